From an optimization exercise on the open Yosys and OpenROAD flow, aimed at small area; shortcuts taken in it are not production practice.
Only simulation tests tie the RTL to the original design; equivalence was not proved.
The runs stand in the order in which they began. Some may have run side by side, so a run need not build on the results above it, and the first need not be the original design.
Not every run is shown, and edits may drop behaviour that the tests do not exercise.
Power figures rest on the tool's default switching activity, not on a simulated workload.

<file path="design.v">
package iida_pkg;
    localparam int DEPTH = 16;
    localparam int IDX_W = $clog2(DEPTH);
    localparam int CNT_W = 5;
    localparam int WORD_W = 32;
    typedef enum logic [2:0] {
        MODE_APPEND = 3'd0,
        MODE_INSERT = 3'd1,
        MODE_DELETE = 3'd2,
        MODE_DROP   = 3'd3,
        MODE_READ   = 3'd4
    } t_mode;
    typedef enum logic [1:0] {
        ST_OK    = 2'd0,
        ST_FULL  = 2'd1,
        ST_RANGE = 2'd2,
        ST_EMPTY = 2'd3
    } t_status;
    typedef struct packed {
        logic                     append;
        logic                     insert;
        logic                     delete_at;
        logic [CNT_W-1:0]         pos;
        logic [CNT_W-1:0]         count;
        logic signed [WORD_W-1:0] value;
    } t_cell_cmd;
endpackage
module iida_cell (
    input  logic                              i_clk,
    input  logic [iida_pkg::IDX_W-1:0]        i_index,
    input  iida_pkg::t_cell_cmd               i_cmd,
    input  logic signed [iida_pkg::WORD_W-1:0] i_left,
    input  logic signed [iida_pkg::WORD_W-1:0] i_right,
    output logic signed [iida_pkg::WORD_W-1:0] o_word
);
    logic signed [iida_pkg::WORD_W-1:0] r_word;
    logic signed [iida_pkg::WORD_W-1:0] n_word;
    logic [iida_pkg::CNT_W-1:0]         index_ext;
    assign index_ext = iida_pkg::CNT_W'(i_index);
    always_comb begin
        n_word = r_word;
        if (i_cmd.append && (index_ext == i_cmd.count)) begin
            n_word = i_cmd.value;
        end else if (i_cmd.insert) begin
            if (index_ext == i_cmd.pos) begin
                n_word = i_cmd.value;
            end else if (index_ext > i_cmd.pos) begin
                n_word = i_left;
            end
        end else if (i_cmd.delete_at && (index_ext >= i_cmd.pos)) begin
            n_word = i_right;
        end
    end
    always_ff @(posedge i_clk) begin
        r_word <= n_word;
    end
    assign o_word = r_word;
endmodule
module indexed_insert_delete_array_top (
    input  logic                               i_clk,
    input  logic                               i_rst_n,
    input  logic                               i_cfg_valid,
    output logic                               o_cfg_ready,
    input  logic [iida_pkg::CNT_W-1:0]         i_cfg_capacity_limit,
    input  logic                               i_in_valid,
    output logic                               o_in_ready,
    input  logic [2:0]                         i_mode,
    input  logic [iida_pkg::CNT_W-1:0]         i_position,
    input  logic signed [iida_pkg::WORD_W-1:0] i_value,
    output logic                               o_out_valid,
    input  logic                               i_out_ready,
    output logic [1:0]                         o_status,
    output logic signed [iida_pkg::WORD_W-1:0] o_read_word,
    output logic [iida_pkg::CNT_W-1:0]         o_entry_count
);
    logic [iida_pkg::CNT_W-1:0]         r_cap_reg;
    logic [iida_pkg::CNT_W-1:0]         r_count;
    logic [iida_pkg::CNT_W-1:0]         n_count;
    logic                     r_out_valid;
    logic [1:0]               r_status;
    logic signed [iida_pkg::WORD_W-1:0] r_read_word;
    logic [iida_pkg::CNT_W-1:0]         r_entry_count;
    logic                     accept;
    logic [iida_pkg::CNT_W-1:0]         cap;
    logic                     full;
    iida_pkg::t_status                  status;
    logic signed [iida_pkg::WORD_W-1:0] word;
    iida_pkg::t_cell_cmd                cmd;
    logic signed [iida_pkg::WORD_W-1:0] cell_word [iida_pkg::DEPTH];
    assign o_cfg_ready = 1'b1;
    assign o_in_ready  = !r_out_valid || i_out_ready;
    assign accept      = i_in_valid && o_in_ready;
    always_comb begin
        if (r_cap_reg == '0) begin
            cap = iida_pkg::CNT_W'(1);
        end else if (r_cap_reg > iida_pkg::CNT_W'(iida_pkg::DEPTH)) begin
            cap = iida_pkg::CNT_W'(iida_pkg::DEPTH);
        end else begin
            cap = r_cap_reg;
        end
    end
    assign full = (r_count >= cap);
    always_comb begin
        status        = iida_pkg::ST_OK;
        word          = '0;
        n_count       = r_count;
        cmd.append    = 1'b0;
        cmd.insert    = 1'b0;
        cmd.delete_at = 1'b0;
        cmd.pos       = i_position;
        cmd.count     = r_count;
        cmd.value     = i_value;
        unique case (i_mode)
            iida_pkg::MODE_APPEND: begin
                if (full) begin
                    status = iida_pkg::ST_FULL;
                end else begin
                    cmd.append = accept;
                    n_count    = r_count + iida_pkg::CNT_W'(1);
                end
            end
            iida_pkg::MODE_INSERT: begin
                if (i_position > r_count) begin
                    status = iida_pkg::ST_RANGE;
                end else if (full) begin
                    status = iida_pkg::ST_FULL;
                end else begin
                    cmd.insert = accept;
                    n_count    = r_count + iida_pkg::CNT_W'(1);
                end
            end
            iida_pkg::MODE_DELETE: begin
                if (r_count == '0) begin
                    status = iida_pkg::ST_EMPTY;
                end else if (i_position >= r_count) begin
                    status = iida_pkg::ST_RANGE;
                end else begin
                    cmd.delete_at = accept;
                    n_count       = r_count - iida_pkg::CNT_W'(1);
                end
            end
            iida_pkg::MODE_DROP: begin
                if (r_count == '0) begin
                    status = iida_pkg::ST_EMPTY;
                end else begin
                    n_count = r_count - iida_pkg::CNT_W'(1);
                end
            end
            iida_pkg::MODE_READ: begin
                if (i_position >= r_count) begin
                    status = iida_pkg::ST_RANGE;
                end else begin
                    word = cell_word[i_position[iida_pkg::IDX_W-1:0]];
                end
            end
            default: begin
            end
        endcase
    end
    for (genvar g = 0; g < iida_pkg::DEPTH; g++) begin : g_cell
        logic signed [iida_pkg::WORD_W-1:0] left_word;
        logic signed [iida_pkg::WORD_W-1:0] right_word;
        if (g == 0) begin : g_first
            assign left_word = '0;
        end else begin : g_inner_l
            assign left_word = cell_word[g-1];
        end
        if (g == iida_pkg::DEPTH - 1) begin : g_last
            assign right_word = '0;
        end else begin : g_inner_r
            assign right_word = cell_word[g+1];
        end
        iida_cell u_cell (
            .i_clk   (i_clk),
            .i_index (iida_pkg::IDX_W'(g)),
            .i_cmd   (cmd),
            .i_left  (left_word),
            .i_right (right_word),
            .o_word  (cell_word[g])
        );
    end
    always_ff @(posedge i_clk) begin
        if (!i_rst_n) begin
            r_cap_reg   <= iida_pkg::CNT_W'(iida_pkg::DEPTH);
            r_count     <= '0;
            r_out_valid <= 1'b0;
        end else begin
            if (i_cfg_valid) begin
                r_cap_reg <= i_cfg_capacity_limit;
            end
            if (accept) begin
                r_count     <= n_count;
                r_out_valid <= 1'b1;
            end else if (i_out_ready) begin
                r_out_valid <= 1'b0;
            end
        end
    end
    always_ff @(posedge i_clk) begin
        if (accept) begin
            r_status      <= status;
            r_read_word   <= word;
            r_entry_count <= n_count;
        end
    end
    assign o_out_valid   = r_out_valid;
    assign o_status      = r_status;
    assign o_read_word   = r_read_word;
    assign o_entry_count = r_entry_count;
endmodule
</file>
<file path="run.sh">
#!/bin/bash
# synth_recipe.tcl (not shown) runs the flow's synth.tcl, then flattens the netlist and writes it again
# the make line also repeats each setting of config.mk as NAME=value (left out here)
make -C /OpenROAD-flow-scripts/flow DESIGN_CONFIG=/design/flow/config.mk WORK_HOME=/design/flow/orfs CLKGATE_MAP_FILE= SYNTH_SCRIPT=/design/flow/synth_recipe.tcl finish
</file>
<file path="config.mk">
export PLATFORM = sky130hd
export DESIGN_NAME = indexed_insert_delete_array_top
export DESIGN_NICKNAME = indexed_insert_delete_array_top
export VERILOG_FILES = /design/flow/design.v
export SDC_FILE = /design/flow/constraint.sdc
export NUM_CORES = 4
export LEC_CHECK = 0
export CAP_MARGIN = 20
export CORE_MARGIN = 2
export CORE_UTILIZATION = 40
export SLEW_MARGIN = 20
</file>
<file path="constraint.sdc">
create_clock -name core_clock -period 5.0 [get_ports {i_clk}]
set_input_delay 1.0000 -clock core_clock [delete_from_list [all_inputs] [get_ports {i_clk}]]
set_output_delay 1.0000 -clock core_clock [all_outputs]
set_load 0.01 [all_outputs]
</file>
==> results of run 1 <==
## power by group
part / leakage, nW / switching [mW] / internal, mW
clock: 1.02 / 2.10 / 2.79
sequential: 5.05 / 0.0293 / 5.17
combinational: 6.39 / 0.682 / 0.351
## critical path, delay by kind of cell, from the launching register on
family / cells / cell delay, ps
AOI/OAI and AO/OA: 3 / 700
adders and majority gates: 1 / 350
DFF: 1 / 500
and+or+nand+nor: 2 / 690
buffers and inverters: 4 / 1610
## final cells by class
class / count / area, um2 / area share, %
well taps: 1050 / 1314 / 3.591
diodes: 5 / 12.51 / 0.03420
inverters: 16 / 60.06 / 0.1642
clock inverters: 41 / 357.8 / 0.9781
flip-flops and latches: 562 / 16770 / 45.83
multi-input cells: 1984 / 13860 / 37.89
clock buffers: 77 / 1735 / 4.744
repair buffers: 267 / 2476 / 6.768
## per-layer routing
layer | track usage (%) | part of all wire [%] | vias to the layer above
li1 | - | - | 11860
met1 | 46.94 | 36 | 14770
met5 | 1.337 | 0.091 | -
met2 | 53.77 | 41 | 2964
met3 | 14.57 | 16 | 727
met4 | 22.42 | 7.2 | 8
## per-stage QoR
stage               util, %  setup slack, ps  hold WS, ps
global placement      43.84            451.1        490.1
global route          46.52            712.7        565.6
detailed placement    43.84            444.9        520.6
floorplan                 -           -917.1        461.1
CTS                   46.50            857.9        537.6
finish                46.54            711.3        526.6
## cell families (layout without fill, tap and decap cells)
family          Yosys count  in the layout  share of synthesized area [%]
compound gates         1199           1199                          28.88
simple gates            719            719                          11.08
flops                   562            562                          53.04
buf+inv                 349            401                          4.778
mux                      48             48                          1.544
fa+ha+maj                16             16                         0.6334
other cells               1              6                        0.01186
xor+xnor                  1              1                        0.02771
## synthesized netlist by cell type (all sizes together) (7+ instances only)
cell type	instances
a221o	71
a2bb2oi	318
nor3	45
o21ai	153
a222oi	18
a221oi	17
and2	9
ha	16
buf	152
a22o	29
nand2	65
o22ai	237
o2111ai	10
o31ai	7
nor2	262
a21oi	64
mux2i	42
a22oi	132
nand3	166
or2	34
a21o	7
dfxtp	11
a211oi	8
o21a	8
and3	71
a32o	35
o221a	32
nand4	23
a32oi	9
nor2b	14
edfxtp	551
inv	14
clkbuf	181
## final timing paths
check                                                     to  slack (ps)  cells after the start
worst min-delay path                            r_cap_reg[0]         530                      2
worst max-delay path            g_cell[11].u_cell.r_word[11]         710                     10
worst min register to register                  r_cap_reg[0]         530                      2
worst max register to register  g_cell[11].u_cell.r_word[11]         710                     10
==> impl_metrics.toml, run 1 <==
[run_status]
status = "complete, no violations"

[worst_setup_path]
crit_slowest_cell = "nand4_1"
cp_data_required_time_ps = 5230
path_cells = "inv_1 -> ha_1 -> nor2b_1 -> o21ai_1 -> a211oi_4 -> buf_12 -> nand4_1 -> buf_4 -> o21ai_4 -> buf_4"
slowest_delay_ps = 580
crit_arrival_ps = 4520
startpoint = "r_count[0]"
start_kind = "flip-flop"
setup.worst_path.class = "reg -> reg"
cpMostUsedCell = "buf_4"
endpoint_kind = "flip-flop"
worstReg2RegStart = "r_count[0]"
worstPathMaxFanout = 76

[drt]
num_vias = 30330
drt-total-wl_um = 156700
drtPass1Iterations = 9
drc = 0
ant_nets = 0
wl_per_cell_um = 39.16
via_per_inst = 7.578
drtIter0Drc = 5826

[synthesis]
synth_area_leaders = "edfxtp_1 52%, a2bb2oi_1 8.8%, o22ai_1 4.7%, a22oi_1 3.1%, nor2_1 3.1%"
synth_edf_count = 551
avgSynthCellArea_um2 = 10.92
ys_seq_elements = 562
async_reset_ff_share_pct = 0
netlist.area_leader.share_pct = 52.35
yosysTopAreaCell = "edfxtp_1"
syn-cell-area_um2 = 31610
synth.distinct_cells = 79
synth.yosys.warnings = 3
ys.flop_type = "edfxtp_1"
syn_inst = 2895
seq_area_frac_synth_pct = 53.04

[grt]
grt-ovfl-total = 0
antenna_found_initial = 8
grt_pass1_wl_um = 217900
grt_pass1_vias = 28820
grt_max_degree = 117
grtUsageTotal_pct = 37.25

[placement]
gp_congestion = 0.9870
hpwl_um = 97640
portBuffers = 90
place_inst = 3879
placed_cell_area_um2 = 34460

[power]
total_power_mw = 11.12
p_leak_nw = 12.45
vdd_drop_max_v = 0.0001844
power_density_nw_per_um2 = 304.0

[cts]
cts.clk_slew.worst_paths_ps = 60
worstSkewPairLatency_ps = 630
ctsResizeCount = 0
numCtsBuffers = 66
htree_levels = 3
clk_path_buf_depth = 3
cts_setup_buffers = 0
holdBufCountCts = 0
cts_root_buffer = "clkbuf_16"
clock-sinks = 562
cts_tree = "built"

[cells_and_area]
instances_no_fill = 4002
largest-register = "g_cell.u_cell.r_word"
post-route-cell-area_um2 = 36580
layout-drive-gt1-share_pct = 13.74
mostFrequentLayoutCell = "edfxtp_1"
fillers = 7132
mostFrequentLayoutCells = "551 x edfxtp_1, 318 x a2bb2oi_1, 260 x nor2_1"
syn_to_final_growth_pct = 15.74
reg_top3 = "g_cell.u_cell.r_word (512), r_read_word (32)"
final_nets = 2963
largest_reg_flops = 512

[floorplan]
die_w_um = 285.1
core_um2 = 78610
rows = 103
io_pins = 92
initial_core_util_pct = 40.21
die_height_um = 285.1
dieArea_um2 = 81280

[run]
drv_cap = 0

[sta]
period_share_pct = 85.77
hold_viol = 0
setup_viol = 0
tns_ps = 0
rsz0062_at_grt = "no"
tightest_slew_ps = 1242
max_freq_mhz = 233.2
relSlewSlack_pct = 16.89
skew_ps = 30.54
fin_crit_ps = 4289
slew_viol_final = 0

[hold_path]
worst_hold_path_type = "reg -> reg"
worstHoldStart = "r_cap_reg[0]"
==> inputs of run 2 (changes only) <==
==> design.v (replaced) <==
package iida_pkg;
    localparam int DEPTH = 16;
    localparam int IDX_W = $clog2(DEPTH);
    localparam int CNT_W = 5;
    localparam int WORD_W = 32;
    typedef enum logic [2:0] {
        MODE_APPEND = 3'd0,
        MODE_INSERT = 3'd1,
        MODE_DELETE = 3'd2,
        MODE_DROP   = 3'd3,
        MODE_READ   = 3'd4
    } t_mode;
    typedef enum logic [1:0] {
        ST_OK    = 2'd0,
        ST_FULL  = 2'd1,
        ST_RANGE = 2'd2,
        ST_EMPTY = 2'd3
    } t_status;
endpackage
module iida_cell (
    input  logic                               i_clk,
    input  logic                               i_we,
    input  logic signed [iida_pkg::WORD_W-1:0] i_value,
    output logic signed [iida_pkg::WORD_W-1:0] o_word
);
    logic signed [iida_pkg::WORD_W-1:0] r_word;
    always_ff @(posedge i_clk) begin
        if (i_we) begin
            r_word <= i_value;
        end
    end
    assign o_word = r_word;
endmodule
module indexed_insert_delete_array_top (
    input  logic                               i_clk,
    input  logic                               i_rst_n,
    input  logic                               i_cfg_valid,
    output logic                               o_cfg_ready,
    input  logic [iida_pkg::CNT_W-1:0]         i_cfg_capacity_limit,
    input  logic                               i_in_valid,
    output logic                               o_in_ready,
    input  logic [2:0]                         i_mode,
    input  logic [iida_pkg::CNT_W-1:0]         i_position,
    input  logic signed [iida_pkg::WORD_W-1:0] i_value,
    output logic                               o_out_valid,
    input  logic                               i_out_ready,
    output logic [1:0]                         o_status,
    output logic signed [iida_pkg::WORD_W-1:0] o_read_word,
    output logic [iida_pkg::CNT_W-1:0]         o_entry_count
);
    localparam int D = iida_pkg::DEPTH;
    localparam int IW = iida_pkg::IDX_W;
    localparam int CW = iida_pkg::CNT_W;
    logic [IW-1:0]            r_cap_m1;
    logic [CW-1:0]            r_count;
    logic [CW-1:0]            n_count;
    logic                     r_out_valid;
    logic [1:0]               r_status;
    logic                     r_rd_ok;
    logic [IW-1:0]            r_rd_slot;
    logic                     accept;
    logic                     full;
    iida_pkg::t_status        status;
    logic                     rd_ok;
    logic                     ins;
    logic                     del;
    logic [IW-1:0]            ins_pos;
    logic [IW-1:0]            pos_slot;
    logic [IW-1:0]            r_perm [D];
    logic [IW-1:0]            n_perm [D];
    logic [D-1:0]             slot_we;
    logic signed [iida_pkg::WORD_W-1:0] slot_word [D];
    assign o_cfg_ready = 1'b1;
    assign o_in_ready  = !r_out_valid || i_out_ready;
    assign accept      = i_in_valid && o_in_ready;
    assign full = (r_count > CW'(r_cap_m1));
    always_comb begin
        status  = iida_pkg::ST_OK;
        n_count = r_count;
        rd_ok   = 1'b0;
        ins     = 1'b0;
        del     = 1'b0;
        unique case (i_mode)
            iida_pkg::MODE_APPEND: begin
                if (full) begin
                    status = iida_pkg::ST_FULL;
                end else begin
                    ins     = 1'b1;
                    n_count = r_count + CW'(1);
                end
            end
            iida_pkg::MODE_INSERT: begin
                if (i_position > r_count) begin
                    status = iida_pkg::ST_RANGE;
                end else if (full) begin
                    status = iida_pkg::ST_FULL;
                end else begin
                    ins     = 1'b1;
                    n_count = r_count + CW'(1);
                end
            end
            iida_pkg::MODE_DELETE: begin
                if (r_count == '0) begin
                    status = iida_pkg::ST_EMPTY;
                end else if (i_position >= r_count) begin
                    status = iida_pkg::ST_RANGE;
                end else begin
                    del     = 1'b1;
                    n_count = r_count - CW'(1);
                end
            end
            iida_pkg::MODE_DROP: begin
                if (r_count == '0) begin
                    status = iida_pkg::ST_EMPTY;
                end else begin
                    n_count = r_count - CW'(1);
                end
            end
            iida_pkg::MODE_READ: begin
                if (i_position >= r_count) begin
                    status = iida_pkg::ST_RANGE;
                end else begin
                    rd_ok = 1'b1;
                end
            end
            default: begin
            end
        endcase
    end
    assign ins_pos  = i_mode[0] ? i_position[IW-1:0] : r_count[IW-1:0];
    assign pos_slot = r_perm[i_position[IW-1:0]];
    always_comb begin
        for (int i = 0; i < D; i++) begin
            n_perm[i] = r_perm[i];
            if (ins) begin
                if (IW'(i) == ins_pos) begin
                    n_perm[i] = r_perm[D-1];
                end else if (IW'(i) > ins_pos) begin
                    n_perm[i] = r_perm[(i+D-1)%D];
                end
            end else if (del) begin
                if (i == D-1) begin
                    n_perm[i] = pos_slot;
                end else if (IW'(i) >= i_position[IW-1:0]) begin
                    n_perm[i] = r_perm[i+1];
                end
            end
        end
    end
    for (genvar g = 0; g < D; g++) begin : g_slot
        assign slot_we[g] = accept && ins && (r_perm[D-1] == IW'(g));
        iida_cell u_cell (
            .i_clk   (i_clk),
            .i_we    (slot_we[g]),
            .i_value (i_value),
            .o_word  (slot_word[g])
        );
    end
    always_ff @(posedge i_clk) begin
        if (!i_rst_n) begin
            r_cap_m1    <= IW'(D-1);
            r_count     <= '0;
            r_out_valid <= 1'b0;
            for (int i = 0; i < D; i++) begin
                r_perm[i] <= IW'(i);
            end
        end else begin
            if (i_cfg_valid) begin
                if (i_cfg_capacity_limit == '0) begin
                    r_cap_m1 <= '0;
                end else if (i_cfg_capacity_limit > CW'(D)) begin
                    r_cap_m1 <= IW'(D-1);
                end else begin
                    r_cap_m1 <= IW'(i_cfg_capacity_limit - CW'(1));
                end
            end
            if (accept) begin
                r_count     <= n_count;
                r_out_valid <= 1'b1;
                for (int i = 0; i < D; i++) begin
                    r_perm[i] <= n_perm[i];
                end
            end else if (i_out_ready) begin
                r_out_valid <= 1'b0;
            end
        end
    end
    always_ff @(posedge i_clk) begin
        if (accept) begin
            r_status  <= status;
            r_rd_ok   <= rd_ok;
            r_rd_slot <= pos_slot;
        end
    end
    assign o_out_valid   = r_out_valid;
    assign o_status      = r_status;
    assign o_read_word   = r_rd_ok ? slot_word[r_rd_slot] : '0;
    assign o_entry_count = r_count;
endmodule
==> run 2 against run 1 <==
Still clean on timing, DRC and antenna. Sequential share of layout area increased by 12 points. Synthesized cell count decreased by 37%. Critical path depth decreased by 2. Clock power about the same. Final cell count decreased by 29%. Via count decreased by 41%. Combinational power about the same. Setup slack got worse by 570 ps. Clock skew about the same. Critical path type is now reg -> out. Largest cell class unchanged. Largest power group unchanged.
==> impl_metrics.toml, run 2 <==
[run_status]
status = "complete, no violations"

[synthesis]
ys.flop_type = "edfxtp_1"
synth_common_cells = "519 x edfxtp_1, 109 x nor2_1, 107 x a22oi_1, 83 x nand2_1, 82 x o21ai_0"
synth_area_leaders = "edfxtp_1 62%, dfxtp_1 5.9%, a22oi_1 3.2%, mux2i_1 2.2%, o21ai_0 1.6%"
yosysMostFrequentCell = "edfxtp_1"
async_reset_ff_share_pct = 0
syn-cell-area_um2 = 25070
avgSynthCellArea_um2 = 13.79
synth.yosys.warnings = 7
yosysTopAreaCell = "edfxtp_1"
netlist.area_leader.share_pct = 62.16
synth_edf_count = 519
seq_area_frac_synth_pct = 68.07
synth.distinct_cells = 90
ys_seq_elements = 593
syn_inst = 1818

[cells_and_area]
syn_to_final_growth_pct = 18.63
largest_reg_flops = 512
mostFrequentLayoutCells = "519 x edfxtp_1, 107 x a22oi_1, 89 x clkdlybuf4s50_1"
layout-drive-gt1-share_pct = 14.46
fillers = 5335
mostFrequentLayoutCell = "edfxtp_1"
final_nets = 2015
reg_top3 = "g_slot.u_cell.r_word (512), r_perm (64), r_count (5)"
largest-register = "g_slot.u_cell.r_word"
post-route-util_pct = 48.11

[power]
p_leak_nw = 9.926
vdd_drop_max_v = 0.0002342
power_density_nw_per_um2 = 384.5

[cts]
numCtsBuffers = 66
cts_tree = "built"
clk_path_buf_depth = 3
ctsResizeCount = 0
htree_levels = 3
cts.clk_slew.worst_paths_ps = 60
cts_root_buffer = "clkbuf_16"
cts_setup_buffers = 0
holdBufCountCts = 0
clock-sinks = 593
worstSkewPairLatency_ps = 610

[drt]
drt-total-wl_um = 82140
wl_per_cell_um = 28.96
drtPass1Iterations = 6
ant_nets = 0
num_vias = 17840
via_per_inst = 6.291
drc = 0
drtIter0Drc = 2202

[worst_setup_path]
worstPathMaxFanout = 8
crit_arrival_ps = 3860
startpoint = "r_rd_slot[0]"
reg2reg_slack_ps = 1280
worstReg2RegStart = "r_count[4]"
worstReg2RegEnd = "g_slot[4].u_cell.r_word[13]"
start_kind = "flip-flop"
cp_data_required_time_ps = 4000
setup.worst_path.class = "reg -> out"
r2r_cells = 9
endpoint_kind = "output pin"

[floorplan]
die_height_um = 254.4
core_um2 = 61830
die_w_um = 254.4
io_pins = 92
initial_core_util_pct = 40.55
dieArea_um2 = 64700
rows = 91

[grt]
grt_pass1_wl_um = 119600
grtUsageTotal_pct = 25.38
grt_pass1_vias = 17430
antenna_found_initial = 1
grt_max_degree = 42
grt-ovfl-total = 0

[hold_path]
worstHoldStart = "r_perm[1][1]"
holdPathEnd = "r_perm[1][1]"
holdPathStages = 2
worst_hold_path_type = "reg -> reg"

[sta]
max_freq_mhz = 205.6
rsz0062_at_grt = "no"
relSlewSlack_pct = 34.54
period_share_pct = 97.26
slew_viol_final = 0
fin_crit_ps = 4863
tightest_slew_ps = 981.9
setup_viol = 0
hold_viol = 0
tns_ps = 0
skew_ps = 30.86

[placement]
gp_congestion = 0.9209
portBuffers = 90
hpwl_um = 50990

[run]
drv_cap = 0
-- run 2: cell types whose count changed after synthesis, sizes merged, moves of 30 or more --
cell	previous run	this run
edfxtp	551	519
mux2	6	36
dfxtp	11	74
or2	34	4
nor2	262	110
o21ai	153	84
buf	152	46
a221o	71	1
clkbuf	181	73
a2bb2oi	318	0
and3	71	14
nand3	166	50
o22ai	237	24
-- run 2: layer usage --
layer | vias up | track usage [%] | wire [um]
li1 | 7625 | - | -
met1 | 9006 | 36.18 | 33910
met2 | 1053 | 39.48 | 37490
met3 | 156 | 4.685 | 8525
met4 | 0 | 7.866 | 2217
met5 | - | 0 | 0
-- run 2: power breakdown --
| group | total (mW) | switching (mW) | internal (mW) |
|---|---|---|---|
| Clock | 4.92 | 1.97 | 2.95 |
| Sequential | 5.47 | 0.0487 | 5.42 |
| Combinational | 1.05 | 0.677 | 0.369 |
| Total | 11.4 | 2.70 | 8.74 |
-- run 2: cell type report --
| class | count | area, um2 | share of cell area, % |
|---|---|---|---|
| diodes | 1 | 2.502 | 0.008413 |
| clock buffers | 79 | 1773 | 5.961 |
| clock inverters | 36 | 409.1 | 1.376 |
| inverters | 40 | 150.1 | 0.5048 |
| multi-input cells | 1066 | 7543 | 25.36 |
| flip-flops and latches | 593 | 17070 | 57.38 |
| well taps | 837 | 1047 | 3.521 |
| repair buffers | 184 | 1752 | 5.889 |
-- run 2: critical path, cell delays in order, from the launching register on --
cell and delay, ps:
edfxtp_1 500, buf_4 230, or2_2 330, nor2_2 710, buf_4 270, a22o_1 150
a221oi_1 50, a31oi_1 400, clkdlybuf4s50_1 620
-- run 2: worst max path at each step --
stage / endpoint / slack (ps) / cells past startpoint
finish: o_read_word[27] / 140 / 8
global route: o_read_word[27] / 30 / 8
CTS: o_read_word[27] / 160 / 8
detailed placement: g_slot[4].u_cell.r_word[14] / 680 / 9
global placement: g_slot[4].u_cell.r_word[25] / 690 / 9
floorplan: g_slot[13].u_cell.r_word[0] / 320 / 11
-- run 2: cells by family after synthesis --
group	share of synthesized area, %
flip-flops	68.07
AO/OA/AOI/OAI	16.62
AND/OR/NAND/NOR	7.870
buffers and inverters	2.660
multiplexers	3.902
adder cells (fa/ha/maj)	0.7286
XOR/XNOR	0.1398
other	0.01496
-- run 2: through the flow --
step	std cells	total power [mW]	cell area, um2	hold slack, ps	setup slack [ps]
floorplan	1818	6.101	25090	456.8	320.8
global placement	2720	6.586	27560	480.5	686.2
detailed placement	2720	6.597	27560	498.2	678.0
CTS	2835	11.47	29740	505.2	159.1
global route	2836	11.73	29740	519.8	30.50
finish	2836	11.44	29740	506.7	136.9
==> inputs of run 3 (changes only) <==
--- a/design.v
+++ b/design.v
@@ -58,4 +58,3 @@
     logic [1:0]               r_status;
-    logic                     r_rd_ok;
-    logic [IW-1:0]            r_rd_slot;
+    logic [D-1:0]             r_rd_sel;
     logic                     accept;
@@ -66,3 +65,6 @@
     logic                     del;
-    logic [IW-1:0]            ins_pos;
+    logic [IW-1:0]            op_pos;
+    logic [D-1:0]             at_pos;
+    logic [D-1:0]             from_pos;
+    logic [D-1:0]             perm_en;
     logic [IW-1:0]            pos_slot;
@@ -129,3 +131,3 @@
     end
-    assign ins_pos  = i_mode[0] ? i_position[IW-1:0] : r_count[IW-1:0];
+    assign op_pos   = (i_mode[0] || i_mode[1]) ? i_position[IW-1:0] : r_count[IW-1:0];
     assign pos_slot = r_perm[i_position[IW-1:0]];
@@ -133,15 +135,28 @@
         for (int i = 0; i < D; i++) begin
-            n_perm[i] = r_perm[i];
-            if (ins) begin
-                if (IW'(i) == ins_pos) begin
-                    n_perm[i] = r_perm[D-1];
-                end else if (IW'(i) > ins_pos) begin
-                    n_perm[i] = r_perm[(i+D-1)%D];
-                end
-            end else if (del) begin
-                if (i == D-1) begin
-                    n_perm[i] = pos_slot;
-                end else if (IW'(i) >= i_position[IW-1:0]) begin
-                    n_perm[i] = r_perm[i+1];
-                end
+            at_pos[i] = (op_pos == IW'(i));
+            if (i == 0) begin
+                from_pos[i] = at_pos[i];
+            end else begin
+                from_pos[i] = from_pos[i-1] || at_pos[i];
+            end
+        end
+    end
+    always_comb begin
+        for (int i = 0; i < D; i++) begin
+            if (!i_rst_n) begin
+                n_perm[i] = IW'(i);
+            end else if (ins) begin
+                n_perm[i] = at_pos[i] ? r_perm[D-1] : r_perm[(i+D-1)%D];
+            end else if (i == D-1) begin
+                n_perm[i] = pos_slot;
+            end else begin
+                n_perm[i] = r_perm[(i+1)%D];
+            end
+            perm_en[i] = !i_rst_n || (accept && (ins || del) && from_pos[i]);
+        end
+    end
+    always_ff @(posedge i_clk) begin
+        for (int i = 0; i < D; i++) begin
+            if (perm_en[i]) begin
+                r_perm[i] <= n_perm[i];
             end
@@ -163,5 +178,2 @@
             r_out_valid <= 1'b0;
-            for (int i = 0; i < D; i++) begin
-                r_perm[i] <= IW'(i);
-            end
         end else begin
@@ -179,5 +191,2 @@
                 r_out_valid <= 1'b1;
-                for (int i = 0; i < D; i++) begin
-                    r_perm[i] <= n_perm[i];
-                end
             end else if (i_out_ready) begin
@@ -190,4 +199,5 @@
             r_status  <= status;
-            r_rd_ok   <= rd_ok;
-            r_rd_slot <= pos_slot;
+            for (int i = 0; i < D; i++) begin
+                r_rd_sel[i] <= rd_ok && (pos_slot == IW'(i));
+            end
         end
@@ -196,3 +206,8 @@
     assign o_status      = r_status;
-    assign o_read_word   = r_rd_ok ? slot_word[r_rd_slot] : '0;
+    always_comb begin
+        o_read_word = '0;
+        for (int i = 0; i < D; i++) begin
+            o_read_word = o_read_word | (slot_word[i] & {iida_pkg::WORD_W{r_rd_sel[i]}});
+        end
+    end
     assign o_entry_count = r_count;
==> run 3 against run 2 <==
Utilization down 1.0 points. Area after synthesis down 2.4%. Via count down 15%. Critical path depth down 4. Combinational power down 31%. Still clean. Critical path type unchanged. Maximum frequency up 16%. Clock-buffer cell count down 3. Global-route usage down 4.6 points. First-iteration DRC count down 36%. Synthesized cell count down 14%. Largest cell class unchanged. Critical endpoint is now o_read_word[11].
==> impl_metrics.toml, run 3 <==
[synthesis]
syn_inst = 1556
synth_edf_count = 594
yosysMostFrequentCell = "edfxtp_1"
syn-cell-area_um2 = 24480
synth_area_leaders = "edfxtp_1 73%, a22o_1 4.6%, a221oi_1 4.6%, nand2_1 1.7%, clkbuf_1 1.2%"
synth_common_cells = "594 x edfxtp_1, 129 x a22o_1, 128 x a221oi_1, 108 x nand2_1, 77 x clkbuf_1"
synth.distinct_cells = 80
async_reset_ff_share_pct = 0
synth.yosys.warnings = 7
avgSynthCellArea_um2 = 15.73
yosysTopAreaCell = "edfxtp_1"
netlist.area_leader.share_pct = 72.86
ys_seq_elements = 604
ys.flop_type = "edfxtp_1"
seq_area_frac_synth_pct = 73.68

[worst_setup_path]
start_kind = "flip-flop"
r2r_cells = 9
worstReg2RegStart = "r_count[1]"
crit_arrival_ps = 3190
cp_data_required_time_ps = 4000
worstReg2RegEnd = "g_slot[5].u_cell.r_word[14]"
worstPathMaxFanout = 18
setup.worst_path.class = "reg -> out"
reg2reg_slack_ps = 1220
endpoint_kind = "output pin"

[drt]
drc = 0
ant_nets = 0
wl_per_cell_um = 26.76
via_per_inst = 6.083
num_vias = 15090
drtPass1Iterations = 5
drtIter0Drc = 1399
drt-total-wl_um = 66380

[cts]
cts.clk_slew.worst_paths_ps = 60
htree_levels = 2
cts_tree = "built"
clock-sinks = 604
cts_setup_buffers = 0
holdBufCountCts = 0
numCtsBuffers = 60
ctsResizeCount = 0
cts_root_buffer = "clkbuf_16"
clk_path_buf_depth = 3
worstSkewPairLatency_ps = 630

[cells_and_area]
antenna_cells = 0
layout-drive-gt1-share_pct = 10.48
largest-register = "g_slot.u_cell.r_word"
post-route-util_pct = 47.07
largest_reg_flops = 512
syn_to_final_growth_pct = 16.26
mostFrequentLayoutCell = "edfxtp_1"
mostFrequentLayoutCells = "594 x edfxtp_1, 129 x a22o_1, 128 x a221oi_1"
final_nets = 1722
reg_top3 = "g_slot.u_cell.r_word (512), r_perm (64), r_rd_sel (16)"

[sta]
rsz0062_at_grt = "no"
fin_crit_ps = 4191
period_share_pct = 83.82
slew_viol_final = 0
tightest_slew_ps = 1138
hold_viol = 0
relSlewSlack_pct = 24.13
max_freq_mhz = 238.6
skew_ps = 45.26
setup_ws_ps = 809.1
tns_ps = 0
setup_viol = 0

[floorplan]
dieArea_um2 = 63190
die_w_um = 251.4
initial_core_util_pct = 40.48
core_um2 = 60470
io_pins = 92
rows = 90
die_height_um = 251.4

[grt]
antenna_found_initial = 1
grtUsageTotal_pct = 20.82
grt-ovfl-total = 0
grt_pass1_vias = 15090
grt_pass1_wl_um = 98000
grt_max_degree = 60

[run_status]
status = "complete, no violations"

[placement]
hpwl_um = 38210
gp_congestion = 0.9013
portBuffers = 90
place_ws_ps = 571.0

[power]
p_leak_nw = 9.370
vdd_drop_max_v = 0.0002870
power_density_nw_per_um2 = 377.2

[hold_path]
holdPathStages = 2
worst_hold_path_type = "reg -> reg"
holdPathEnd = "r_cap_m1[2]"
worstHoldStart = "r_cap_m1[2]"

[run]
drv_cap = 0
-- run 3: worst max-delay path: stages (launching register included) --
cell and delay [ps]:
edfxtp_1 840, buf_4 430, a221oi_1 460, nand4_1 260, clkdlybuf4s50_1 540
-- run 3: area by class of cell --
cell class,instances,area [um2]
repair buffers,152,1486
well taps,782,978.4
flip-flops and latches,604,18040
clock buffers,76,1562
inverters,22,82.58
fillers,5064,32010
multi-input cells,818,6017
clock inverters,27,297.8
-- run 3: cell families (layout without fill, tap and decap cells) --
group	Yosys count	after routing	share of synthesized area (%)
other	1	1	0.01532
AO/OA/AOI/OAI	449	449	15.10
buffers and inverters	134	277	2.295
adder cells (fa/ha/maj)	14	14	0.7463
AND/OR/NAND/NOR	321	321	6.762
multiplexers	30	30	1.288
flip-flops	604	604	73.68
XOR/XNOR	3	3	0.1074
-- run 3: worst max path at each step --
stage	from	cells past startpoint	slack [ps]	end
6_report	r_rd_sel[5]	4	810	o_read_word[11]
4_1_cts	r_rd_sel[5]	5	830	o_read_word[23]
5_1_grt	r_rd_sel[5]	4	750	o_read_word[11]
3_3_place_gp	i_position[1]	9	610	g_slot[0].u_cell.r_word[15]
2_1_floorplan	i_position[0]	10	410	g_slot[10].u_cell.r_word[0]
3_5_place_dp	i_position[1]	9	570	g_slot[0].u_cell.r_word[17]
-- run 3: layer usage --
layer / GRT usage, % / part of all wire (%) / up-vias
met5: 0 / 0.014 / -
met1: 28.14 / 41 / 7680
met3: 3.324 / 7.3 / 125
met4: 5.697 / 2.4 / 2
li1: - / - / 6625
met2: 34.99 / 49 / 661
-- run 3: stage by stage --
stage	cells	power [mW]	hold WS [ps]	area, um2
3_3_place_gp	2378	6.562	465.0	26600
2_1_floorplan	1556	6.230	444.2	24490
5_1_grt	2481	11.07	536.9	28460
3_5_place_dp	2378	6.575	478.1	26600
6_report	2481	10.73	518.6	28460
4_1_cts	2481	10.82	515.5	28460
-- run 3: where the power goes --
group | internal (mW) | switching (mW)
logic | 0.257 | 0.466
clock network | 2.41 | 1.85
registers | 5.66 | 0.0936
total | 8.32 | 2.41
==> inputs of run 4 (changes only) <==
--- a/config.mk
+++ b/config.mk
@@ -9,3 +9,5 @@
 export CORE_MARGIN = 2
-export CORE_UTILIZATION = 40
+export CORE_UTILIZATION = 70
+export CTS_BUF_LIST = sky130_fd_sc_hd__clkbuf_4
+export PLACE_DENSITY = 0.8
 export SLEW_MARGIN = 20
==> run 4 against run 3 <==
Final area fell by 2.3%. Synthesized cell count stayed put. Still clean on timing, DRC and antenna. Utilization up 34 points. Clock power decreased by 8.7%. Die area shrank 42%. Critical endpoint is now o_read_word[18]. Combinational power down 1%. Sequential share of layout area rose by 1.5 points. Power down 3.5%. Clock-buffer cell count rose by 132. Sequential power is essentially flat. Area after synthesis did not move.
==> impl_metrics.toml, run 4 <==
[cells_and_area]
reg_top3 = "g_slot.u_cell.r_word (512), r_perm (64), r_rd_sel (16)"
final_nets = 1801
fillers = 1858
largest-register = "g_slot.u_cell.r_word"
post-route-cell-area_um2 = 27810
instances_no_fill = 2277
mostFrequentLayoutCells = "594 x edfxtp_1, 208 x clkbuf_4, 129 x a22o_1"
syn_to_final_growth_pct = 13.59
largest_reg_flops = 512
layout-drive-gt1-share_pct = 17.08
mostFrequentLayoutCell = "edfxtp_1"

[power]
total_power_mw = 10.36
p_leak_nw = 9.462
power_density_nw_per_um2 = 372.7
vdd_drop_max_v = 0.0002173

[sta]
max_freq_mhz = 220.5
fin_crit_ps = 4536
slew_viol_final = 0
worst_hold_slack_ps = 487.8
tightest_slew_ps = 1245
hold_viol = 0
skew_ps = 45.16
relSlewSlack_pct = 16.99
rsz0062_at_grt = "no"
period_share_pct = 90.72
tns_ps = 0
setup_viol = 0

[synthesis]
synth.yosys.warnings = 7
syn_inst = 1556
synth_edf_count = 594
yosysTopAreaCell = "edfxtp_1"
avgSynthCellArea_um2 = 15.73
netlist.area_leader.share_pct = 72.86
synth_common_cells = "594 x edfxtp_1, 129 x a22o_1, 128 x a221oi_1, 108 x nand2_1, 77 x clkbuf_1"
async_reset_ff_share_pct = 0
synth.distinct_cells = 80
synth_area_leaders = "edfxtp_1 73%, a22o_1 4.6%, a221oi_1 4.6%, nand2_1 1.7%, clkbuf_1 1.2%"
yosysMostFrequentCell = "edfxtp_1"
seq_area_frac_synth_pct = 73.68
ys_seq_elements = 604
ys.flop_type = "edfxtp_1"
syn-cell-area_um2 = 24480

[cts]
ctsResizeCount = 0
cts_root_buffer = "clkbuf_4"
htree_levels = 4
cts.clk_slew.worst_paths_ps = 70
numCtsBuffers = 147
cts_setup_buffers = 0
holdBufCountCts = 0
worstSkewPairLatency_ps = 860
clk_path_buf_depth = 3
clock-sinks = 604
cts_tree = "built"

[worst_setup_path]
worstReg2RegStart = "r_count[4]"
start_kind = "flip-flop"
worstPathMaxFanout = 24
setup.worst_path.class = "reg -> out"
crit_arrival_ps = 3540
startpoint = "r_rd_sel[0]"
cp_data_required_time_ps = 4000
endpoint_kind = "output pin"

[floorplan]
initial_core_util_pct = 71.04
dieArea_um2 = 36480
die_height_um = 191.0
io_pins = 92
core_um2 = 34460
rows = 68
die_w_um = 191.0

[drt]
drtPass1Iterations = 6
wl_per_cell_um = 29.35
drtIter0Drc = 2292
ant_nets = 0
via_per_inst = 7.221
drt-total-wl_um = 66830
drc = 0
num_vias = 16440

[hold_path]
worst_hold_path_type = "reg -> reg"
worstHoldStart = "r_cap_m1[2]"

[placement]
place_inst = 2043
hpwl_um = 37090
placed_cell_area_um2 = 26080
portBuffers = 90
gp_congestion = 0.9545

[grt]
grtUsageTotal_pct = 37.57
antenna_found_initial = 1
grt_max_degree = 63
grt_pass1_wl_um = 99160
grt-ovfl-total = 0
grt_pass1_vias = 16460

[run]
drv_cap = 0

[run_status]
status = "complete, no violations"
[run 4: changes by cell type in the layout (fill, tap and decap cells not counted)]
cell       before  now
buf_12         10    6
buf_4          52   48
bufinv_16       4    2
clkbuf_1       16    0
clkbuf_16      60    0
clkbuf_4        0  208
clkinv_1       11   16
clkinv_16       2    0
clkinv_2        4    1
clkinv_4        2    0
clkinv_8        1    0
diode_2         0    1
inv_2           0    3
[run 4: path summary, 6_finish.rpt]
kind | endpoint | slack, ps | cells after the start
setup reg to reg | g_slot[8].u_cell.r_word[25] | 1280 | 9
hold reg to reg | r_cap_m1[2] | 490 | 2
setup / recovery | o_read_word[18] | 460 | 5
hold / removal | r_cap_m1[2] | 490 | 2
[run 4: critical path, stage by stage, from the launching register on]
cell,delay [ps]
edfxtp_1,880
buf_4,430
a22o_1,220
a221oi_1,470
nand4_1,160
clkdlybuf4s50_1,530
[run 4: kinds of logic (layout without fill, tap and decap cells)]
logic type / count (synthesis) / count (layout) / synth area share, %
and+or+nand+nor: 321 / 321 / 6.762
muxes: 30 / 30 / 1.288
adders and majority gates: 14 / 14 / 0.7463
other: 1 / 2 / 0.01532
buffers and inverters: 134 / 399 / 2.295
DFF: 604 / 604 / 73.68
xor gates and xnor gates: 3 / 3 / 0.1074
AOI/OAI and AO/OA: 449 / 449 / 15.10
[run 4: area by class of cell]
cell class | instances | area (um2) | area share [%]
Timing Repair Buffer | 144 | 1376 | 4.950
Inverter | 22 | 82.58 | 0.2970
Sequential cell | 604 | 18040 | 64.87
Clock inverter | 25 | 158.9 | 0.5715
Clock buffer | 208 | 1562 | 5.616
Tap cell | 455 | 569.3 | 2.047
Multi-Input combinational cell | 818 | 6017 | 21.64
Antenna cell | 1 | 2.502 | 0.009000
[run 4: power breakdown]
group / internal [mW] / switching, mW / leakage (nW)
clock network: 1.99 / 1.90 / 1.03
registers: 5.65 / 0.106 / 5.48
logic: 0.252 / 0.463 / 2.96
[run 4: routing by layer]
metal | track usage [%] | vias to the layer above | routed length (um)
met5 | 0 | - | 0
met4 | 19.65 | 0 | 3016
met3 | 7.986 | 248 | 8126
met2 | 60.19 | 1363 | 32950
met1 | 49.04 | 7972 | 22740
li1 | - | 6860 | -
[run 4: through the flow]
step	utilization [%]	worst slack, ps
final	80.69	464.0
after global routing	80.69	464.5
after CTS	80.69	404.3
after detailed placement	75.69	609.7
after global placement	75.69	661.7
after floorplan	-	414.0
==> inputs of run 5 (changes only) <==
--- a/design.v
+++ b/design.v
@@ -53,3 +53,3 @@
     localparam int CW = iida_pkg::CNT_W;
-    logic [IW-1:0]            r_cap_m1;
+    logic [CW-1:0]            r_cap_reg;
     logic [CW-1:0]            r_count;
@@ -60,3 +60,10 @@
     logic                     accept;
+    logic                     empty;
     logic                     full;
+    logic                     pos_lt;
+    logic                     pos_le;
+    logic [CW:0]              lt_chain;
+    logic [CW:0]              cap_chain;
+    logic [CW:0]              all_ones;
+    logic [CW:0]              all_zeros;
     iida_pkg::t_status        status;
@@ -65,2 +72,5 @@
     logic                     del;
+    logic                     drop;
+    logic                     do_ins;
+    logic                     do_del;
     logic [IW-1:0]            op_pos;
@@ -68,3 +78,6 @@
     logic [D-1:0]             from_pos;
-    logic [D-1:0]             perm_en;
+    logic [D-1:0]             take_new;
+    logic [D-1:0]             take_left;
+    logic [D-1:0]             take_right;
+    logic [D-1:0]             keep;
     logic [IW-1:0]            pos_slot;
@@ -77,9 +90,22 @@
     assign accept      = i_in_valid && o_in_ready;
-    assign full = (r_count > CW'(r_cap_m1));
-    always_comb begin
-        status  = iida_pkg::ST_OK;
-        n_count = r_count;
-        rd_ok   = 1'b0;
-        ins     = 1'b0;
-        del     = 1'b0;
+    always_comb begin
+        lt_chain[0]  = 1'b0;
+        cap_chain[0] = 1'b0;
+        for (int k = 0; k < CW; k++) begin
+            lt_chain[k+1]  = (!i_position[k] && r_count[k]) ||
+                             (!(i_position[k] ^ r_count[k]) && lt_chain[k]);
+            cap_chain[k+1] = (!r_count[k] && r_cap_reg[k]) ||
+                             (!(r_count[k] ^ r_cap_reg[k]) && cap_chain[k]);
+        end
+    end
+    assign empty  = (r_count == '0);
+    assign pos_lt = lt_chain[CW];
+    assign pos_le = pos_lt || (i_position == r_count);
+    assign full   = r_count[CW-1] || (!empty && !cap_chain[CW]);
+    always_comb begin
+        status = iida_pkg::ST_OK;
+        rd_ok  = 1'b0;
+        ins    = 1'b0;
+        del    = 1'b0;
+        drop   = 1'b0;
         unique case (i_mode)
@@ -89,4 +115,3 @@
                 end else begin
-                    ins     = 1'b1;
-                    n_count = r_count + CW'(1);
+                    ins = 1'b1;
                 end
@@ -94,3 +119,3 @@
             iida_pkg::MODE_INSERT: begin
-                if (i_position > r_count) begin
+                if (!pos_le) begin
                     status = iida_pkg::ST_RANGE;
@@ -99,4 +124,3 @@
                 end else begin
-                    ins     = 1'b1;
-                    n_count = r_count + CW'(1);
+                    ins = 1'b1;
                 end
@@ -104,9 +128,8 @@
             iida_pkg::MODE_DELETE: begin
-                if (r_count == '0) begin
+                if (empty) begin
                     status = iida_pkg::ST_EMPTY;
-                end else if (i_position >= r_count) begin
+                end else if (!pos_lt) begin
                     status = iida_pkg::ST_RANGE;
                 end else begin
-                    del     = 1'b1;
-                    n_count = r_count - CW'(1);
+                    del = 1'b1;
                 end
@@ -114,6 +137,6 @@
             iida_pkg::MODE_DROP: begin
-                if (r_count == '0) begin
+                if (empty) begin
                     status = iida_pkg::ST_EMPTY;
                 end else begin
-                    n_count = r_count - CW'(1);
+                    drop = 1'b1;
                 end
@@ -121,3 +144,3 @@
             iida_pkg::MODE_READ: begin
-                if (i_position >= r_count) begin
+                if (!pos_lt) begin
                     status = iida_pkg::ST_RANGE;
@@ -130,2 +153,11 @@
         endcase
+    end
+    always_comb begin
+        all_ones[0]  = 1'b1;
+        all_zeros[0] = 1'b1;
+        for (int k = 0; k < CW; k++) begin
+            all_ones[k+1]  = all_ones[k] && r_count[k];
+            all_zeros[k+1] = all_zeros[k] && !r_count[k];
+            n_count[k] = r_count[k] ^ ((ins && all_ones[k]) || ((del || drop) && all_zeros[k]));
+        end
     end
@@ -133,2 +165,4 @@
     assign pos_slot = r_perm[i_position[IW-1:0]];
+    assign do_ins   = i_rst_n && accept && ins;
+    assign do_del   = i_rst_n && accept && del;
     always_comb begin
@@ -141,23 +175,16 @@
             end
-        end
-    end
-    always_comb begin
+            take_new[i]   = do_ins && at_pos[i];
+            take_left[i]  = do_ins && from_pos[i] && !at_pos[i];
+            take_right[i] = do_del && from_pos[i];
+            keep[i]       = i_rst_n && !take_new[i] && !take_left[i] && !take_right[i];
+            n_perm[i] = ({IW{keep[i]}}       & r_perm[i])
+                      | ({IW{take_left[i]}}  & r_perm[(i+D-1)%D])
+                      | ({IW{take_new[i]}}   & r_perm[D-1])
+                      | ({IW{take_right[i]}} & ((i == D-1) ? pos_slot : r_perm[(i+1)%D]))
+                      | ({IW{!i_rst_n}}      & IW'(i));
+        end
+    end
+    always_ff @(posedge i_clk) begin
         for (int i = 0; i < D; i++) begin
-            if (!i_rst_n) begin
-                n_perm[i] = IW'(i);
-            end else if (ins) begin
-                n_perm[i] = at_pos[i] ? r_perm[D-1] : r_perm[(i+D-1)%D];
-            end else if (i == D-1) begin
-                n_perm[i] = pos_slot;
-            end else begin
-                n_perm[i] = r_perm[(i+1)%D];
-            end
-            perm_en[i] = !i_rst_n || (accept && (ins || del) && from_pos[i]);
-        end
-    end
-    always_ff @(posedge i_clk) begin
-        for (int i = 0; i < D; i++) begin
-            if (perm_en[i]) begin
-                r_perm[i] <= n_perm[i];
-            end
+            r_perm[i] <= n_perm[i];
         end
@@ -175,3 +202,3 @@
         if (!i_rst_n) begin
-            r_cap_m1    <= IW'(D-1);
+            r_cap_reg   <= CW'(D);
             r_count     <= '0;
@@ -180,9 +207,3 @@
             if (i_cfg_valid) begin
-                if (i_cfg_capacity_limit == '0) begin
-                    r_cap_m1 <= '0;
-                end else if (i_cfg_capacity_limit > CW'(D)) begin
-                    r_cap_m1 <= IW'(D-1);
-                end else begin
-                    r_cap_m1 <= IW'(i_cfg_capacity_limit - CW'(1));
-                end
+                r_cap_reg <= i_cfg_capacity_limit;
             end
@@ -198,3 +219,3 @@
         if (accept) begin
-            r_status  <= status;
+            r_status <= status;
             for (int i = 0; i < D; i++) begin
@@ -204,4 +225,2 @@
     end
-    assign o_out_valid   = r_out_valid;
-    assign o_status      = r_status;
     always_comb begin
@@ -212,2 +231,4 @@
     end
+    assign o_out_valid   = r_out_valid;
+    assign o_status      = r_status;
     assign o_entry_count = r_count;
--- a/config.mk
+++ b/config.mk
@@ -9,5 +9,6 @@
 export CORE_MARGIN = 2
-export CORE_UTILIZATION = 70
-export CTS_BUF_LIST = sky130_fd_sc_hd__clkbuf_4
-export PLACE_DENSITY = 0.8
+export CORE_UTILIZATION = 40
+export CTS_BUF_LIST = sky130_fd_sc_hd__clkbuf_8
+export CTS_CLUSTER_DIAMETER = 80
+export CTS_CLUSTER_SIZE = 15
 export SLEW_MARGIN = 20
==> run 5 against run 4 <==
Sequential share of layout area shrank 0.40 points. Sequential cell count is 1 higher. Synthesized cell count rose by 0.71%. Critical path type unchanged.
==> impl_metrics.toml, run 5 <==
[run_status]
status = "complete, no violations"

[synthesis]
syn-cell-area_um2 = 24080
yosysMostFrequentCell = "edfxtp_1"
synth.yosys.warnings = 7
yosysTopAreaCell = "edfxtp_1"
synth_area_leaders = "edfxtp_1 66%, dfxtp_1 6.2%, a221oi_1 5.1%, a22o_1 4.8%, nand2_1 1.1%"
avgSynthCellArea_um2 = 15.37
async_reset_ff_share_pct = 0
synth_edf_count = 530
ys_seq_elements = 605
synth_common_cells = "530 x edfxtp_1, 141 x a221oi_1, 131 x a22o_1, 75 x dfxtp_1"
syn_inst = 1567
seq_area_frac_synth_pct = 72.32
netlist.area_leader.share_pct = 66.08
ys.flop_type = "edfxtp_1"
synth.distinct_cells = 89

[cells_and_area]
largest-register = "g_slot.u_cell.r_word"
post-route-util_pct = 45.60
reg_top3 = "g_slot.u_cell.r_word (512), r_perm (64), r_rd_sel (16)"
seq_area_um2 = 17420
layout-drive-gt1-share_pct = 10.89
post-route-cell-area_um2 = 27020
largest_reg_flops = 512
mostFrequentLayoutCell = "edfxtp_1"
syn_to_final_growth_pct = 12.18
multi_input_area_um2 = 6277
mostFrequentLayoutCells = "530 x edfxtp_1, 141 x a221oi_1, 131 x a22o_1"
final_nets = 1731
fillers = 5165

[worst_setup_path]
crit_arrival_ps = 3260
start_kind = "flip-flop"
setup.worst_path.class = "reg -> out"
cp_data_required_time_ps = 4000
endpoint_kind = "output pin"
crit_slowest_cell = "edfxtp_1"
path_cells = "buf_4 -> a22o_1 -> a221oi_1 -> nand4_1 -> clkdlybuf4s50_1"
worstPathMaxFanout = 20
slowest_delay_ps = 700

[floorplan]
dieArea_um2 = 62190
die_height_um = 249.4
initial_core_util_pct = 40.65
rows = 89
io_pins = 92
die_w_um = 249.4
core_um2 = 59240

[cts]
htree_levels = 2
clock-sinks = 605
cts_root_buffer = "clkbuf_8"
clk_path_buf_depth = 3
worstSkewPairLatency_ps = 670
ctsResizeCount = 0
numCtsBuffers = 47
holdBufCountCts = 0
cts_tree = "built"
cts_setup_buffers = 0
cts.clk_slew.worst_paths_ps = 110

[grt]
grt_max_degree = 38
grt_pass1_vias = 15570
grtUsageTotal_pct = 22.48
grt_pass1_wl_um = 104600
antenna_found_initial = 3
grt-ovfl-total = 0

[power]
p_sw_mw = 2.005
p_leak_nw = 8.649
vdd_drop_max_v = 0.0001753
seqPwrFrac_pct = 64.1
p_sw_share_pct = 23.14
power_density_nw_per_um2 = 320.7
comb_power_share_pct = 6.3
pwr-share-clk_pct = 29.6
p_int_mw = 6.660
total_power_mw = 8.665

[placement]
place_ws_ps = 442.5
portBuffers = 90
gp_congestion = 0.9301
hpwl_um = 44180
placed_cell_area_um2 = 26210

[sta]
rsz0062_at_grt = "no"
max_freq_mhz = 235.0
relSlewSlack_pct = 24.87
period_share_pct = 85.11
hold_viol = 0
skew_ps = 44.04
slew_viol_final = 0
setup_viol = 0
setup_ws_ps = 744.6
fin_crit_ps = 4255
tightest_slew_ps = 1119
tns_ps = 0

[run]
drv_cap = 0

[drt]
drc = 0
drt-total-wl_um = 70960
drtIter0Drc = 1734
wl_per_cell_um = 28.81
num_vias = 15590
ant_nets = 0
via_per_inst = 6.329
drtPass1Iterations = 6

[hold_path]
worst_hold_path_type = "reg -> reg"
-- run 5: logic make-up (layout without fill, tap and decap cells) --
kind of cell | Yosys count | after routing | synth area share (%)
other cells | 1 | 2 | 0.01557
simple gates | 308 | 308 | 6.847
fa+ha+maj | 9 | 9 | 0.4676
compound gates | 493 | 493 | 16.73
buf+inv | 120 | 242 | 2.187
mux | 27 | 27 | 1.283
xor+xnor | 4 | 4 | 0.1455
flops | 605 | 605 | 72.32
-- run 5: final cells by class --
type | instances | share of cell area [%]
Sequential cell | 605 | 64.47
Multi-Input combinational cell | 842 | 23.23
Timing Repair Buffer | 154 | 5.418
Tap cell | 773 | 3.580
Clock buffer | 49 | 2.496
Clock inverter | 17 | 0.4909
Inverter | 22 | 0.3057
Antenna cell | 1 | 0.009262
-- run 5: stage by stage --
| step | hold WS (ps) | cells |
|---|---|---|
| floorplan | 445.9 | 1567 |
| global placement | 482.4 | 2395 |
| detailed placement | 498.8 | 2396 |
| CTS | 517.1 | 2462 |
| global route | 540.7 | 2463 |
| finish | 518.2 | 2463 |
-- run 5: final timing paths --
kind              slack, ps                          end  depth (start not counted)         start
setup / recovery        740              o_read_word[16]                          5  r_rd_sel[13]
hold / removal          520                 r_cap_reg[3]                          2  r_cap_reg[3]
setup reg to reg       1280  g_slot[4].u_cell.r_word[20]                          9    r_count[1]
hold reg to reg         520                 r_cap_reg[3]                          2  r_cap_reg[3]
-- run 5: power groups by stage --
stage / Clock, mW / Combinational [mW] / Sequential [mW]
detailed placement: 0 / 0.541 / 5.67
floorplan: 0 / 0.289 / 5.64
global route: 2.79 / 0.583 / 5.56
global placement: 0 / 0.534 / 5.67
CTS: 2.62 / 0.543 / 5.55
finish: 2.57 / 0.545 / 5.55
-- run 5: layer usage --
layer / up-vias / share of wire (%) / GRT usage [%]
li1: 6705 / - / -
met1: 8038 / 41 / 30.15
met2: 706 / 49 / 37.45
met3: 136 / 7.7 / 3.734
met4: 4 / 2.9 / 7.143
met5: - / 0.034 / 0
-- run 5: worst max-delay path: cells and delay by family (launching register included) --
family	cells	cell delay, ps
DFF	1	700
AOI/OAI and AO/OA	2	720
and+or+nand+nor	1	250
buffers and inverters	2	900
==> inputs of run 6 (changes only) <==
--- a/design.v
+++ b/design.v
@@ -33,2 +33,37 @@
 endmodule
+module iida_slot_decode (
+    input  logic [iida_pkg::IDX_W-1:0] i_slot,
+    input  logic                       i_enable,
+    output logic [iida_pkg::DEPTH-1:0] o_select
+);
+    always_comb begin
+        for (int i = 0; i < iida_pkg::DEPTH; i++) begin
+            o_select[i] = i_enable && (i_slot == iida_pkg::IDX_W'(i));
+        end
+    end
+endmodule
+module iida_entry #(
+    parameter int RESET_SLOT = 0
+) (
+    input  logic                       i_clk,
+    input  logic                       i_rst_n,
+    input  logic                       i_keep,
+    input  logic                       i_left,
+    input  logic                       i_new,
+    input  logic                       i_right,
+    input  logic [iida_pkg::IDX_W-1:0] i_left_slot,
+    input  logic [iida_pkg::IDX_W-1:0] i_new_slot,
+    input  logic [iida_pkg::IDX_W-1:0] i_right_slot,
+    output logic [iida_pkg::IDX_W-1:0] o_slot
+);
+    logic [iida_pkg::IDX_W-1:0] r_slot;
+    always_ff @(posedge i_clk) begin
+        r_slot <= ({iida_pkg::IDX_W{i_keep}}   & r_slot)
+                | ({iida_pkg::IDX_W{i_left}}   & i_left_slot)
+                | ({iida_pkg::IDX_W{i_new}}    & i_new_slot)
+                | ({iida_pkg::IDX_W{i_right}}  & i_right_slot)
+                | ({iida_pkg::IDX_W{!i_rst_n}} & iida_pkg::IDX_W'(RESET_SLOT));
+    end
+    assign o_slot = r_slot;
+endmodule
 module indexed_insert_delete_array_top (
@@ -58,3 +93,5 @@
     logic [1:0]               r_status;
-    logic [D-1:0]             r_rd_sel;
+    logic [IW-1:0]            r_rd_slot;
+    logic                     r_rd_ok;
+    logic [D-1:0]             rd_sel;
     logic                     accept;
@@ -84,3 +121,2 @@
     logic [IW-1:0]            r_perm [D];
-    logic [IW-1:0]            n_perm [D];
     logic [D-1:0]             slot_we;
@@ -179,16 +215,24 @@
             keep[i]       = i_rst_n && !take_new[i] && !take_left[i] && !take_right[i];
-            n_perm[i] = ({IW{keep[i]}}       & r_perm[i])
-                      | ({IW{take_left[i]}}  & r_perm[(i+D-1)%D])
-                      | ({IW{take_new[i]}}   & r_perm[D-1])
-                      | ({IW{take_right[i]}} & ((i == D-1) ? pos_slot : r_perm[(i+1)%D]))
-                      | ({IW{!i_rst_n}}      & IW'(i));
-        end
-    end
-    always_ff @(posedge i_clk) begin
-        for (int i = 0; i < D; i++) begin
-            r_perm[i] <= n_perm[i];
-        end
-    end
+        end
+    end
+    for (genvar g = 0; g < D; g++) begin : g_entry
+        iida_entry #(.RESET_SLOT(g)) u_entry (
+            .i_clk   (i_clk),
+            .i_rst_n (i_rst_n),
+            .i_keep  (keep[g]),
+            .i_left  (take_left[g]),
+            .i_new   (take_new[g]),
+            .i_right (take_right[g]),
+            .i_left_slot  (r_perm[(g+D-1)%D]),
+            .i_new_slot   (r_perm[D-1]),
+            .i_right_slot ((g == D-1) ? pos_slot : r_perm[(g+1)%D]),
+            .o_slot  (r_perm[g])
+        );
+    end
+    iida_slot_decode u_we_decode (
+        .i_slot   (r_perm[D-1]),
+        .i_enable (accept && ins),
+        .o_select (slot_we)
+    );
     for (genvar g = 0; g < D; g++) begin : g_slot
-        assign slot_we[g] = accept && ins && (r_perm[D-1] == IW'(g));
         iida_cell u_cell (
@@ -220,7 +264,11 @@
             r_status <= status;
-            for (int i = 0; i < D; i++) begin
-                r_rd_sel[i] <= rd_ok && (pos_slot == IW'(i));
-            end
-        end
-    end
+            r_rd_slot <= pos_slot;
+            r_rd_ok   <= rd_ok;
+        end
+    end
+    iida_slot_decode u_rd_decode (
+        .i_slot   (r_rd_slot),
+        .i_enable (r_rd_ok),
+        .o_select (rd_sel)
+    );
     always_comb begin
@@ -228,3 +276,3 @@
         for (int i = 0; i < D; i++) begin
-            o_read_word = o_read_word | (slot_word[i] & {iida_pkg::WORD_W{r_rd_sel[i]}});
+            o_read_word = o_read_word | (slot_word[i] & {iida_pkg::WORD_W{rd_sel[i]}});
         end
--- a/config.mk
+++ b/config.mk
@@ -14 +14,3 @@
 export SLEW_MARGIN = 20
+export SYNTH_HIERARCHICAL = 1
+export SYNTH_MINIMUM_KEEP_SIZE = 0
==> run 6 against run 5 <==
Still clean on timing, DRC and antenna. Synthesized cell count fell by 5.6%. Clock power fell by 8.9%. Setup slack worse by 390 ps. Via count down 3.6%. Final area fell by 2.8%. Combinational power is 13% higher. Global-route usage is 0.65 points lower.
==> impl_metrics.toml, run 6 <==
[run_status]
status = "complete, no violations"

[worst_setup_path]
slowest_delay_ps = 680
worstPathMaxFanout = 15
crit_path_end = "o_read_word[5]"
crit_family = "simple AND/OR/NAND/NOR gates"
startpoint = "r_rd_slot[0]"
cp_data_required_time_ps = 4000
worstReg2RegStart = "r_count[1]"
worstSetupPathDepth = 7
path_cells = "nand2b_1 -> nor2_4 -> buf_4 -> a22o_1 -> a221oi_1 -> nand4_1 -> clkdlybuf4s50_1"
worstReg2RegEnd = "g_slot[2].u_cell.r_word[21]"
setup.worst_path.class = "reg -> out"
start_kind = "flip-flop"
reg2reg_slack_ps = 1200
crit_arrival_ps = 3650
cp_num_buf_inv = 2
endpoint_kind = "output pin"
r2r_cells = 10
crit_slowest_cell = "nor2_4"

[cts]
cts.clk_slew.worst_paths_ps = 110
cts_setup_buffers = 0
htree_levels = 2
clock-sinks = 594
clk_path_buf_depth = 3
cts_tree = "built"
ctsResizeCount = 0
holdBufCountCts = 0
worstSkewPairLatency_ps = 670
cts_root_buffer = "clkbuf_8"
numCtsBuffers = 45

[synthesis]
synth_edf_count = 519
async_reset_ff_share_pct = 0
synth.yosys.warnings = 27
ys_seq_elements = 594
yosysMostFrequentCell = "edfxtp_1"
ys.flop_type = "edfxtp_1"
syn_inst = 1479
seq_area_frac_synth_pct = 73.86
avgSynthCellArea_um2 = 15.64
syn-cell-area_um2 = 23130
netlist.area_leader.share_pct = 67.37
synth_common_cells = "519 x edfxtp_1, 132 x a221oi_1, 130 x a22o_1, 90 x nand2_1, 75 x dfxtp_1"
yosysTopAreaCell = "edfxtp_1"
synth_area_leaders = "edfxtp_1 67%, dfxtp_1 6.5%, a221oi_1 5.0%, a22o_1 4.9%, a22oi_1 2.2%"
synth.distinct_cells = 64

[placement]
hpwl_um = 39770
portBuffers = 90
place_ws_ps = 391.0
gp_congestion = 0.9092

[grt]
grtUsageTotal_pct = 21.83
antenna_found_initial = 3
grt_max_degree = 36
grt-ovfl-total = 0
grt_pass1_wl_um = 97350
grt_pass1_vias = 14680

[cells_and_area]
fillers = 4979
largest_reg_flops = 512
reg_top3 = "g_slot.u_cell.r_word (512), g_entry.u_entry.r_slot (64)"
mostFrequentLayoutCell = "edfxtp_1"
seq_area_um2 = 17090
largest-register = "g_slot.u_cell.r_word"
post-route-util_pct = 45.71
final_nets = 1676
multi_input_area_um2 = 5932
layout-drive-gt1-share_pct = 10.36
syn_to_final_growth_pct = 13.56
mostFrequentLayoutCells = "519 x edfxtp_1, 132 x a221oi_1, 130 x a22o_1"

[sta]
period_share_pct = 93.00
tns_ps = 0
rsz0062_at_grt = "no"
skew_ps = 32.83
setup_ws_ps = 350.0
hold_viol = 0
worst_hold_slack_ps = 497.0
slew_viol_final = 0
max_freq_mhz = 215.1
relSlewSlack_pct = 21.51
tightest_slew_ps = 1176
fin_crit_ps = 4650
setup_viol = 0

[floorplan]
core_um2 = 57480
die_w_um = 244.5
die_height_um = 244.5
dieArea_um2 = 59770
initial_core_util_pct = 40.25
rows = 88
io_pins = 92

[drt]
drt-total-wl_um = 65950
drc = 0
dr_wl_met3_um = 4951
routed.top_layer = "met5"
wl_met1_um = 28010
drtIter0Drc = 1906
wl_per_cell_um = 27.50
drtPass1Iterations = 11
wl_met2_um = 31490
num_vias = 15020
ant_nets = 0
via_per_inst = 6.265

[hold_path]
worstHoldStart = "r_cap_reg[4]"
worst_hold_path_type = "reg -> reg"

[power]
total_power_mw = 8.456
vdd_drop_max_v = 0.0001547
power_density_nw_per_um2 = 321.9
p_leak_nw = 8.433

[run]
drv_cap = 0
==> run 6: cell types whose count changed after synthesis, sizes merged, moves of 12 or more <==
cell / previous run / this run
buf: 33 / 11
a22oi: 16 / 68
o21ai: 46 / 22
o211ai: 19 / 2
nor3: 15 / 27
a221o: 17 / 0
o31a: 0 / 13
a222oi: 0 / 32
nand3: 27 / 47
nand2: 73 / 91
==> run 6: area by class of cell <==
class                      count  share of cell area, %
antenna                        2                0.01905
clock buffer                  45                  2.358
clock inverter                16                 0.3143
inverter                      13                 0.1857
multi-input combinational    799                  22.58
sequential                   594                  65.04
tap                          765                  3.644
timing repair buffer         164                  5.858
==> run 6: metal layers <==
metal	vias up	track usage, %
li1	6479	-
met5	-	0
met3	113	3.633
met4	2	5.542
met2	689	35.55
met1	7741	30.54
==> run 6: per-module statistics from Yosys (local to each module, per instance), excerpt <==
module,cells,times used,flops+latches
indexed_insert_delete_array_top,665,1,18
iida_cell,32,16,32
iida_slot_decode,23,2,0
==> run 6: cells by family (layout without fill, tap and decap cells) <==
| group | after synthesis | count (layout) | share of synthesized area (%) |
|---|---|---|---|
| buffers and inverters | 89 | 238 | 1.590 |
| AND/OR/NAND/NOR | 310 | 310 | 6.593 |
| flip-flops | 594 | 594 | 73.86 |
| AO/OA/AOI/OAI | 449 | 449 | 16.24 |
| multiplexers | 26 | 26 | 1.195 |
| other | 2 | 7 | 0.03246 |
| adder cells (fa/ha/maj) | 9 | 9 | 0.4868 |
==> run 6: tightest hold or removal path: cells and delay by family, from the launching register on <==
family	cells	cell delay (ps)
DFF	1	340
and+or+nand+nor	1	60
muxes	1	70
==> run 6: power by group <==
part	leakage (nW)	internal (mW)	switching [mW]
Clock	0.408	0.834	1.51
Sequential	5.29	5.43	0.0704
Combinational	2.73	0.237	0.378
Total	8.43	6.50	1.96
==> run 6: how the worst min path moves through the flow <==
stage / to / slack [ps] / cells after the start
finish: r_cap_reg[4] / 500 / 2
global route: g_entry[1].u_entry.r_slot[1] / 560 / 2
CTS: r_cap_reg[4] / 490 / 2
detailed placement: r_cap_reg[4] / 470 / 2
global placement: r_cap_reg[4] / 470 / 2
floorplan: r_cap_reg[4] / 450 / 2
==> run 6: stage by stage <==
step                      instance area, um2  cells
after global placement                 25560   2335
after detailed placement               25560   2335
after global routing                   26270   2398
after floorplan                        23160   1482
after CTS                              26270   2396
final                                  26270   2398
==> inputs of run 7 (changes only) <==
--- a/design.v
+++ b/design.v
@@ -68,2 +68,25 @@
 endmodule
+module iida_aoi3 (
+    input  logic [2:0] i_a,
+    input  logic [2:0] i_b,
+    output logic       o_y
+);
+    assign o_y = !((i_a[0] && i_b[0]) || (i_a[1] && i_b[1]) || (i_a[2] && i_b[2]));
+endmodule
+module iida_select16 (
+    input  logic [15:0] i_data,
+    input  logic [15:0] i_select,
+    output logic        o_bit
+);
+    logic [5:0] none;
+    for (genvar k = 0; k < 5; k++) begin : g_group
+        iida_aoi3 u_aoi (
+            .i_a (i_data[3*k +: 3]),
+            .i_b (i_select[3*k +: 3]),
+            .o_y (none[k])
+        );
+    end
+    assign none[5] = !(i_data[15] && i_select[15]);
+    assign o_bit   = !(&none);
+endmodule
 module indexed_insert_delete_array_top (
@@ -120,2 +143,3 @@
     logic [IW-1:0]            pos_slot;
+    logic [D-1:0]             pos_sel;
     logic [IW-1:0]            r_perm [D];
@@ -200,3 +224,18 @@
     assign op_pos   = (i_mode[0] || i_mode[1]) ? i_position[IW-1:0] : r_count[IW-1:0];
-    assign pos_slot = r_perm[i_position[IW-1:0]];
+    iida_slot_decode u_pos_decode (
+        .i_slot   (i_position[IW-1:0]),
+        .i_enable (1'b1),
+        .o_select (pos_sel)
+    );
+    for (genvar b = 0; b < IW; b++) begin : g_pos_slot_bit
+        logic [D-1:0] column;
+        for (genvar g = 0; g < D; g++) begin : g_col
+            assign column[g] = r_perm[g][b];
+        end
+        iida_select16 u_select (
+            .i_data   (column),
+            .i_select (pos_sel),
+            .o_bit    (pos_slot[b])
+        );
+    end
     assign do_ins   = i_rst_n && accept && ins;
@@ -273,7 +312,12 @@
     );
-    always_comb begin
-        o_read_word = '0;
-        for (int i = 0; i < D; i++) begin
-            o_read_word = o_read_word | (slot_word[i] & {iida_pkg::WORD_W{rd_sel[i]}});
+    for (genvar b = 0; b < iida_pkg::WORD_W; b++) begin : g_read_bit
+        logic [D-1:0] column;
+        for (genvar g = 0; g < D; g++) begin : g_col
+            assign column[g] = slot_word[g][b];
         end
+        iida_select16 u_select (
+            .i_data   (column),
+            .i_select (rd_sel),
+            .o_bit    (o_read_word[b])
+        );
     end
==> run 7 against run 6 <==
Still clean on timing, DRC and antenna. Final cell count decreased by 4.3%. Via count decreased by 5.4%. Power decreased by 1.2%. Area after synthesis decreased by 3.5%. First-iteration DRC count increased by 19%. Critical path depth unchanged. Highest routed layer unchanged.
==> impl_metrics.toml, run 7 <==
[cells_and_area]
multi_input_area_um2 = 5385
reg_top3 = "g_slot.u_cell.r_word (512), g_entry.u_entry.r_slot (64)"
final_nets = 1596
antenna_cells = 0
layout-drive-gt1-share_pct = 9.690
syn_to_final_growth_pct = 14.58
mostFrequentLayoutCell = "edfxtp_1"
largest-register = "g_slot.u_cell.r_word"
seq_area_um2 = 17090
largest_reg_flops = 512
fillers = 4736
mostFrequentLayoutCells = "519 x edfxtp_1, 212 x a222oi_1, 123 x nand2_1"

[synthesis]
syn-cell-area_um2 = 22340
synth_area_leaders = "edfxtp_1 70%, a222oi_1 9.5%, dfxtp_1 6.7%, a22oi_1 2.2%, nand2_1 2.1%"
yosysMostFrequentCell = "edfxtp_1"
synth.distinct_cells = 48
ys.flop_type = "edfxtp_1"
yosysTopAreaCell = "edfxtp_1"
synth.yosys.warnings = 27
synth_edf_count = 519
async_reset_ff_share_pct = 0
avgSynthCellArea_um2 = 16.46
ys_seq_elements = 594
synth_common_cells = "519 x edfxtp_1, 212 x a222oi_1, 123 x nand2_1, 81 x nor2_1, 75 x dfxtp_1"
syn_inst = 1357
seq_area_frac_synth_pct = 76.50
netlist.area_leader.share_pct = 69.78

[run]
drv_cap = 0

[placement]
portBuffers = 90
gp_congestion = 0.8509
hpwl_um = 34970

[power]
power_density_nw_per_um2 = 326.5
p_leak_nw = 8.016
total_power_mw = 8.356
vdd_drop_max_v = 0.0001887

[floorplan]
initial_core_util_pct = 40.46
dieArea_um2 = 57740
die_w_um = 240.3
die_height_um = 240.3
core_um2 = 55200
io_pins = 92
rows = 86

[run_status]
status = "complete, no violations"

[cts]
cts.clk_slew.worst_paths_ps = 100
numCtsBuffers = 46
cts_tree = "built"
ctsResizeCount = 0
worstSkewPairLatency_ps = 660
holdBufCountCts = 0
cts_root_buffer = "clkbuf_8"
clock-sinks = 594
cts_setup_buffers = 0
clk_path_buf_depth = 3
htree_levels = 2

[sta]
worst_hold_slack_ps = 506.7
fin_crit_ps = 4633
tns_ps = 0
max_freq_mhz = 215.9
rsz0062_at_grt = "no"
period_share_pct = 92.65
relSlewSlack_pct = 28.72
tightest_slew_ps = 1068
hold_viol = 0
slew_viol_final = 0
setup_viol = 0
skew_ps = 35.36

[grt]
grt_max_degree = 57
grtUsageTotal_pct = 19.73
grt_pass1_wl_um = 86290
antenna_found_initial = 3
grt-ovfl-total = 0
grt_pass1_vias = 13850

[drt]
wl_per_cell_um = 25.11
ant_nets = 0
drtPass1Iterations = 10
via_per_inst = 6.192
num_vias = 14220
drtIter0Drc = 2261
drt-total-wl_um = 57650
drc = 0

[worst_setup_path]
cp_num_buf_inv = 2
start_kind = "flip-flop"
crit_arrival_ps = 3630
path_cells = "or3b_4 -> nor3_4 -> buf_4 -> a222oi_1 -> and3_1 -> nand4_1 -> clkdlybuf4s50_1"
endpoint_kind = "output pin"
crit_family = "simple AND/OR/NAND/NOR gates"
worstPathMaxFanout = 16
slowest_delay_ps = 650
worstReg2RegStart = "r_count[1]"
setup.worst_path.class = "reg -> out"
cp_data_required_time_ps = 4000
startpoint = "r_rd_slot[3]"
crit_slowest_cell = "nor3_4"

[hold_path]
worstHoldStart = "r_cap_reg[2]"
worst_hold_path_type = "reg -> reg"
## run 7: cell count changes in the layout (fill, tap and decap cells not counted), sizes merged, moves of 8 or more
| cell | before | now |
|---|---|---|
| buf | 75 | 49 |
| and3 | 2 | 38 |
| o21a | 5 | 17 |
| a22o | 130 | 0 |
| nand3 | 47 | 39 |
| a222oi | 32 | 212 |
| nand2 | 91 | 124 |
| o31a | 13 | 0 |
| nor2 | 67 | 81 |
| nor2b | 9 | 1 |
| o21ai | 22 | 8 |
| a221oi | 132 | 0 |
| mux2i | 22 | 10 |
## run 7: path summary, 6_finish.rpt
kind / end / slack (ps) / cells past startpoint
setup / recovery: o_read_word[15] / 370 / 7
hold / removal: r_cap_reg[2] / 510 / 2
setup reg to reg: g_slot[10].u_cell.r_word[4] / 1630 / 9
hold reg to reg: r_cap_reg[2] / 510 / 2
## run 7: cells by family after synthesis
group / after synthesis / synth area share [%]
AO/OA/AOI/OAI: 339 / 13.73
AND/OR/NAND/NOR: 374 / 8.196
adder cells (fa/ha/maj): 9 / 0.5042
buffers and inverters: 29 / 0.5882
multiplexers: 10 / 0.4482
flip-flops: 594 / 76.50
other: 2 / 0.03362
## run 7: area by class of cell
cell class / count / share of cell area [%]
Tap cell: 748 / 3.657
Clock inverter: 12 / 0.3178
Clock buffer: 47 / 2.528
Timing Repair Buffer: 138 / 5.446
Multi-Input combinational cell: 741 / 21.04
Sequential cell: 594 / 66.76
Inverter: 16 / 0.2445
## run 7: metrics by stage
step	worst slack, ps	instances	util, %	area (um2)
final	367.5	2296	46.36	25590
after global routing	189.2	2296	46.36	25590
after CTS	282.8	2296	46.36	25590
after detailed placement	750.1	2237	45.04	24860
after global placement	800.0	2237	45.04	24860
after floorplan	390.0	1364	-	22380
## run 7: per-module statistics from Yosys (local to each module, per instance), a selection
module / flip-flops and latches / cells inside / cell area (um2) / copies in the design
iida_slot_decode: 0 / 23 / 117.6 / 3
iida_select16: 0 / 3 / 16.27 / 36
iida_aoi3: 0 / 1 / 10.01 / 180
iida_cell: 32 / 32 / 960.9 / 16
indexed_insert_delete_array_top: 18 / 232 / 1733 / 1
## run 7: per-layer routing
metal / up-vias / track usage [%] / routed length [um]
met5: - / 0 / 27
met4: 4 / 6.494 / 1604
met3: 99 / 2.870 / 4714
met2: 718 / 32.79 / 27910
met1: 7147 / 26.70 / 23400
li1: 6249 / - / -
## run 7: power breakdown
group	switching [mW]	internal, mW	total (mW)
logic	0.303	0.191	0.494
registers	0.0580	5.42	5.48
clock network	1.51	0.871	2.38
total	1.87	6.49	8.36
## run 7: worst register-to-register path, stage by stage (launching register included)
cell and delay, ps:
dfxtp_1 600, inv_1 210, ha_1 320, and4b_1 180, o2111ai_1 240, nand2_4 210, and2_1 310, nand3b_1 360
nor2_4 220, buf_4 370
==> inputs of run 8 (changes only) <==
==> flow/run.sh (new file) <==
#!/bin/bash
# The standard layout, with the smallest buffer on every input and output
# port instead of the one the placer picks by default.
set -euo pipefail
export BUFFER_PORTS_ARGS="-buffer_cell sky130_fd_sc_hd__buf_1"
bash standard.sh > standard.log 2>&1
==> standard.sh (new file) <==
#!/bin/bash
# synth_recipe.tcl (not shown) runs the flow's synth.tcl, then flattens the netlist and writes it again
# the make line also repeats each setting of config.mk as NAME=value (left out here)
make -C /OpenROAD-flow-scripts/flow DESIGN_CONFIG=/design/flow/config.mk WORK_HOME=/design/flow/orfs CLKGATE_MAP_FILE= SYNTH_SCRIPT=/design/flow/synth_recipe.tcl "${@:-finish}"
removed: run.sh
==> run 8 against run 7 <==
Worst hold slack got worse by 7.3 ps. Clock-buffer cell count rose by 1. Die area did not move. Clock skew fell by 5.8 ps. Clock power rose by 2%. Non-clock buffer count fell by 7. Largest cell class unchanged.
==> impl_metrics.toml, run 8 <==
[run_status]
status = "complete, no violations"

[placement]
hpwl_um = 34850
place_inst = 2230
gp_congestion = 0.8901
portBuffers = 90

[cells_and_area]
mostFrequentLayoutCell = "edfxtp_1"
instances_no_fill = 2295
largest_reg_flops = 512
layout-drive-gt1-share_pct = 9.438
final_nets = 1590
reg_top3 = "g_slot.u_cell.r_word (512), g_entry.u_entry.r_slot (64)"
post-route-util_pct = 45.11
largest-register = "g_slot.u_cell.r_word"
syn_to_final_growth_pct = 11.48
antenna_cells = 0
fillers = 4846
mostFrequentLayoutCells = "519 x edfxtp_1, 212 x a222oi_1, 123 x nand2_1"

[grt]
grtUsageTotal_pct = 19.68
grt_max_degree = 55
grt-ovfl-total = 0
grt_pass1_vias = 14060
antenna_found_initial = 2
grt_pass1_wl_um = 86060

[sta]
setup_viol = 0
max_freq_mhz = 225.9
hold_viol = 0
fin_crit_ps = 4426
relSlewSlack_pct = 26.50
rsz0062_at_grt = "no"
skew_ps = 29.60
tightest_slew_ps = 1101
tns_ps = 0
period_share_pct = 88.52
slew_viol_final = 0

[cts]
worstSkewPairLatency_ps = 650
cts_setup_buffers = 0
htree_levels = 2
clock-sinks = 594
clk_path_buf_depth = 3
holdBufCountCts = 0
cts_tree = "built"
numCtsBuffers = 47
cts.clk_slew.worst_paths_ps = 90
cts_root_buffer = "clkbuf_8"
ctsResizeCount = 0

[run]
drv_cap = 0

[synthesis]
synth_area_leaders = "edfxtp_1 70%, a222oi_1 9.5%, dfxtp_1 6.7%, a22oi_1 2.2%, nand2_1 2.1%"
ys_seq_elements = 594
syn_inst = 1357
yosysTopAreaCell = "edfxtp_1"
synth.distinct_cells = 48
synth_common_cells = "519 x edfxtp_1, 212 x a222oi_1, 123 x nand2_1, 81 x nor2_1, 75 x dfxtp_1"
ys.flop_type = "edfxtp_1"
synth_edf_count = 519
avgSynthCellArea_um2 = 16.46
synth.yosys.warnings = 27
syn-cell-area_um2 = 22340
netlist.area_leader.share_pct = 69.78
yosysMostFrequentCell = "edfxtp_1"
seq_area_frac_synth_pct = 76.50
async_reset_ff_share_pct = 0

[worst_setup_path]
r2r_cells = 9
endpoint_kind = "output pin"
worstReg2RegEnd = "g_slot[14].u_cell.r_word[12]"
startpoint = "r_rd_slot[3]"
worstPathMaxFanout = 20
reg2reg_slack_ps = 1460
setup.worst_path.class = "reg -> out"
crit_arrival_ps = 3430
worstReg2RegStart = "r_count[1]"
crit_path_end = "o_read_word[19]"
start_kind = "flip-flop"
cp_data_required_time_ps = 4000

[hold_path]
worst_hold_path_type = "reg -> reg"
holdPathStages = 2

[floorplan]
initial_core_util_pct = 40.46
dieArea_um2 = 57740
die_height_um = 240.3
rows = 86
core_um2 = 55200
die_w_um = 240.3
io_pins = 92

[drt]
drtPass1Iterations = 13
drt-total-wl_um = 57080
via_per_inst = 6.153
ant_nets = 0
num_vias = 14120
drtIter0Drc = 2097
drc = 0
wl_per_cell_um = 24.87

[power]
p_leak_nw = 7.763
vdd_drop_max_v = 0.0002319
power_density_nw_per_um2 = 334.8
## run 8: cell counts after synthesis
Identical to the previous run, type by type.
## run 8: area by class of cell
class | instances | area (um2) | share of cell area, %
clock buffers | 48 | 660.6 | 2.653
clock inverters | 17 | 110.1 | 0.4422
inverters | 16 | 62.56 | 0.2512
multi-input cells | 741 | 5385 | 21.63
flip-flops and latches | 594 | 17090 | 68.62
well taps | 748 | 935.9 | 3.759
repair buffers | 131 | 659.4 | 2.648
## run 8: kinds of logic (layout without fill, tap and decap cells)
| family | count (synthesis) | count (layout) | synth area share, % |
|---|---|---|---|
| multiplexers | 10 | 10 | 0.4482 |
| buffers and inverters | 29 | 212 | 0.5882 |
| flip-flops | 594 | 594 | 76.50 |
| AO/OA/AOI/OAI | 339 | 339 | 13.73 |
| AND/OR/NAND/NOR | 374 | 374 | 8.196 |
| other | 2 | 9 | 0.03362 |
| adder cells (fa/ha/maj) | 9 | 9 | 0.5042 |
## run 8: critical path, stage by stage, from the launching register on
cell      delay (ps)
edfxtp_1         440
or3b_4           490
nor3_4           780
buf_4            310
a222oi_1         160
and3_1           270
nand4_1           90
buf_1            240
## run 8: modules after synthesis (local to each module, per instance), excerpt
module	cells inside	copies in the design	flip-flops and latches	cell area (um2)
iida_select16	3	36	0	16.27
iida_aoi3	1	180	0	10.01
indexed_insert_delete_array_top	232	1	18	1733
iida_slot_decode	23	3	0	117.6
iida_cell	32	16	32	960.9
## run 8: through the flow
stage	area, um2	power (mW)	hold slack, ps	worst slack [ps]
5_1_grt	24900	8.637	550.6	442.5
4_1_cts	24900	8.424	508.8	532.3
3_3_place_gp	24130	6.014	481.0	847.4
3_5_place_dp	24130	6.022	485.3	807.1
2_1_floorplan	22380	5.781	445.9	390.0
6_report	24900	8.336	499.5	574.0
## run 8: worst min-delay path by stage
stage / from / endpoint / slack, ps
finish: r_cap_reg[4] / r_cap_reg[4] / 500
global route: r_cap_reg[4] / r_cap_reg[4] / 550
CTS: r_cap_reg[4] / r_cap_reg[4] / 510
detailed placement: r_cap_reg[4] / r_cap_reg[4] / 490
global placement: r_cap_reg[0] / r_cap_reg[0] / 480
floorplan: r_cap_reg[4] / r_cap_reg[4] / 450
## run 8: report_power, final
| part | switching [mW] | internal (mW) |
|---|---|---|
| sequential | 0.0567 | 5.42 |
| clock | 1.52 | 0.902 |
| combinational | 0.307 | 0.123 |
## run 8: routing by layer
layer / wire [um] / global-route usage (%) / vias to the layer above / part of all wire [%]
li1: - / - / 6227 / -
met1: 23000 / 25.71 / 7101 / 40
met2: 27870 / 33.45 / 680 / 49
met3: 4406 / 2.951 / 110 / 7.7
met4: 1778 / 6.964 / 4 / 3.1
met5: 27 / 0 / - / 0.047
==> inputs of run 9 (changes only) <==
==> flow/run.sh (replaced) <==
#!/bin/bash
# The standard layout, with the smallest buffer on every input and output
# port instead of the one the placer picks by default, and a clock tree of
# small buffers in clusters of at most 10 sinks, without dummy loads.
set -euo pipefail
export BUFFER_PORTS_ARGS="-buffer_cell sky130_fd_sc_hd__buf_1"
export CTS_ARGS="-sink_clustering_enable -repair_clock_nets -sink_clustering_size 10 -sink_clustering_max_diameter 60 -buf_list sky130_fd_sc_hd__clkbuf_4 -dont_use_dummy_load"
bash standard.sh > standard.log 2>&1
==> run 9 against run 8 <==
First-iteration DRC count is 2.2% higher. Still clean. Synthesized cell count stayed put. Critical path depth stayed put. Maximum frequency is 1.9% lower. Worst hold slack worse by 44 ps. Register-to-register slack worse by 40 ps. Utilization is 0.42 points lower. Sequential power hardly changed. Clock skew is 70 ps higher.
==> impl_metrics.toml, run 9 <==
[sta]
tns_ps = 0
fin_crit_ps = 4511
skew_ps = 99.50
rsz0062_at_grt = "no"
tightest_slew_ps = 1099
setup_viol = 0
hold_viol = 0
period_share_pct = 90.23
relSlewSlack_pct = 26.64
slew_viol_final = 0
max_freq_mhz = 221.7

[floorplan]
initial_core_util_pct = 40.46
io_pins = 92
core_um2 = 55200
die_w_um = 240.3
rows = 86
dieArea_um2 = 57740
die_height_um = 240.3

[worst_setup_path]
worstReg2RegEnd = "g_slot[14].u_cell.r_word[25]"
crit_family = "simple AND/OR/NAND/NOR gates"
crit_arrival_ps = 3510
endpoint_kind = "output pin"
start_kind = "flip-flop"
cp_num_buf_inv = 2
path_cells = "or3b_4 -> nor3_4 -> buf_4 -> a222oi_1 -> and3_1 -> nand4_1 -> buf_1"
crit_slowest_cell = "nor3_4"
r2r_cells = 9
reg2reg_slack_ps = 1420
cp_data_required_time_ps = 4000
worstPathMaxFanout = 20
setup.worst_path.class = "reg -> out"
worstReg2RegStart = "r_count[1]"
slowest_delay_ps = 750

[synthesis]
yosysTopAreaCell = "edfxtp_1"
seq_area_frac_synth_pct = 76.50
synth.yosys.warnings = 27
synth_common_cells = "519 x edfxtp_1, 212 x a222oi_1, 123 x nand2_1, 81 x nor2_1, 75 x dfxtp_1"
ys.flop_type = "edfxtp_1"
yosysMostFrequentCell = "edfxtp_1"
avgSynthCellArea_um2 = 16.46
syn_inst = 1357
async_reset_ff_share_pct = 0
synth.distinct_cells = 48
synth_area_leaders = "edfxtp_1 70%, a222oi_1 9.5%, dfxtp_1 6.7%, a22oi_1 2.2%, nand2_1 2.1%"
ys_seq_elements = 594
netlist.area_leader.share_pct = 69.78
syn-cell-area_um2 = 22340
synth_edf_count = 519

[cells_and_area]
post-route-util_pct = 44.69
final_nets = 1614
mostFrequentLayoutCell = "edfxtp_1"
multi_input_area_um2 = 5385
layout-drive-gt1-share_pct = 10.43
largest_reg_flops = 512
post-route-cell-area_um2 = 24670
fillers = 4893
syn_to_final_growth_pct = 10.44
seq_area_um2 = 17090
mostFrequentLayoutCells = "519 x edfxtp_1, 212 x a222oi_1, 123 x nand2_1"
reg_top3 = "g_slot.u_cell.r_word (512), g_entry.u_entry.r_slot (64)"
largest-register = "g_slot.u_cell.r_word"

[cts]
htree_levels = 3
cts_setup_buffers = 0
numCtsBuffers = 71
ctsResizeCount = 0
holdBufCountCts = 0
clk_path_buf_depth = 3
cts_root_buffer = "clkbuf_4"
cts.clk_slew.worst_paths_ps = 110
clock-sinks = 594
cts_tree = "built"
worstSkewPairLatency_ps = 780

[drt]
drtIter0Drc = 2143
drc = 0
wl_per_cell_um = 24.84
num_vias = 14220
drt-total-wl_um = 57210
drtPass1Iterations = 11
via_per_inst = 6.173
ant_nets = 0

[placement]
placed_cell_area_um2 = 24130
portBuffers = 90
hpwl_um = 34850
gp_congestion = 0.8901

[power]
p_sw_share_pct = 22.69
seqPwrFrac_pct = 68.3
p_leak_nw = 7.653
comb_power_share_pct = 5.3
vdd_drop_max_v = 0.0001335
pwr-share-clk_pct = 26.3
power_density_nw_per_um2 = 325.2
total_power_mw = 8.023
p_sw_mw = 1.821
p_int_mw = 6.202

[run_status]
status = "complete, no violations"

[grt]
grt_pass1_wl_um = 86610
antenna_found_initial = 4
grt_pass1_vias = 14180
grt_max_degree = 55
grtUsageTotal_pct = 19.90
grt-ovfl-total = 0

[hold_path]
holdPathStages = 3
worstHoldStart = "i_cfg_capacity_limit[4]"
worst_hold_path_type = "in -> reg"
holdPathEnd = "r_cap_reg[4]"

[run]
drv_cap = 0
==> run 9: changes by cell type in the layout (fill, tap and decap cells not counted) <==
| cell | change |
|---|---|
| inv_6 | -2 |
| clkinv_8 | -1 |
| clkbuf_4 | +71 |
| inv_8 | -3 |
| diode_2 | +2 |
| clkinv_2 | -1 |
| inv_1 | -10 |
| clkbuf_8 | -48 |
==> run 9: worst max-delay path by stage <==
| stage | cells after the start | slack, ps | endpoint | from |
|---|---|---|---|---|
| 6_report | 7 | 490 | o_read_word[19] | r_rd_slot[3] |
| 5_1_grt | 7 | 240 | o_read_word[19] | r_rd_slot[3] |
| 4_1_cts | 7 | 340 | o_read_word[19] | r_rd_slot[3] |
| 3_5_place_dp | 10 | 810 | g_slot[14].u_cell.r_word[30] | i_position[2] |
| 3_3_place_gp | 10 | 850 | g_slot[14].u_cell.r_word[12] | i_position[2] |
| 2_1_floorplan | 8 | 390 | g_slot[3].u_cell.r_word[0] | i_position[3] |
==> run 9: cells by family (layout without fill, tap and decap cells) <==
family / after synthesis / after routing / share of synthesized area, %
muxes: 10 / 10 / 0.4482
other: 2 / 11 / 0.03362
AOI/OAI and AO/OA: 339 / 339 / 13.73
buffers and inverters: 29 / 218 / 0.5882
and+or+nand+nor: 374 / 374 / 8.196
DFF: 594 / 594 / 76.50
adders and majority gates: 9 / 9 / 0.5042
==> run 9: per-module statistics from Yosys, one instance, submodules excluded, a selection <==
| module | times used | flops+latches |
|---|---|---|
| iida_select16 | 36 | 0 |
| iida_cell | 16 | 32 |
| iida_slot_decode | 3 | 0 |
| iida_aoi3 | 180 | 0 |
| indexed_insert_delete_array_top | 1 | 18 |
==> run 9: stage by stage <==
stage               setup slack, ps  instances  hold slack [ps]
floorplan                     390.0       1364            445.9
global placement              847.4       2230            481.0
detailed placement            807.1       2230            485.3
CTS                           338.9       2301            367.7
global route                  243.4       2303            395.5
finish                        488.7       2303            455.3
==> run 9: final cells by class <==
| class | count | area share, % |
|---|---|---|
| clock buffers | 71 | 2.161 |
| flip-flops and latches | 594 | 69.27 |
| diodes | 2 | 0.02029 |
| repair buffers | 131 | 2.673 |
| well taps | 748 | 3.794 |
| inverters | 16 | 0.2536 |
| multi-input cells | 741 | 21.83 |
==> run 9: worst min-delay path, stage by stage <==
cell and delay (ps):
buf_1 70, mux2i_1 70, nand2_1 60
==> run 9: power groups by stage <==
stage / Sequential [mW] / Combinational [mW] / Clock, mW
after floorplan: 5.58 / 0.205 / 0
after global placement: 5.59 / 0.423 / 0
after detailed placement: 5.59 / 0.430 / 0
after CTS: 5.48 / 0.432 / 2.20
after global routing: 5.49 / 0.470 / 2.38
final: 5.48 / 0.428 / 2.11
==> run 9: routing by layer <==
layer,part of all wire [%],GRT usage [%],up-vias
li1,-,-,6294
met1,40,25.86,7125
met2,49,33.54,679
met3,8.0,4.007,114
met4,2.7,6.324,4
met5,0.047,0,-
==> inputs of run 10 (changes only) <==
--- a/design.v
+++ b/design.v
@@ -45,3 +45,4 @@
 module iida_entry #(
-    parameter int RESET_SLOT = 0
+    parameter int RESET_SLOT = 0,
+    parameter bit HAS_LEFT   = 1'b1
 ) (
@@ -61,3 +62,3 @@
         r_slot <= ({iida_pkg::IDX_W{i_keep}}   & r_slot)
-                | ({iida_pkg::IDX_W{i_left}}   & i_left_slot)
+                | ({iida_pkg::IDX_W{i_left && HAS_LEFT}} & i_left_slot)
                 | ({iida_pkg::IDX_W{i_new}}    & i_new_slot)
@@ -257,3 +258,3 @@
     for (genvar g = 0; g < D; g++) begin : g_entry
-        iida_entry #(.RESET_SLOT(g)) u_entry (
+        iida_entry #(.RESET_SLOT(g), .HAS_LEFT(g != 0)) u_entry (
             .i_clk   (i_clk),
--- a/config.mk
+++ b/config.mk
@@ -10,5 +10,3 @@
 export CORE_UTILIZATION = 40
-export CTS_BUF_LIST = sky130_fd_sc_hd__clkbuf_8
-export CTS_CLUSTER_DIAMETER = 80
-export CTS_CLUSTER_SIZE = 15
+export PLACE_DENSITY = 0.75
 export SLEW_MARGIN = 20
==> run 10 against run 9 <==
Setup slack better by 75 ps. Sequential share of layout area grew 0.23 points. Clock-buffer cell count unchanged. Critical path type unchanged. Still clean. Clock power about the same. Largest cell class unchanged.
==> impl_metrics.toml, run 10 <==
[run_status]
status = "complete, no violations"

[cells_and_area]
syn_to_final_growth_pct = 10.23
mostFrequentLayoutCell = "edfxtp_1"
largest_reg_flops = 512
final_nets = 1607
layout-drive-gt1-share_pct = 10.48
seq_area_um2 = 17090
post-route-util_pct = 44.63
fillers = 4849
reg_top3 = "g_slot.u_cell.r_word (512), g_entry.u_entry.r_slot (64)"
multi_input_area_um2 = 5290
mostFrequentLayoutCells = "519 x edfxtp_1, 216 x a222oi_1, 119 x nand2_1"
largest-register = "g_slot.u_cell.r_word"

[drt]
drc = 0
ant_nets = 0
wl_per_cell_um = 24.17
drtIter0Drc = 2566
drt-total-wl_um = 55470
num_vias = 14370
drtPass1Iterations = 11
via_per_inst = 6.263

[floorplan]
rows = 86
io_pins = 92
initial_core_util_pct = 40.49
die_height_um = 240.2
dieArea_um2 = 57670
core_um2 = 55090
die_w_um = 240.2

[run]
drv_cap = 0

[cts]
cts.clk_slew.worst_paths_ps = 110
numCtsBuffers = 71
cts_tree = "built"
ctsResizeCount = 0
clk_path_buf_depth = 3
cts_setup_buffers = 0
worstSkewPairLatency_ps = 840
cts_root_buffer = "clkbuf_4"
htree_levels = 3
clock-sinks = 594
holdBufCountCts = 0

[hold_path]
worst_hold_path_type = "in -> reg"

[sta]
relSlewSlack_pct = 28.70
setup_viol = 0
fin_crit_ps = 4437
tns_ps = 0
rsz0062_at_grt = "no"
period_share_pct = 88.73
setup_ws_ps = 563.4
max_freq_mhz = 225.4
skew_ps = 87.96
hold_viol = 0
tightest_slew_ps = 1068
slew_viol_final = 0

[synthesis]
syn-cell-area_um2 = 22310
avgSynthCellArea_um2 = 16.50
syn_inst = 1352
synth.yosys.warnings = 27

[worst_setup_path]
worstPathMaxFanout = 15
slowest_delay_ps = 620
crit_arrival_ps = 3440
setup.worst_path.class = "reg -> out"
start_kind = "flip-flop"
crit_slowest_cell = "nor2_2"
cp_data_required_time_ps = 4000
path_cells = "nand2b_1 -> nor2_2 -> buf_4 -> buf_4 -> a222oi_1 -> and3_1 -> nand4_1 -> buf_1"
cpMostUsedCell = "buf_4"
endpoint_kind = "output pin"

[grt]
grt_pass1_vias = 14190
grt_pass1_wl_um = 83900
grtUsageTotal_pct = 19.15
grt_max_degree = 33
grt-ovfl-total = 0
antenna_found_initial = 2

[placement]
gp_congestion = 0.9086
hpwl_um = 34030
place_ws_ps = 775.7
portBuffers = 90

[power]
vdd_drop_max_v = 0.0001337
power_density_nw_per_um2 = 324.2
p_leak_nw = 7.657
run 10: worst paths after layout:
check                     startpoint                          to  slack, ps  cells after the start
max                     r_rd_slot[0]             o_read_word[30]        560                      8
min reg2reg             r_cap_reg[4]                r_cap_reg[4]        520                      2
min          i_cfg_capacity_limit[4]                r_cap_reg[4]        470                      3
max reg2reg               r_count[2]  g_slot[3].u_cell.r_word[6]       1490                      9
run 10: power breakdown:
| group | total, mW | internal, mW | leakage, nW | switching [mW] |
|---|---|---|---|---|
| combinational | 0.409 | 0.116 | 2.04 | 0.293 |
| clock | 2.09 | 0.655 | 0.327 | 1.43 |
| sequential | 5.47 | 5.42 | 5.29 | 0.0535 |
run 10: layout make-up:
class / count / share of cell area, %
sequential: 594 / 69.49
clock buffer: 71 / 2.168
timing repair buffer: 132 / 2.692
antenna: 1 / 0.01018
multi-input combinational: 729 / 21.52
inverter: 20 / 0.3155
tap: 748 / 3.806
run 10: layer usage:
| metal | wire [um] | vias up | GRT usage (%) |
|---|---|---|---|
| li1 | - | 6273 | - |
| met1 | 21140 | 7052 | 24.47 |
| met2 | 26860 | 897 | 31.72 |
| met3 | 5275 | 150 | 4.076 |
| met4 | 2176 | 2 | 7.980 |
| met5 | 10 | - | 0 |
run 10: critical path, delay by kind of cell, from the launching register on:
kind                   cells  cell delay, ps
AOI/OAI and AO/OA          1             110
buffers and inverters      3             700
DFF                        1             560
and+or+nand+nor            4            1270
run 10: through the flow:
stage          cell area [um2]  hold slack [ps]  instances  total power, mW
3_3_place_gp             24030            484.8       2222            5.977
4_1_cts                  24580            383.8       2294            8.040
2_1_floorplan            22340            445.9       1356            5.767
6_report                 24590            473.1       2295            7.971
5_1_grt                  24590            389.6       2295            8.257
3_5_place_dp             24050            491.1       2223            5.992

[static timing again, ports no longer ideal]
The flow's constraints put no driver on any port. The routed layouts listed below were extracted and timed again, unchanged, in two steps. Step 1 sets driving cells, clkbuf_16 on the clock port and buf_2 on the other inputs (assumed; they add their load-dependent delay and slew). Step 2 also shifts input and output timing later by t, the mid clock arrival at the registers, as if the neighbouring blocks saw the same clock. Slacks: ideal / step 1 / step 2; pairs: ideal / step 1.
run | t, ns | setup slack, ns | worst hold slack (ns) | worst slew at a driven data input, ns | cell pins on the clock port's net
run 1 | 0.685 | 0.711 / 0.711 / 0.278 | 0.527 / 0.527 / 0.527 | 0.22 | 1
run 2 | 0.659 | 0.137 / 0.074 / 0.674 | 0.507 / 0.507 / 0.507 | 0.08 | 1
run 3 | 0.674 | 0.809 / 0.751 / 0.552 | 0.519 / 0.519 / 0.519 | 0.12 | 1
run 4 | 0.887 | 0.464 / 0.412 / 0.580 | 0.488 / 0.488 / 0.488 | 0.07 | 1
run 5 | 0.709 | 0.745 / 0.686 / 0.387 | 0.518 / 0.518 / 0.518 | 0.06 | 1
run 6 | 0.717 | 0.350 / 0.288 / 0.402 | 0.497 / 0.497 / 0.497 | 0.09 | 1
run 7 | 0.699 | 0.367 / 0.314 / 0.690 | 0.507 / 0.507 / 0.507 | 0.09 | 1
run 8 | 0.694 | 0.574 / 0.520 / 0.784 | 0.499 / 0.499 / 0.499 | 0.08 | 1
run 9 | 0.810 | 0.489 / 0.432 / 0.752 | 0.455 / 0.423 / 0.503 | 0.08 | 1
run 10 | 0.831 | 0.563 / 0.510 / 0.650 | 0.473 / 0.446 / 0.517 | 0.09 | 1
After both steps setup and hold are still met in every run listed. The setup slack of run 1, which loses most, moves by 0.000 ns with the drivers and by -0.433 ns with both steps.
